What follows belongs to an exercise in optimizing a design on an open flow for small area, a short achievable clock period and few clock cycles per item; a production flow would make more cautious choices.
At most, simulation tests tie the RTL to the original design; equivalence was not proved.
Order is by start time. A run may have started before the one above it ended, and the first run may already hold edits.
Some runs may be left out. An edit can pass the tests and still lose a function that they never use.
No functional check of the RTL was part of run 3.
Power is estimated from default activity; no workload was simulated.

[flow/config.mk]
export PLATFORM = sky130hd
export DESIGN_NAME = terminal_line_editor
export DESIGN_NICKNAME = terminal_line_editor
export VERILOG_FILES = /design/flow/design.v
export SDC_FILE = /design/flow/constraint.sdc
export NUM_CORES = 4
export LEC_CHECK = 0
export CAP_MARGIN = 20
export CORE_MARGIN = 2
export CORE_UTILIZATION = 40
export PLACE_DENSITY = 0.6
export SLEW_MARGIN = 20
[flow/constraint.sdc]
create_clock -name core_clock -period 7.0 [get_ports {clock}]
set_input_delay 1.4000 -clock core_clock [delete_from_list [all_inputs] [get_ports {clock}]]
set_output_delay 1.4000 -clock core_clock [all_outputs]
set_load 0.01 [all_outputs]
[flow/design.v]
package tle_pkg;
   localparam logic [7:0] KEY_LF     = 8'h0A;
   localparam logic [7:0] KEY_CR     = 8'h0D;
   localparam logic [7:0] KEY_SOH    = 8'h01;
   localparam logic [7:0] KEY_ETX    = 8'h03;
   localparam logic [7:0] KEY_EOT    = 8'h04;
   localparam logic [7:0] KEY_ENQ    = 8'h05;
   localparam logic [7:0] KEY_BS     = 8'h08;
   localparam logic [7:0] KEY_VT     = 8'h0B;
   localparam logic [7:0] KEY_FF     = 8'h0C;
   localparam logic [7:0] KEY_NAK    = 8'h15;
   localparam logic [7:0] KEY_ETB    = 8'h17;
   localparam logic [7:0] KEY_ESC    = 8'h1B;
   localparam logic [7:0] KEY_DEL    = 8'h7F;
   localparam logic [7:0] KEY_LBRACK = 8'h5B;
   localparam logic [7:0] KEY_SS3_O  = 8'h4F;
   localparam logic [7:0] KEY_TILDE  = 8'h7E;
   localparam logic [7:0] KEY_FIN_RIGHT = 8'h43;
   localparam logic [7:0] KEY_FIN_LEFT  = 8'h44;
   localparam logic [7:0] KEY_FIN_HOME  = 8'h48;
   localparam logic [7:0] KEY_FIN_END   = 8'h46;
   localparam logic [6:0] SEQ_HOME1  = 7'd1;
   localparam logic [6:0] SEQ_DELETE = 7'd3;
   localparam logic [6:0] SEQ_END1   = 7'd4;
   localparam logic [6:0] SEQ_HOME2  = 7'd15;
   localparam logic [6:0] SEQ_END2   = 7'd17;
   typedef enum logic [2:0] {
      KIND_STATUS = 3'd0,
      KIND_BYTE   = 3'd1,
      KIND_EMPTY  = 3'd2,
      KIND_ABORT  = 3'd3,
      KIND_EOF    = 3'd4,
      KIND_CLEAR  = 3'd5,
      KIND_FULL   = 3'd6
   } kind_type;
   typedef enum logic [2:0] {
      PH_IDLE = 3'd0,
      PH_ESC  = 3'd1,
      PH_CSI  = 3'd2,
      PH_NUM1 = 3'd3,
      PH_NUM2 = 3'd4,
      PH_SS3  = 3'd5
   } phase_type;
   typedef enum logic [2:0] {
      ACT_NONE  = 3'd0,
      ACT_LEFT  = 3'd1,
      ACT_RIGHT = 3'd2,
      ACT_HOME  = 3'd3,
      ACT_END   = 3'd4,
      ACT_DEL   = 3'd5
   } act_type;
   typedef enum logic [2:0] {
      ST_IDLE   = 3'd0,
      ST_SHIFT  = 3'd1,
      ST_SCAN   = 3'd2,
      ST_EMIT   = 3'd3,
      ST_RESULT = 3'd4
   } state_type;
   typedef enum logic [1:0] {
      CH_HOLD  = 2'd0,
      CH_LEFT  = 2'd1,    
      CH_RIGHT = 2'd2,    
      CH_ROT   = 2'd3     
   } chain_cmd_type;
   typedef struct packed {
      chain_cmd_type cmd;
      logic [6:0]    lo;      
      logic          put;     
      logic [7:0]    put_byte;
   } chain_ctl_type;
endpackage
import tle_pkg::*;
module tle_cell (
   input  logic                   clock,
   input  tle_pkg::chain_ctl_type ctl,
   input  logic                   active,
   input  logic                   put_here,
   input  logic [7:0]             from_below,
   input  logic [7:0]             from_above,
   input  logic [7:0]             from_wrap,
   input  logic                   is_top,
   output logic [7:0]             data
);
   logic [7:0] data_ff, data_in;
   always_comb begin
      data_in = data_ff;
      if (put_here) begin
         data_in = ctl.put_byte;
      end else if (active) begin
         case (ctl.cmd)
            CH_LEFT:  data_in = from_above;
            CH_RIGHT: data_in = from_below;
            CH_ROT:   data_in = is_top ? from_wrap : from_above;
            default:  data_in = data_ff;
         endcase
      end
   end
   always_ff @(posedge clock) begin
      data_ff <= data_in;
   end
   assign data = data_ff;
endmodule
import tle_pkg::*;
module tle_chain #(
   parameter int LINE_CAP = 64
) (
   input  logic                   clock,
   input  tle_pkg::chain_ctl_type ctl,
   output logic [LINE_CAP*8-1:0]  cells
);
   logic [7:0] q [LINE_CAP];
   for (genvar g = 0; g < LINE_CAP; g++) begin : g_cell
      logic [7:0] below, above;
      if (g == 0) begin : g_b0
         assign below = 8'h00;
      end else begin : g_b
         assign below = q[g-1];
      end
      if (g == LINE_CAP - 1) begin : g_a0
         assign above = 8'h00;
      end else begin : g_a
         assign above = q[g+1];
      end
      tle_cell u_cell (
         .clock      (clock),
         .ctl        (ctl),
         .active     (7'(g) >= ctl.lo),
         .put_here   (ctl.put && 7'(g) == ctl.lo),
         .from_below (below),
         .from_above (above),
         .from_wrap  (q[0]),
         .is_top     (g == LINE_CAP - 1),
         .data       (q[g])
      );
      assign cells[g*8 +: 8] = q[g];
   end
endmodule
import tle_pkg::*;
module terminal_line_editor #(
   parameter int LINE_CAP = 64
) (
   input  logic        clock,
   input  logic        reset,
   input  logic        req_tvalid,
   output logic        req_tready,
   input  logic [7:0]  req_tdata,    
   output logic        rsp_tvalid,
   input  logic        rsp_tready,
   output logic [31:0] rsp_tdata,    
   output logic        rsp_tlast,
   output logic        rsp_tuser     
);
   localparam logic [6:0] CAP = 7'(LINE_CAP);
   tle_pkg::state_type state_ff, state_in;
   tle_pkg::phase_type phase_ff, phase_in;
   logic [6:0]    len_ff, len_in, cur_ff, cur_in, seq_ff, seq_in;
   logic [6:0]    cnt_ff, cnt_in, p_ff, p_in;
   logic          wsp_ff, wsp_in;
   logic [7:0]    key_ff, key_in;
   tle_pkg::kind_type okind_ff, okind_in;
   logic [7:0]    ochar_ff, ochar_in;
   logic          ord_ff, ord_in, olast_ff, olast_in, ov_ff, ov_in;
   logic [6:0]    olen_ff, olen_in, ocur_ff, ocur_in;
   tle_pkg::chain_ctl_type ctl;
   logic [LINE_CAP*8-1:0] cells;
   logic [7:0]    c0, cp, cpm;
   function automatic logic is_space(input logic [7:0] b);
      is_space = (b == 8'h20) || (b >= 8'd9 && b <= 8'd13);
   endfunction
   tle_chain #(.LINE_CAP(LINE_CAP)) u_chain (.clock(clock), .ctl(ctl), .cells(cells));
   assign c0  = cells[7:0];
   assign cp  = cells[p_ff[$clog2(LINE_CAP)-1:0]*8 +: 8];
   assign cpm = cells[(p_ff[$clog2(LINE_CAP)-1:0] - 1'b1)*8 +: 8];
   always_comb begin
      logic [7:0] b;
      logic dig;
      tle_pkg::act_type act;
      b = key_ff;
      dig = b >= 8'h30 && b <= 8'h39;
      act = ACT_NONE;
      state_in = state_ff; phase_in = phase_ff; len_in = len_ff; cur_in = cur_ff;
      seq_in = seq_ff; cnt_in = cnt_ff; p_in = p_ff; wsp_in = wsp_ff;
      key_in = key_ff;
      okind_in = okind_ff; ochar_in = ochar_ff; ord_in = ord_ff;
      olast_in = olast_ff; ov_in = ov_ff; olen_in = olen_ff; ocur_in = ocur_ff;
      begin ctl.cmd = CH_HOLD; ctl.lo = 7'd0; ctl.put = 1'b0; ctl.put_byte = 8'h00; end
      req_tready = 1'b0;
      if (ov_ff && rsp_tready) ov_in = 1'b0;
      case (state_ff)
         ST_IDLE: begin
            req_tready = !ov_ff;
            if (req_tvalid && !ov_ff) begin
               key_in = req_tdata;
               state_in = ST_RESULT;
            end
         end
         ST_RESULT: begin
            okind_in = KIND_STATUS; ochar_in = 8'h00; ord_in = 1'b0; olast_in = 1'b1;
            state_in = ST_IDLE;
            if (phase_ff != PH_IDLE) begin
               phase_in = PH_IDLE;
               case (phase_ff)
                  PH_ESC: begin
                     if (b == KEY_LBRACK) phase_in = PH_CSI;
                     else if (b == KEY_SS3_O) phase_in = PH_SS3;
                  end
                  PH_CSI, PH_SS3: begin
                     if (phase_ff == PH_CSI && dig) begin
                        seq_in = {3'd0, b[3:0]}; phase_in = PH_NUM1;
                     end else if (b == KEY_FIN_RIGHT) act = ACT_RIGHT;
                     else if (b == KEY_FIN_LEFT) act = ACT_LEFT;
                     else if (b == KEY_FIN_HOME) act = ACT_HOME;
                     else if (b == KEY_FIN_END) act = ACT_END;
                  end
                  PH_NUM1: begin
                     if (b == KEY_TILDE) begin
                        if (seq_ff == SEQ_HOME1) act = ACT_HOME;
                        else if (seq_ff == SEQ_DELETE) act = ACT_DEL;
                        else if (seq_ff == SEQ_END1) act = ACT_END;
                     end else if (dig) begin
                        seq_in = 7'((seq_ff * 7'd10) + {3'd0, b[3:0]});
                        phase_in = PH_NUM2;
                     end
                  end
                  PH_NUM2: begin
                     if (b == KEY_TILDE) begin
                        if (seq_ff == SEQ_HOME2) act = ACT_HOME;
                        else if (seq_ff == SEQ_END2) act = ACT_END;
                     end
                  end
                  default: ;
               endcase
               case (act)
                  ACT_LEFT: begin
                     ord_in = 1'b1; if (cur_ff != 7'd0) cur_in = cur_ff - 7'd1;
                  end
                  ACT_RIGHT: begin
                     ord_in = 1'b1; if (cur_ff < len_ff) cur_in = cur_ff + 7'd1;
                  end
                  ACT_HOME: begin ord_in = 1'b1; cur_in = 7'd0; end
                  ACT_END: begin ord_in = 1'b1; cur_in = len_ff; end
                  ACT_DEL: if (cur_ff < len_ff) begin
                     ord_in = 1'b1; p_in = cur_ff; cnt_in = 7'd1; state_in = ST_SHIFT;
                  end
                  default: ;
               endcase
               if (state_in == ST_IDLE) begin
                  ov_in = 1'b1; olen_in = len_in; ocur_in = cur_in;
               end
            end else if (b == KEY_LF || b == KEY_CR) begin
               if (len_ff == 7'd0) begin
                  okind_in = KIND_EMPTY; ov_in = 1'b1; olen_in = 7'd0; ocur_in = 7'd0;
               end else begin
                  cnt_in = len_ff; len_in = 7'd0; cur_in = 7'd0; state_in = ST_EMIT;
               end
            end else if (b == KEY_ETX) begin
               len_in = 7'd0; cur_in = 7'd0; okind_in = KIND_ABORT; ov_in = 1'b1;
               olen_in = 7'd0; ocur_in = 7'd0;
            end else if (b == KEY_BS || b == KEY_DEL) begin
               if (cur_ff != 7'd0) begin
                  ord_in = 1'b1; p_in = cur_ff - 7'd1; cnt_in = 7'd1; state_in = ST_SHIFT;
               end else begin
                  ov_in = 1'b1; olen_in = len_ff; ocur_in = cur_ff;
               end
            end else if (b == KEY_NAK) begin
               ord_in = 1'b1;
               if (cur_ff != 7'd0) begin
                  p_in = 7'd0; cnt_in = cur_ff; state_in = ST_SHIFT;
               end else begin
                  ov_in = 1'b1; olen_in = len_ff; ocur_in = cur_ff;
               end
            end else if (b == KEY_ETB) begin
               ord_in = 1'b1;
               if (cur_ff != 7'd0) begin
                  p_in = cur_ff - 7'd1; wsp_in = 1'b1; state_in = ST_SCAN;
               end else begin
                  ov_in = 1'b1; olen_in = len_ff; ocur_in = cur_ff;
               end
            end else if (b >= 8'h20 && b <= 8'h7E) begin
               if (len_ff >= CAP) begin
                  okind_in = KIND_FULL; ov_in = 1'b1; olen_in = len_ff; ocur_in = cur_ff;
               end else begin
                  begin ctl.cmd = CH_RIGHT; ctl.lo = cur_ff; ctl.put = 1'b1; ctl.put_byte = b; end
                  cur_in = cur_ff + 7'd1; len_in = len_ff + 7'd1; ord_in = 1'b1;
                  ov_in = 1'b1; olen_in = len_in; ocur_in = cur_in;
               end
            end else begin
               case (b)
                  KEY_EOT: if (len_ff == 7'd0) okind_in = KIND_EOF;
                  KEY_ESC: phase_in = PH_ESC;
                  KEY_SOH: begin ord_in = 1'b1; cur_in = 7'd0; end
                  KEY_ENQ: begin ord_in = 1'b1; cur_in = len_ff; end
                  KEY_VT:  begin ord_in = 1'b1; len_in = cur_ff; end
                  KEY_FF:  begin ord_in = 1'b1; okind_in = KIND_CLEAR; end
                  default: ;
               endcase
               ov_in = 1'b1; olen_in = len_in; ocur_in = cur_in;
            end
         end
         ST_SCAN: begin
            if (p_ff == 7'd0) begin
               cnt_in = cur_ff; state_in = ST_SHIFT;
            end else if (wsp_ff) begin
               if (is_space(cp)) p_in = p_ff - 7'd1;
               else wsp_in = 1'b0;
            end else begin
               if (!is_space(cpm)) p_in = p_ff - 7'd1;
               else begin cnt_in = cur_ff - p_ff; state_in = ST_SHIFT; end
            end
         end
         ST_SHIFT: begin
            if (cnt_ff != 7'd0) begin
               begin ctl.cmd = CH_LEFT; ctl.lo = p_ff; ctl.put = 1'b0; ctl.put_byte = 8'h00; end
               cnt_in = cnt_ff - 7'd1; len_in = len_ff - 7'd1;
            end else begin
               cur_in = p_ff; state_in = ST_IDLE;
               ov_in = 1'b1; olen_in = len_ff; ocur_in = p_ff;
            end
         end
         ST_EMIT: begin
            if (!ov_ff || rsp_tready) begin
               begin ctl.cmd = CH_ROT; ctl.lo = 7'd0; ctl.put = 1'b0; ctl.put_byte = 8'h00; end
               okind_in = KIND_BYTE; ochar_in = c0; ord_in = 1'b0;
               olast_in = (cnt_ff == 7'd1); ov_in = 1'b1; olen_in = 7'd0; ocur_in = 7'd0;
               cnt_in = cnt_ff - 7'd1;
               if (cnt_ff == 7'd1) state_in = ST_IDLE;
            end
         end
         default: state_in = ST_IDLE;
      endcase
   end
   always_ff @(posedge clock) begin
      if (reset) begin
         state_ff <= ST_IDLE; phase_ff <= PH_IDLE; len_ff <= 7'd0; cur_ff <= 7'd0;
         seq_ff <= 7'd0; ov_ff <= 1'b0;
      end else begin
         state_ff <= state_in; phase_ff <= phase_in; len_ff <= len_in; cur_ff <= cur_in;
         seq_ff <= seq_in; ov_ff <= ov_in;
      end
      cnt_ff <= cnt_in; p_ff <= p_in; wsp_ff <= wsp_in; key_ff <= key_in;
      okind_ff <= okind_in; ochar_ff <= ochar_in; ord_ff <= ord_in;
      olast_ff <= olast_in; olen_ff <= olen_in; ocur_ff <= ocur_in;
   end
   assign rsp_tvalid = ov_ff;
   assign rsp_tdata  = {7'd0, ocur_ff, olen_ff, ochar_ff, okind_ff};
   assign rsp_tlast  = olast_ff;
   assign rsp_tuser  = ord_ff;
endmodule
[flow/run.sh]
#!/bin/bash
# synth_recipe.tcl (not shown) runs the flow's synth.tcl, then flattens the netlist and writes it again
# the make line also repeats each setting of config.mk as NAME=value (left out here)
make -C /OpenROAD-flow-scripts/flow DESIGN_CONFIG=/design/flow/config.mk WORK_HOME=/design/flow/orfs CLKGATE_MAP_FILE= SYNTH_SCRIPT=/design/flow/synth_recipe.tcl finish
==> results of run 1 <==
-- area by class of cell --
class	count	area share
clock buffers	93	0.0444
flip-flops and latches	590	0.386
diodes	5	0.000277
repair buffers	171	0.0331
multi-input cells	3146	0.489
clock inverters	34	0.00642
inverters	42	0.00365
well taps	1368	0.0378
-- metal layers --
| metal | wire (um) | vias up |
|---|---|---|
| met3 | 17100 | 391 |
| met1 | 67500 | 17700 |
| met4 | 7640 | 4 |
| met2 | 71900 | 2334 |
| li1 | - | 15500 |
| met5 | 27 | - |
-- power by group --
group / switching, mW / internal (mW) / total (mW)
clock: 1.57 / 2.20 / 3.77
combinational: 7.81 / 4.77 / 12.6
sequential: 1.74 / 6.08 / 7.82
-- cells in the mapped netlist, drive strengths merged (13+ instances only) --
cell      n
a31oi    24
a221oi   23
nor4     36
and3     27
nor2    498
o221ai   17
edfxtp  562
a21o     13
o21ai   175
a22o     13
inv      41
a211oi   65
and2     42
o211ai   14
o22ai    25
a21oi   568
nand2   440
dfxtp    28
nand2b   15
nand4    20
buf     103
clkbuf  242
o31ai    17
mux4    182
a22oi    39
xnor2    20
nor3    117
nand3    85
ha       33
mux2i   477
-- final timing paths --
check | from | to | cells past startpoint
worst max-delay path | state_ff[1]$_SDFFE_PP0P_ | u_chain.g_cell[9].u_cell.data_ff[0]$_DFFE_PP_ | 8
worst min register to register | seq_ff[6]$_SDFFE_PP0P_ | seq_ff[6]$_SDFFE_PP0P_ | 2
worst max register to register | state_ff[1]$_SDFFE_PP0P_ | u_chain.g_cell[9].u_cell.data_ff[0]$_DFFE_PP_ | 8
worst min-delay path | seq_ff[6]$_SDFFE_PP0P_ | seq_ff[6]$_SDFFE_PP0P_ | 2
-- stage by stage --
step	setup slack [ns]	utilization	power (mW)	hold slack (ns)
after detailed placement	1.46	0.421	20.0	0.461
after global routing	1.14	0.444	25.1	0.494
after global placement	1.22	0.421	19.9	0.447
after CTS	1.43	0.444	23.8	0.471
final	1.32	0.444	24.2	0.473
after floorplan	2.05	-	15.3	0.437
-- cells by family (layout without fill, tap and decap cells) --
group,Yosys count,after routing
flip-flops,590,590
AND/OR/NAND/NOR,1332,1332
other,1,12
adder cells (fa/ha/maj),36,36
multiplexers,661,661
buffers and inverters,387,340
XOR/XNOR,27,27
AO/OA/AOI/OAI,1083,1083
-- worst min-delay path, cell delays in order (launching register included) --
cell and delay (ns):
dfxtp_1 0.31, nand2_1 0.05, a21oi_1 0.06
-- cells in the final DEF (no fill, tap or decap), drive strengths merged, types with 10 or more instances in the layout --
cell | netlist | routed
nand4 | 20 | 20
o22ai | 25 | 25
a31oi | 24 | 24
nand2b | 15 | 15
mux4 | 182 | 182
a221oi | 23 | 23
o21a | 10 | 10
clkdlybuf4s50 | 0 | 40
nor4 | 36 | 36
xnor2 | 20 | 20
o21ai | 175 | 175
or3 | 12 | 12
clkinv | 1 | 26
a22o | 13 | 13
a22oi | 39 | 39
o31ai | 17 | 17
buf | 103 | 131
o211ai | 14 | 14
inv | 41 | 44
a21o | 13 | 13
o221ai | 17 | 17
dfxtp | 28 | 28
a21oi | 568 | 568
nor2 | 498 | 498
nand3 | 85 | 85
ha | 33 | 33
nor2b | 12 | 12
nor3 | 117 | 117
nand2 | 440 | 440
mux2i | 477 | 477
clkbuf | 242 | 93
a211oi | 65 | 65
and3 | 27 | 27
edfxtp | 562 | 562
and2 | 42 | 42
a32o | 10 | 10
==> impl_metrics.env, run 1 <==
export IMPL_synth_top_area_frac=0.411
export IMPL_cp_start_kind="register"
export IMPL_slew_violations=0
export IMPL_min_period_ns=5.68
export IMPL_max_stage_delay_ns=1.01
export IMPL_clockBufferDepth=3
export IMPL_worst_slew_pin_slew_ns=1.19
export IMPL_reg_top3="u_chain.g_cell.u_cell.data_ff (512), key_ff (8), ochar_ff (8)"
export IMPL_power_density_nw_per_um2=535
export IMPL_path_cells="nor3b_2, nand2_1, nor3_4, a22o_1, nand2_1, nor2_1, nand2_1, a22oi_1"
export IMPL_slew_headroom=0.204
export IMPL_met3_usage=0.0543
export IMPL_avgSynthCellArea_um2=9.98
export IMPL_gp_congestion=1.01
export IMPL_grt_use_total=0.301
export IMPL_crit_arrival_ns=5.92
export IMPL_first_pass_iters=6
export IMPL_setup_viol=0
export IMPL_synth_xor_area_frac=0.00594
export IMPL_drt_initial_drc_count=5549
export IMPL_min_period_over_period=0.811
export IMPL_grt_pass1_wl_mm=238
export IMPL_nNetsFinal=4071
export IMPL_synthFlopType="edfxtp_1"
export IMPL_cts_htree_levels=3
export IMPL_synth_comb_area_leader="multiplexers"
export IMPL_wl_per_cell_um=30.1
export IMPL_initial_core_util=0.403
export IMPL_stdcell_area_um2=45200
export IMPL_finalHoldViolations=0
export IMPL_totalWireLength_mm=164
export IMPL_ir_worst_vdd_mv=0.374
export IMPL_synthSimpleGateAreaFrac=0.143
export IMPL_use_met1=0.425
export IMPL_seqCellArea_um2=17400
export IMPL_grt_max_degree=143
export IMPL_clk_pin_slew_ns=0.06
export IMPL_synth_edf_count=562
export IMPL_die_area_um2=105000
export IMPL_finClkSkew_ns=0.0301
export IMPL_multi_input_area_um2=22100
export IMPL_crit_top_cell="nand2_1"
export IMPL_hold_path_class="register to register"
export IMPL_crit_buf_inv=0
export IMPL_worstPathRequired_ns=7.24
export IMPL_worstPathMaxFanout=19
export IMPL_synth_seq_cells=590
export IMPL_antenna_found_initial=8
export IMPL_gr_total_overflow=0
export IMPL_first_global_vias=33000
export IMPL_io_pins=48
export IMPL_synth_seq_area_share=0.424
export IMPL_fmax_mhz=176
export IMPL_grt_met2_usage=0.457
export IMPL_synthTopCellsByArea="edfxtp_1 (41%), mux2i_1 (12%), mux4_2 (9.6%)"
export IMPL_synthMuxAreaShare=0.217
export IMPL_cts_setup_buffers=0
export IMPL_drc=0
export IMPL_async_flop_share=0
export IMPL_area_delta_synth_final_pct=10.1
export IMPL_largest_reg_flops=512
export IMPL_syn_inst=4117
export IMPL_slowest_stage="a22oi_1"
export IMPL_cts_resized_gates=0
export IMPL_synth_area_um2=41100
export IMPL_via_per_inst=6.58
export IMPL_finalNonFillerCells=5449
export IMPL_synth_cell_types=97
export IMPL_hold_buffers=0
export IMPL_clock_sinks=590
export IMPL_yosysWarnings=4
export IMPL_synth_compound_area_share=0.157
export IMPL_synth_fa_ha_area_frac=0.0115
export IMPL_die_width_um=325
export IMPL_largest_register="u_chain.g_cell.u_cell.data_ff"
export IMPL_numCtsBuffers=72
export IMPL_synth_top_cell_by_area="edfxtp_1"
export IMPL_cts_tree="built"
export IMPL_rows=117
export IMPL_gr_max_usage_layer="met2"
export IMPL_status="timing/DRC/antenna clean"
export IMPL_grt_setup_unrepaired="false"
export IMPL_p_leak_nw=14.7
export IMPL_hpwlAfterDp_mm=116
export IMPL_finalSetupTns_ns=0
export IMPL_r2r_slack_ns=1.32
export IMPL_cp_top_family="simple AND/OR/NAND/NOR gates"
export IMPL_cts_root_buf="clkbuf_16"
export IMPL_maxCapViolCount=0
export IMPL_cp_end_kind="register"
export IMPL_path_class="register to register"
export IMPL_numPortBuffers=40
export IMPL_placed_cell_area_um2=42900
export IMPL_die_h_um=325
export IMPL_fill_cells=9707
export IMPL_drive_gt1_frac=0.115
export IMPL_clock_latency_ns=0.65
export IMPL_dp_cells=5315
export IMPL_via_count=35900
export IMPL_coreArea_um2=102000
export IMPL_ant_nets=0
Testbench counts, summed over its fixed seeds: cycles 87,427, keys 24,000.
==> inputs of run 2 (changes only) <==
==> flow/design.v (replaced) <==
package tle_pkg;
   localparam logic [2:0] KIND_STATUS = 3'd0;
   localparam logic [2:0] KIND_BYTE   = 3'd1;
   localparam logic [2:0] KIND_EMPTY  = 3'd2;
   localparam logic [2:0] KIND_ABORT  = 3'd3;
   localparam logic [2:0] KIND_EOF    = 3'd4;
   localparam logic [2:0] KIND_CLEAR  = 3'd5;
   localparam logic [2:0] KIND_FULL   = 3'd6;
endpackage
module tle_cell (
   input  logic       clock,
   input  logic       go,
   input  logic       sel_above,
   input  logic       sel_below,
   input  logic       sel_key,
   input  logic [6:0] from_above,
   input  logic [6:0] from_below,
   input  logic [6:0] key,
   output logic [6:0] data
);
   always_ff @(posedge clock) begin
      if (go & (sel_above | sel_below | sel_key))
         data <= ~(({7{sel_above}} & from_above) | ({7{sel_below}} & from_below)
                 | ({7{sel_key}} & key));
   end
endmodule
module tle_chain #(
   parameter int LINE_CAP = 64
) (
   input  logic                  clock,
   input  logic                  go,
   input  logic [LINE_CAP-1:0]   sel_above,
   input  logic [LINE_CAP-1:0]   sel_below,
   input  logic [LINE_CAP-1:0]   sel_key,
   input  logic [6:0]            key,
   output logic [LINE_CAP*7-1:0] cells       
);
   for (genvar g = 0; g < LINE_CAP; g++) begin : g_cell
      logic [6:0] below, above, k;
      if (g == 0) begin : g_b0
         assign below = 7'h00;
      end else begin : g_b
         assign below = cells[(g-1)*7 +: 7];
      end
      if (g == LINE_CAP - 1) begin : g_a0
         assign above = 7'h00;
      end else begin : g_a
         assign above = cells[(g+1)*7 +: 7];
      end
      assign k = (g % 2 == 1) ? key : ~key;
      tle_cell u_cell (
         .clock      (clock),
         .go         (go),
         .sel_above  (sel_above[g]),
         .sel_below  (sel_below[g]),
         .sel_key    (sel_key[g]),
         .from_above (above),
         .from_below (below),
         .key        (k),
         .data       (cells[g*7 +: 7])
      );
   end
endmodule
import tle_pkg::*;
module terminal_line_editor #(
   parameter int LINE_CAP = 64
) (
   input  logic        clock,
   input  logic        reset,
   input  logic        req_tvalid,
   output logic        req_tready,
   input  logic [7:0]  req_tdata,    
   output logic        rsp_tvalid,
   input  logic        rsp_tready,
   output logic [31:0] rsp_tdata,    
   output logic        rsp_tlast,
   output logic        rsp_tuser     
);
   logic       a_v, b_v;
   logic [7:0] a_d, b_d, a_src;
   logic       cons, a_load;
   logic       a_print, a_bs, a_etb, a_nak, a_enter, a_tilde;
   logic [1:0] a_kc;               
   logic       s_sp;
   assign req_tready = !b_v;
   assign a_src  = b_v ? b_d : req_tdata;
   assign a_load = cons || !a_v;
   assign s_sp   = a_src[6:0] == 7'h20;
   always_ff @(posedge clock) begin
      if (reset) begin
         a_v <= 1'b0;
         b_v <= 1'b0;
      end else begin
         if (a_load) a_v <= b_v || req_tvalid;
         if (a_load) b_v <= 1'b0;
         else if (req_tvalid) b_v <= 1'b1;
      end
      if (a_load) begin
         a_d     <= a_src;
         a_print <= a_src >= 8'h20 && a_src <= 8'h7E;
         a_bs    <= a_src == 8'h08 || a_src == 8'h7F;
         a_etb   <= a_src == 8'h17;
         a_nak   <= a_src == 8'h15;
         a_enter <= a_src == 8'h0A || a_src == 8'h0D;
         a_tilde <= a_src == 8'h7E;
         a_kc    <= (a_src[6] & a_src[5]) ? 2'b00 : s_sp ? 2'b11 : a_src[6:5];
      end
      if (!a_load && !b_v) b_d <= req_tdata;
   end
   logic m_norm, m_emit, m_killw, m_killu;
   logic m_norm_in, m_emit_in, m_killw_in, m_killu_in;
   logic ph_idle, ph_esc, ph_csi, ph_ss3, ph_num1, ph_num2;
   logic ph_idle_in, ph_esc_in, ph_csi_in, ph_ss3_in, ph_num1_in, ph_num2_in;
   logic [3:0] seq_ff, seq_in;     
   logic [6:0] len_ff, len_in, cur_ff, cur_in, cnt_ff, cnt_in;
   logic       ov_ff, ov_in;
   logic [2:0] okind_ff, okind_in;
   logic [6:0] ochar_ff, ochar_in;
   logic       olast_ff, olast_in, ord_ff, ord_in;
   logic       op_ins, op_dc, op_dcm1, op_d0;
   logic       adv, go;
   logic [LINE_CAP*7-1:0] cells;      
   logic [6:0]            c0;
   logic [6:0]            kcode;
   logic [LINE_CAP:0]     ge;         
   logic [LINE_CAP-1:0]   sel_above, sel_below, sel_key;
   logic                  wstop;      
   logic                  wstop2;     
   logic                  wpre;       
   assign kcode = {a_kc, a_d[4:0]};
   assign c0    = {!cells[5], !cells[6] | cells[5], cells[4:0]};
   logic [8:0] lt_h, eq_h;
   logic [7:0] le_l, eq_l;
   for (genvar h = 0; h <= 8; h++) begin : g_h
      assign eq_h[h] = cur_ff[6:3] == 4'(h);
      if (h == 0) begin : g_h0
         assign lt_h[h] = 1'b0;
      end else begin : g_hn
         assign lt_h[h] = |eq_h[h-1:0];
      end
   end
   for (genvar l = 0; l < 8; l++) begin : g_l
      assign eq_l[l] = cur_ff[2:0] == 3'(l);
      assign le_l[l] = |eq_l[l:0];
   end
   for (genvar g = 0; g < LINE_CAP; g++) begin : g_ge
      assign ge[g] = lt_h[g/8] | (eq_h[g/8] & le_l[g%8]);
   end
   assign ge[LINE_CAP] = 1'b1;
   for (genvar g = 0; g < LINE_CAP; g++) begin : g_sel
      if (g == 0) begin : g_z
         assign sel_below[g] = 1'b0;
         assign sel_key[g]   = op_ins & ge[0];
      end else begin : g_nz
         assign sel_below[g] = op_ins & ge[g-1];
         assign sel_key[g]   = op_ins & ge[g] & !ge[g-1];
      end
      assign sel_above[g] = op_d0 | (op_dcm1 & ge[g+1]) | (op_dc & ge[g]);
   end
   tle_chain #(.LINE_CAP(LINE_CAP)) u_chain (
      .clock(clock), .go(adv), .sel_above(sel_above), .sel_below(sel_below),
      .sel_key(sel_key), .key(kcode), .cells(cells)
   );
   logic [LINE_CAP-1:0] blank, mark;
   for (genvar g = 0; g < LINE_CAP; g++) begin : g_blank
      if (g % 2 == 1) begin : g_bo
         assign blank[g] = !cells[g*7+6] & !cells[g*7+5];
      end else begin : g_be
         assign blank[g] = cells[g*7+6] & cells[g*7+5];
      end
      if (g == 0) begin : g_m0
         assign mark[g] = 1'b1;
      end else begin : g_m
         assign mark[g] = blank[g-1] & !blank[g];
      end
   end
   assign wstop  = |(mark & ge[LINE_CAP:1] & ~ge[LINE_CAP-1:0]);
   assign wstop2 = |(mark[LINE_CAP-2:0] & ge[LINE_CAP:2] & ~ge[LINE_CAP-1:1]);
   logic cur_z, cur_end, len_z, len_full, cur_one, cnt_one;
   assign cur_z    = cur_ff == 7'd0;
   assign cur_one  = cur_ff == 7'd1;
   assign cur_end  = cur_ff == len_ff;
   assign len_z    = len_ff == 7'd0;
   assign len_full = len_ff[6];
   assign cnt_one  = cnt_ff == 7'd1;
   assign adv = !ov_ff || rsp_tready;
   assign go  = m_norm && a_v;
   assign op_ins  = go && ph_idle && a_print && !len_full;
   assign op_d0   = m_emit || (go && ph_idle && a_enter);
   assign op_dcm1 = m_killw || m_killu || (go && ph_idle && !cur_z && (a_bs || a_nak));
   assign op_dc   = go && ph_num1 && a_tilde && seq_ff == 4'd3;
   assign cons    = adv && go;
   always_comb begin
      logic [7:0] b;
      logic dig, beat, mv_left, mv_right, mv_home, mv_end;
      b = a_d;
      dig = b >= 8'h30 && b <= 8'h39;
      m_norm_in = m_norm; m_emit_in = m_emit; m_killw_in = m_killw; m_killu_in = m_killu;
      ph_idle_in = ph_idle; ph_esc_in = ph_esc; ph_csi_in = ph_csi; ph_ss3_in = ph_ss3;
      ph_num1_in = ph_num1; ph_num2_in = ph_num2;
      seq_in = seq_ff; len_in = len_ff; cur_in = cur_ff; cnt_in = cnt_ff;
      beat = 1'b0;
      okind_in = 3'd0; ochar_in = 7'h00; olast_in = 1'b1; ord_in = 1'b0;
      mv_left = 1'b0; mv_right = 1'b0; mv_home = 1'b0; mv_end = 1'b0;
      if (m_emit) begin
         beat = 1'b1; okind_in = 3'd1; ochar_in = c0;
         olast_in = cnt_one;
         cnt_in = cnt_ff - 7'd1;
         if (cnt_one) begin m_emit_in = 1'b0; m_norm_in = 1'b1; end
      end
      if (m_killw || m_killu) begin
         ord_in = 1'b1; cur_in = cur_ff - 7'd1; len_in = len_ff - 7'd1;
         if (m_killu ? cur_one : wpre) begin
            beat = 1'b1;
            m_killw_in = 1'b0; m_killu_in = 1'b0; m_norm_in = 1'b1;
         end
      end
      if (go) begin
         beat = 1'b1;
         if (!ph_idle) begin
            ph_idle_in = 1'b1; ph_esc_in = 1'b0; ph_csi_in = 1'b0; ph_ss3_in = 1'b0;
            ph_num1_in = 1'b0; ph_num2_in = 1'b0;
            if (ph_esc) begin
               if (b == 8'h5B) begin ph_idle_in = 1'b0; ph_csi_in = 1'b1; end
               else if (b == 8'h4F) begin ph_idle_in = 1'b0; ph_ss3_in = 1'b1; end
            end
            if (ph_csi && dig) begin
               seq_in = b[3:0]; ph_idle_in = 1'b0; ph_num1_in = 1'b1;
            end else if (ph_csi || ph_ss3) begin
               mv_right = b == 8'h43;
               mv_left  = b == 8'h44;
               mv_home  = b == 8'h48;
               mv_end   = b == 8'h46;
            end
            if (ph_num1) begin
               if (a_tilde) begin
                  mv_home = seq_ff == 4'd1;
                  mv_end  = seq_ff == 4'd4;
                  if (seq_ff == 4'd3 && !cur_end) begin
                     ord_in = 1'b1; len_in = len_ff - 7'd1;
                  end
               end else if (dig) begin
                  ph_idle_in = 1'b0; ph_num2_in = 1'b1;
                  seq_in = (seq_ff == 4'd1 && b[3:0] == 4'd5) ? 4'd1 :
                           (seq_ff == 4'd1 && b[3:0] == 4'd7) ? 4'd2 : 4'd0;
               end
            end
            if (ph_num2 && a_tilde) begin
               mv_home = seq_ff == 4'd1;
               mv_end  = seq_ff == 4'd2;
            end
            if (mv_left) begin
               ord_in = 1'b1; if (!cur_z) cur_in = cur_ff - 7'd1;
            end
            if (mv_right) begin
               ord_in = 1'b1; if (!cur_end) cur_in = cur_ff + 7'd1;
            end
            if (mv_home) begin
               ord_in = 1'b1; cur_in = 7'd0;
            end
            if (mv_end) begin
               ord_in = 1'b1; cur_in = len_ff;
            end
         end else if (a_enter) begin
            if (len_z) begin
               okind_in = 3'd2;
            end else begin
               okind_in = 3'd1; ochar_in = c0;
               olast_in = len_ff == 7'd1;
               cnt_in = len_ff - 7'd1;
               if (len_ff != 7'd1) begin m_norm_in = 1'b0; m_emit_in = 1'b1; end
               len_in = 7'd0; cur_in = 7'd0;
            end
         end else if (a_bs) begin
            if (!cur_z) begin
               ord_in = 1'b1; cur_in = cur_ff - 7'd1; len_in = len_ff - 7'd1;
            end
         end else if (a_nak) begin
            ord_in = 1'b1;
            if (cur_z || cur_end) begin
               cur_in = 7'd0;
               if (cur_end) len_in = 7'd0;
            end else begin
               cur_in = cur_ff - 7'd1; len_in = len_ff - 7'd1;
               if (!cur_one) begin
                  beat = 1'b0; m_norm_in = 1'b0; m_killu_in = 1'b1;
               end
            end
         end else if (a_etb) begin
            ord_in = 1'b1;
            if (!cur_z) begin
               beat = 1'b0; m_norm_in = 1'b0; m_killw_in = 1'b1;
            end
         end else if (a_print) begin
            if (len_full) okind_in = 3'd6;
            else begin
               ord_in = 1'b1; cur_in = cur_ff + 7'd1; len_in = len_ff + 7'd1;
            end
         end else begin
            case (b)
               8'h03: begin okind_in = 3'd3; len_in = 7'd0; cur_in = 7'd0; end
               8'h04: if (len_z) okind_in = 3'd4;
               8'h1B: begin ph_idle_in = 1'b0; ph_esc_in = 1'b1; end
               8'h01: begin ord_in = 1'b1; cur_in = 7'd0; end
               8'h05: begin ord_in = 1'b1; cur_in = len_ff; end
               8'h0B: begin ord_in = 1'b1; len_in = cur_ff; end
               8'h0C: begin ord_in = 1'b1; okind_in = 3'd5; end
               default: ;
            endcase
         end
      end
      ov_in = adv ? beat : ov_ff;
   end
   always_ff @(posedge clock) begin
      if (reset) begin
         m_norm <= 1'b1; m_emit <= 1'b0; m_killw <= 1'b0; m_killu <= 1'b0;
         ph_idle <= 1'b1; ph_esc <= 1'b0; ph_csi <= 1'b0; ph_ss3 <= 1'b0;
         ph_num1 <= 1'b0; ph_num2 <= 1'b0;
         len_ff <= 7'd0; cur_ff <= 7'd0; ov_ff <= 1'b0;
      end else begin
         ov_ff <= ov_in;
         if (adv) begin
            m_norm <= m_norm_in; m_emit <= m_emit_in; m_killw <= m_killw_in;
            m_killu <= m_killu_in;
            ph_idle <= ph_idle_in; ph_esc <= ph_esc_in; ph_csi <= ph_csi_in;
            ph_ss3 <= ph_ss3_in; ph_num1 <= ph_num1_in; ph_num2 <= ph_num2_in;
            len_ff <= len_in; cur_ff <= cur_in;
         end
      end
      if (adv) begin
         wpre <= m_killw ? wstop2 : wstop;
         seq_ff <= seq_in; cnt_ff <= cnt_in;
         okind_ff <= okind_in; ochar_ff <= ochar_in; olast_ff <= olast_in; ord_ff <= ord_in;
      end
   end
   assign rsp_tvalid = ov_ff;
   assign rsp_tdata  = {7'd0, cur_ff, len_ff, 1'b0, ochar_ff, okind_ff};
   assign rsp_tlast  = olast_ff;
   assign rsp_tuser  = ord_ff;
endmodule
--- a/flow/config.mk
+++ b/flow/config.mk
@@ -8,5 +8,6 @@
 export CAP_MARGIN = 20
 export CORE_MARGIN = 2
-export CORE_UTILIZATION = 40
-export PLACE_DENSITY = 0.6
+export CORE_UTILIZATION = 55
+export PLACE_DENSITY = 0.65
+export SETUP_SLACK_MARGIN = 4.0
 export SLEW_MARGIN = 20
==> run 2 against run 1 <==
Against the previous run:
- register-to-register slack better by 2.6 ns
- still clean on timing, DRC and antenna
- utilization is 21 points higher
- synthesized cell count is 32% lower
- count of clock-buffer cells in the layout is 23 lower
==> impl_metrics.env, run 2 <==
export IMPL_status="timing/DRC/antenna clean"
export IMPL_grt_use_total=0.411
export IMPL_crit_path_start="cur_ff[2]$_SDFFE_PP0N_"
export IMPL_clock_sinks=523
export IMPL_ir_worst_vdd_mv=0.228
export IMPL_worst_slew_pin_slew_ns=1.13
export IMPL_fmax_mhz=327
export IMPL_p_leak_nw=10.6
export IMPL_cp_end_kind="register"
export IMPL_synth_area_um2=29200
export IMPL_worstPathMaxFanout=10
export IMPL_first_global_vias=26800
export IMPL_r2r_slack_ns=3.94
export IMPL_synth_edf_count=496
export IMPL_min_to="ph_esc$_SDFFE_PP0P_"
export IMPL_totalWireLength_mm=116
export IMPL_numPortBuffers=39
export IMPL_layout_commonest_cell="edfxtp_1"
export IMPL_drc=0
export IMPL_syn_inst=2790
export IMPL_antenna_cells=0
export IMPL_hold_path_class="register to register"
export IMPL_min_period_ns=3.06
export IMPL_hp_start="ph_esc$_SDFFE_PP0P_"
export IMPL_cp_start_kind="register"
export IMPL_cts_tree="built"
export IMPL_cts_htree_levels=2
export IMPL_initial_core_util=0.555
export IMPL_numCtsBuffers=55
export IMPL_rows=84
export IMPL_slew_headroom=0.249
export IMPL_synth_seq_area_share=0.529
export IMPL_antenna_found_initial=2
export IMPL_synth_top_cell_by_area="edfxtp_1"
export IMPL_mostFrequentLayoutCells="edfxtp_1 (496), nor2_1 (383), a221oi_1 (205)"
export IMPL_wl_per_cell_um=32.3
export IMPL_finClkSkew_ns=0.0329
export IMPL_post_synth_top_count_cell="edfxtp_1"
export IMPL_clk_pin_slew_ns=0.06
export IMPL_path_class="register to register"
export IMPL_drt_initial_drc_count=5125
export IMPL_die_area_um2=54900
export IMPL_die_width_um=234
export IMPL_via_per_inst=7.80
export IMPL_area_delta_synth_final_pct=17.9
export IMPL_synth_seq_cells=523
export IMPL_drive_gt1_frac=0.192
export IMPL_min_period_over_period=0.437
export IMPL_preCtsSetupSlack_ns=2.51
export IMPL_coreArea_um2=52600
export IMPL_reg2reg_depth=10
export IMPL_synthTopCellsByCount="edfxtp_1 (496), nor2_1 (467), nand2_1 (208)"
export IMPL_die_h_um=234
export IMPL_hold_buffers=0
export IMPL_io_pins=48
export IMPL_setup_viol=0
export IMPL_via_count=28100
export IMPL_synth_top_area_frac=0.510
export IMPL_ant_nets=0
export IMPL_clock_latency_ns=0.65
export IMPL_worstPathRequired_ns=7.28
export IMPL_worstReg2RegStart="cur_ff[2]$_SDFFE_PP0N_"
export IMPL_first_pass_iters=11
export IMPL_synthTopCellsByArea="edfxtp_1 (51%), a222oi_1 (6.6%), a221oi_1 (6.2%)"
export IMPL_hold_depth=2
export IMPL_grt_pass1_wl_mm=169
export IMPL_largest_register="u_chain.g_cell.u_cell.data"
export IMPL_finalHoldViolations=0
export IMPL_grt_max_degree=62
export IMPL_crit_arrival_ns=3.34
export IMPL_yosysWarnings=2
export IMPL_reg_top3="u_chain.g_cell.u_cell.data (448), a_d (8), b_d (8)"
export IMPL_largest_reg_flops=448
export IMPL_finalWorstSetupSlack_ns=3.94
export IMPL_maxCapViolCount=0
export IMPL_nNetsFinal=2884
export IMPL_async_flop_share=0
export IMPL_synthFlopType="edfxtp_1"
export IMPL_gr_total_overflow=0
export IMPL_gp_congestion=1.01
export IMPL_hpwlAfterDp_mm=77.3
export IMPL_cts_root_buf="clkbuf_16"
export IMPL_synth_cell_types=98
export IMPL_reg2reg_to="u_chain.g_cell[19].u_cell.data[5]$_DFFE_PP_"
export IMPL_slew_violations=0
export IMPL_power_density_nw_per_um2=269
export IMPL_clockBufferDepth=3
export IMPL_grt_setup_unrepaired="true"
export IMPL_finalSetupTns_ns=0
export IMPL_avgSynthCellArea_um2=10.5
run 2: cell count changes in the layout (fill, tap and decap cells not counted), sizes merged, moves of 30 or more:
cell    change
mux2i     -463
nor3       -46
nor2       -30
edfxtp     -66
o21ai      -67
nand2     -229
a21oi     -363
a222oi    +191
nand3      -45
mux4      -182
a211oi     -34
a221oi    +183
buf        +43
run 2: logic make-up after synthesis:
family	count (synthesis)	share of synthesized area
multiplexers	19	0.00673
XOR/XNOR	35	0.0105
flip-flops	523	0.529
AO/OA/AOI/OAI	1009	0.268
adder cells (fa/ha/maj)	10	0.00429
other	1	0.000129
buffers and inverters	247	0.0356
AND/OR/NAND/NOR	946	0.146
run 2: final cells by class:
class	instances	area (um2)
fill	4153	18200
sequential	523	15500
multi-input combinational	2028	14000
timing repair buffer	217	2090
clock buffer	70	1450
tap	688	861
clock inverter	33	323
inverter	37	159
run 2: where the power goes:
part	leakage (nW)	total (mW)	internal [mW]	switching [mW]
sequential	4.39	4.30	3.98	0.318
clock	0.855	2.94	1.66	1.29
combinational	5.39	2.01	0.684	1.32
run 2: worst max-delay path by stage:
stage | end | slack, ns | cells after the start
final | u_chain.g_cell[19].u_cell.data[5]$_DFFE_PP_ | 3.94 | 10
after CTS | wpre$_DFFE_PN_ | 3.84 | 9
after global placement | cur_ff[2]$_SDFFE_PP0N_ | 2.65 | 10
after global routing | u_chain.g_cell[19].u_cell.data[5]$_DFFE_PP_ | 3.93 | 10
after floorplan | u_chain.g_cell[0].u_cell.data[0]$_DFFE_PP_ | 3.95 | 6
after detailed placement | u_chain.g_cell[28].u_cell.data[1]$_DFFE_PP_ | 2.51 | 10
run 2: through the flow:
step                std cells  power (mW)  instance area, um2   util  hold slack, ns
floorplan                2797        5.40               29300      -           0.432
global placement         3367        6.01               30100  0.573           0.447
finish                   3596        9.25               34400  0.654           0.486
global route             3596        9.49               34400  0.654           0.511
detailed placement       3367        6.07               30100  0.573           0.480
CTS                      3545        9.08               33300  0.634           0.489
run 2: worst max-delay path, cell delays in order, from the launching register on:
cell      delay (ns)
dfxtp_4         0.37
buf_12          0.15
buf_4           0.15
inv_2           0.31
nor2_1          0.20
buf_4           0.29
o21ai_0         0.20
nand2_1         0.14
o221ai_2        0.43
nor2_1          0.11
nor2_2          0.33
run 2: what timing repair did:
action | in CTS | in global routing
setup buffers | 72 | 49
gates cloned | 3 | 2
gates resized for setup | 224 | 138
setup endpoints to repair | 967 | 609
pin swaps | 18 | 45
run 2: layer usage:
metal  wire length, um  vias to the layer above  part of all wire  GRT usage
met4              9060                        2             0.078      0.272
met2             51900                     2362              0.45      0.646
met5                 9                        -          0.000077          0
met1             39800                    13500              0.34      0.508
met3             15500                      610              0.13     0.0973
li1                  -                    11600                 -          -
Testbench counts for the RTL of run 2, summed over its fixed seeds: cycles 34,671, keys 24,000.
==> inputs of run 3 (changes only) <==
--- a/flow/design.v
+++ b/flow/design.v
@@ -114,4 +114,5 @@
    logic [3:0] seq_ff, seq_in;     
    logic [6:0] len_ff, len_in, cur_ff, cur_in, cnt_ff, cnt_in;
+   logic [6:0] curn_ff;            
    logic       ov_ff, ov_in;
    logic [2:0] okind_ff, okind_in;
@@ -126,5 +127,4 @@
    logic [LINE_CAP-1:0]   sel_above, sel_below, sel_key;
    logic                  wstop;      
-   logic                  wstop2;     
    logic                  wpre;       
    assign kcode = {a_kc, a_d[4:0]};
@@ -133,5 +133,5 @@
    logic [7:0] le_l, eq_l;
    for (genvar h = 0; h <= 8; h++) begin : g_h
-      assign eq_h[h] = cur_ff[6:3] == 4'(h);
+      assign eq_h[h] = curn_ff[6:3] == ~4'(h);
       if (h == 0) begin : g_h0
          assign lt_h[h] = 1'b0;
@@ -141,5 +141,5 @@
    end
    for (genvar l = 0; l < 8; l++) begin : g_l
-      assign eq_l[l] = cur_ff[2:0] == 3'(l);
+      assign eq_l[l] = curn_ff[2:0] == ~3'(l);
       assign le_l[l] = |eq_l[l:0];
    end
@@ -176,5 +176,4 @@
    end
    assign wstop  = |(mark & ge[LINE_CAP:1] & ~ge[LINE_CAP-1:0]);
-   assign wstop2 = |(mark[LINE_CAP-2:0] & ge[LINE_CAP:2] & ~ge[LINE_CAP-1:1]);
    logic cur_z, cur_end, len_z, len_full, cur_one, cnt_one;
    assign cur_z    = cur_ff == 7'd0;
@@ -188,6 +187,6 @@
    assign op_ins  = go && ph_idle && a_print && !len_full;
    assign op_d0   = m_emit || (go && ph_idle && a_enter);
-   assign op_dcm1 = m_killw || m_killu || (go && ph_idle && !cur_z && (a_bs || a_nak));
-   assign op_dc   = go && ph_num1 && a_tilde && seq_ff == 4'd3;
+   assign op_dcm1 = m_killu || (go && ph_idle && !cur_z && (a_bs || a_nak));
+   assign op_dc   = m_killw || (go && ph_num1 && a_tilde && seq_ff == 4'd3);
    assign cons    = adv && go;
    always_comb begin
@@ -209,9 +208,16 @@
          if (cnt_one) begin m_emit_in = 1'b0; m_norm_in = 1'b1; end
       end
-      if (m_killw || m_killu) begin
+      if (m_killu) begin
          ord_in = 1'b1; cur_in = cur_ff - 7'd1; len_in = len_ff - 7'd1;
-         if (m_killu ? cur_one : wpre) begin
-            beat = 1'b1;
-            m_killw_in = 1'b0; m_killu_in = 1'b0; m_norm_in = 1'b1;
+         if (cur_one) begin
+            beat = 1'b1; m_killu_in = 1'b0; m_norm_in = 1'b1;
+         end
+      end
+      if (m_killw) begin
+         ord_in = 1'b1; len_in = len_ff - 7'd1;
+         if (wpre) begin
+            beat = 1'b1; m_killw_in = 1'b0; m_norm_in = 1'b1;
+         end else begin
+            cur_in = cur_ff - 7'd1;
          end
       end
@@ -291,4 +297,5 @@
             if (!cur_z) begin
                beat = 1'b0; m_norm_in = 1'b0; m_killw_in = 1'b1;
+               cur_in = cur_ff - 7'd1;
             end
          end else if (a_print) begin
@@ -317,5 +324,5 @@
          ph_idle <= 1'b1; ph_esc <= 1'b0; ph_csi <= 1'b0; ph_ss3 <= 1'b0;
          ph_num1 <= 1'b0; ph_num2 <= 1'b0;
-         len_ff <= 7'd0; cur_ff <= 7'd0; ov_ff <= 1'b0;
+         len_ff <= 7'd0; cur_ff <= 7'd0; curn_ff <= 7'h7F; ov_ff <= 1'b0;
       end else begin
          ov_ff <= ov_in;
@@ -325,9 +332,9 @@
             ph_idle <= ph_idle_in; ph_esc <= ph_esc_in; ph_csi <= ph_csi_in;
             ph_ss3 <= ph_ss3_in; ph_num1 <= ph_num1_in; ph_num2 <= ph_num2_in;
-            len_ff <= len_in; cur_ff <= cur_in;
+            len_ff <= len_in; cur_ff <= cur_in; curn_ff <= ~cur_in;
          end
       end
       if (adv) begin
-         wpre <= m_killw ? wstop2 : wstop;
+         wpre <= wstop;
          seq_ff <= seq_in; cnt_ff <= cnt_in;
          okind_ff <= okind_in; ochar_ff <= ochar_in; olast_ff <= olast_in; ord_ff <= ord_in;
==> run 3 against run 2 <==
Against the previous run:
- count of clock-buffer cells in the layout decreased by 1
- final area decreased by 0.73%
- first-iteration DRC count increased by 5.9%
- via count decreased by 2.3%
- sequential power decreased by 7.4%
- setup slack got worse by 0.039 ns
- synthesized cell count decreased by 0.36%
- power increased by 1.6%
- sequential cell count increased by 7
- area after synthesis decreased by 0.89%
- die area decreased by 0.87%
==> impl_metrics.env, run 3 <==
export IMPL_status="timing/DRC/antenna clean"
export IMPL_synthFlopType="edfxtp_1"
export IMPL_synth_seq_area_share=0.539
export IMPL_crit_arrival_ns=3.50
export IMPL_clockBufferDepth=3
export IMPL_fmax_mhz=323
export IMPL_synthTopCellsByArea="edfxtp_1 (52%), a222oi_1 (6.8%), nor2_1 (5.8%)"
export IMPL_die_h_um=233
export IMPL_synth_edf_count=496
export IMPL_cts_htree_levels=2
export IMPL_drt_initial_drc_count=5428
export IMPL_gr_total_overflow=0
export IMPL_grt_use_total=0.391
export IMPL_worstReg2RegStart="cur_ff[2]$_SDFFE_PP0N_"
export IMPL_clk_pin_slew_ns=0.06
export IMPL_synth_top_area_frac=0.515
export IMPL_numPortBuffers=39
export IMPL_finalHoldViolations=0
export IMPL_slew_headroom=0.214
export IMPL_slowest_stage="nor4_2"
export IMPL_fin_util=0.654
export IMPL_hold_buffers=0
export IMPL_ir_worst_vdd_mv=0.195
export IMPL_cts_tree="built"
export IMPL_hpwlAfterDp_mm=71.7
export IMPL_whs_ns=0.490
export IMPL_cp_end_kind="register"
export IMPL_area_delta_synth_final_pct=18.0
export IMPL_r2r_slack_ns=3.90
export IMPL_numCtsBuffers=56
export IMPL_grt_pass1_wl_mm=160
export IMPL_cts_root_buf="clkbuf_16"
export IMPL_layout_commonest_cell="edfxtp_1"
export IMPL_grt_max_degree=60
export IMPL_yosysWarnings=2
export IMPL_nNetsFinal=2849
export IMPL_largest_register="u_chain.g_cell.u_cell.data"
export IMPL_fill_cells=4037
export IMPL_worstPathMaxFanout=15
export IMPL_reg_top3="u_chain.g_cell.u_cell.data (448), a_d (8), b_d (8)"
export IMPL_synth_area_um2=28900
export IMPL_first_global_vias=25500
export IMPL_path_class="register to register"
export IMPL_reg2reg_to="u_chain.g_cell[17].u_cell.data[0]$_DFFE_PP_"
export IMPL_clock_latency_ns=0.63
export IMPL_post_synth_top_count_cell="edfxtp_1"
export IMPL_die_area_um2=54400
export IMPL_synth_seq_cells=530
export IMPL_synthTopCellsByCount="edfxtp_1 (496), nor2_1 (446), nand2_1 (234)"
export IMPL_setup_viol=0
export IMPL_synth_cell_types=88
export IMPL_hold_depth=2
export IMPL_worst_slew_pin_slew_ns=1.15
export IMPL_io_pins=48
export IMPL_hold_path_class="register to register"
export IMPL_drc=0
export IMPL_reg2reg_depth=9
export IMPL_crit_top_cell="buf_4"
export IMPL_grt_setup_unrepaired="true"
export IMPL_initial_core_util=0.554
export IMPL_preCtsSetupSlack_ns=2.81
export IMPL_clock_sinks=530
export IMPL_cp_start_kind="register"
export IMPL_path_cells="buf_4, buf_4, nor4_2, nand2_2, a31oi_4, bufbuf_16, o221ai_2, buf_4, a222oi_1"
export IMPL_syn_inst=2780
export IMPL_largest_reg_flops=448
export IMPL_antenna_found_initial=1
export IMPL_min_period_ns=3.10
export IMPL_via_count=27400
export IMPL_totalWireLength_mm=112
export IMPL_drive_gt1_frac=0.178
export IMPL_async_flop_share=0
export IMPL_mostFrequentLayoutCells="edfxtp_1 (496), nor2_1 (369), nand2_1 (222)"
export IMPL_power_density_nw_per_um2=276
export IMPL_finalPower_mw=9.41
export IMPL_die_width_um=233
export IMPL_maxCapViolCount=0
export IMPL_worstPathRequired_ns=7.40
export IMPL_finalSetupTns_ns=0
export IMPL_finClkSkew_ns=0.0215
export IMPL_min_period_over_period=0.443
export IMPL_hp_start="ph_ss3$_SDFFE_PP0P_"
export IMPL_ant_nets=0
export IMPL_via_per_inst=7.71
export IMPL_wl_per_cell_um=31.5
export IMPL_gp_congestion=0.971
export IMPL_synth_top_cell_by_area="edfxtp_1"
export IMPL_slew_violations=0
export IMPL_coreArea_um2=52200
export IMPL_p_leak_nw=10.2
export IMPL_max_stage_delay_ns=0.46
export IMPL_min_to="ph_ss3$_SDFFE_PP0P_"
export IMPL_rows=84
export IMPL_avgSynthCellArea_um2=10.4
export IMPL_finalWorstSetupSlack_ns=3.90
export IMPL_first_pass_iters=11
## run 3: what timing repair did
action | CTS | global route
pin swaps | 10 | 20
setup endpoints to repair | 959 | 633
cloned | 2 | 7
setup buffers | 44 | 51
resized for setup | 273 | 124
## run 3: layout make-up
type,instances,area [um2],share of cell area
multi-input combinational,2010,13700,0.402
timing repair buffer,190,1980,0.0580
sequential,530,15600,0.458
inverter,40,174,0.00509
clock inverter,29,292,0.00854
clock buffer,69,1470,0.0431
tap,688,861,0.0252
antenna,1,2.50,0.0000733
## run 3: power by group
group	switching (mW)	internal (mW)	total (mW)	leakage, nW
Combinational	1.68	0.784	2.47	5.00
Sequential	0.217	3.76	3.98	4.33
Clock	1.29	1.67	2.96	0.848
## run 3: per-stage QoR
step	cell area (um2)	std cells
floorplan	29000	2787
detailed placement	29800	3353
finish	34100	3557
global route	34100	3556
CTS	33000	3497
global placement	29800	3353
## run 3: cells by family after synthesis
logic type | Yosys count | synth area share
buf+inv | 247 | 0.0339
fa+ha+maj | 9 | 0.00389
simple gates | 946 | 0.145
other cells | 1 | 0.000130
mux | 17 | 0.00623
compound gates | 985 | 0.259
xor+xnor | 45 | 0.0136
flops | 530 | 0.539
## run 3: worst max-delay path, delay by kind of cell (launching register included)
kind	cells	cell delay, ns
AO/OA/AOI/OAI	3	0.96
flip-flops	1	0.36
AND/OR/NAND/NOR	2	0.62
buffers and inverters	4	0.93
## run 3: metal layers
| metal | track usage | wire length (um) | up-vias |
|---|---|---|---|
| li1 | - | - | 11400 |
| met1 | 0.522 | 40700 | 13300 |
| met2 | 0.590 | 49200 | 2300 |
| met3 | 0.106 | 15400 | 443 |
| met4 | 0.191 | 6550 | 0 |
| met5 | 0 | 0 | - |
## run 3: worst max path at each step
stage                           startpoint                                     endpoint  slack, ns
detailed placement              rsp_tready                             b_d[6]$_DFFE_PP_       2.81
global placement                rsp_tready                             b_d[4]$_DFFE_PP_       2.92
finish              cur_ff[2]$_SDFFE_PP0N_  u_chain.g_cell[17].u_cell.data[0]$_DFFE_PP_       3.90
CTS                             rsp_tready                       cur_ff[2]$_SDFFE_PP0N_       3.99
global route        cur_ff[2]$_SDFFE_PP0N_  u_chain.g_cell[17].u_cell.data[0]$_DFFE_PP_       3.91
floorplan                       rsp_tready  u_chain.g_cell[34].u_cell.data[0]$_DFFE_PP_       4.00
==> inputs of run 4 (changes only) <==
--- a/flow/design.v
+++ b/flow/design.v
@@ -133,5 +133,5 @@
    logic [7:0] le_l, eq_l;
    for (genvar h = 0; h <= 8; h++) begin : g_h
-      assign eq_h[h] = curn_ff[6:3] == ~4'(h);
+      assign eq_h[h] = curn_ff[6:3] == 4'(15 - h);
       if (h == 0) begin : g_h0
          assign lt_h[h] = 1'b0;
@@ -141,5 +141,5 @@
    end
    for (genvar l = 0; l < 8; l++) begin : g_l
-      assign eq_l[l] = curn_ff[2:0] == ~3'(l);
+      assign eq_l[l] = curn_ff[2:0] == 3'(7 - l);
       assign le_l[l] = |eq_l[l:0];
    end
--- a/flow/config.mk
+++ b/flow/config.mk
@@ -9,4 +9,5 @@
 export CORE_MARGIN = 2
 export CORE_UTILIZATION = 55
+export CTS_BUF_LIST = sky130_fd_sc_hd__clkbuf_8
 export PLACE_DENSITY = 0.65
 export SETUP_SLACK_MARGIN = 4.0
==> run 4 against run 3 <==
Against the previous run:
- area after synthesis rose by 0.61%
- clock power fell by about 10%
- critical path depth down 3
- sequential power rose by 23%
- largest cell class unchanged
==> impl_metrics.env, run 4 <==
export IMPL_status="timing/DRC/antenna clean"
export IMPL_first_global_vias=26300
export IMPL_stdcell_area_um2=33500
export IMPL_synthFlopType="edfxtp_1"
export IMPL_initial_core_util=0.555
export IMPL_path_class="register to register"
export IMPL_p_leak_nw=10.4
export IMPL_slew_headroom=0.164
export IMPL_maxCapViolCount=0
export IMPL_die_width_um=234
export IMPL_path_cells="buf_12, or3_1, o21ai_1, o2111a_1, nand4_1, or4_1"
export IMPL_grt_use_total=0.393
export IMPL_worst_slew_pin_slew_ns=1.22
export IMPL_async_flop_share=0
export IMPL_layout_commonest_cell="edfxtp_1"
export IMPL_synthTopCellsByArea="edfxtp_1 (51%), a222oi_1 (7.2%), nor2_1 (6.0%)"
export IMPL_worstPathMaxFanout=37
export IMPL_cp_end_kind="register"
export IMPL_grt_pass1_wl_mm=162
export IMPL_max_stage_delay_ns=0.75
export IMPL_numPortBuffers=39
export IMPL_synth_edf_count=496
export IMPL_finClkSkew_ns=0.0410
export IMPL_drc=0
export IMPL_io_pins=48
export IMPL_cp_top_family="simple AND/OR/NAND/NOR gates"
export IMPL_via_per_inst=7.69
export IMPL_finalHoldViolations=0
export IMPL_clockBufferDepth=3
export IMPL_synth_area_um2=29100
export IMPL_first_pass_iters=15
export IMPL_die_h_um=234
export IMPL_placed_cell_area_um2=29900
export IMPL_nNetsFinal=2825
export IMPL_avgSynthCellArea_um2=10.5
export IMPL_cts_root_buf="clkbuf_8"
export IMPL_numCtsBuffers=90
export IMPL_pwr_share_clk=0.238
export IMPL_wl_per_cell_um=30.7
export IMPL_synth_top_cell_by_area="edfxtp_1"
export IMPL_mostFrequentLayoutCells="edfxtp_1 (496), nor2_1 (387), nand2_1 (224)"
export IMPL_slowest_stage="o21ai_1"
export IMPL_synthTopCellsByCount="edfxtp_1 (496), nor2_1 (468), nand2_1 (234)"
export IMPL_dp_cells=3348
export IMPL_worstPathRequired_ns=7.43
export IMPL_yosysWarnings=2
export IMPL_grt_setup_unrepaired="true"
export IMPL_synth_cell_types=99
export IMPL_coreArea_um2=52400
export IMPL_clock_latency_ns=0.72
export IMPL_drive_gt1_frac=0.171
export IMPL_area_delta_synth_final_pct=15.0
export IMPL_slew_violations=0
export IMPL_reg_top3="u_chain.g_cell.u_cell.data (448), a_d (8), b_d (8)"
export IMPL_largest_reg_flops=448
export IMPL_power_density_nw_per_um2=333
export IMPL_ant_nets=0
export IMPL_clk_pin_slew_ns=0.06
export IMPL_crit_arrival_ns=3.73
export IMPL_min_period_over_period=0.472
export IMPL_crit_buf_inv=1
export IMPL_cp_start_kind="register"
export IMPL_post_synth_top_count_cell="edfxtp_1"
export IMPL_p_int_mw=6.89
export IMPL_via_count=27400
export IMPL_rows=84
export IMPL_seq_power_share=0.439
export IMPL_syn_inst=2779
export IMPL_antenna_found_initial=3
export IMPL_hpwlAfterDp_mm=70.1
export IMPL_gp_congestion=1.07
export IMPL_cts_htree_levels=3
export IMPL_min_period_ns=3.31
export IMPL_hold_buffers=0
export IMPL_finalNonFillerCells=3561
export IMPL_clock_sinks=530
export IMPL_hold_path_class="register to register"
export IMPL_synth_seq_cells=530
export IMPL_synth_seq_area_share=0.535
export IMPL_synth_top_area_frac=0.512
export IMPL_fmax_mhz=302
export IMPL_totalWireLength_mm=109
export IMPL_cts_tree="built"
export IMPL_drt_initial_drc_count=5026
export IMPL_ir_worst_vdd_mv=0.196
export IMPL_switching_share=0.382
export IMPL_gr_total_overflow=0
export IMPL_power_switching_mw=4.26
export IMPL_die_area_um2=54800
export IMPL_grt_max_degree=68
export IMPL_setup_viol=0
export IMPL_largest_register="u_chain.g_cell.u_cell.data"
export IMPL_whs_ns=0.475
export IMPL_finalSetupTns_ns=0
export IMPL_power_frac_comb=0.323
-- run 4: power groups by stage --
stage | Clock [mW] | Sequential (mW) | Combinational [mW]
4_1_cts | 2.66 | 4.87 | 3.34
3_5_place_dp | 0 | 4.97 | 3.02
6_report | 2.66 | 4.90 | 3.60
3_3_place_gp | 0 | 4.96 | 2.93
5_1_grt | 2.80 | 4.92 | 3.81
2_1_floorplan | 0 | 4.67 | 2.21
-- run 4: worst paths after layout --
check,end,slack (ns),cells past startpoint,from
max,wpre$_DFFE_PN_,3.69,6,curn_ff[2]$_SDFFE_PP1N_
min,ph_ss3$_SDFFE_PP0P_,0.47,2,ph_ss3$_SDFFE_PP0P_
max reg2reg,wpre$_DFFE_PN_,3.69,6,curn_ff[2]$_SDFFE_PP1N_
min reg2reg,ph_ss3$_SDFFE_PP0P_,0.47,2,ph_ss3$_SDFFE_PP0P_
-- run 4: worst reg2reg max path, cell delays in order (launching register included) --
cell,delay (ns)
dfxtp_1,0.33
buf_12,0.19
or3_1,0.58
o21ai_1,0.75
o2111a_1,0.40
nand4_1,0.24
or4_1,0.56
-- run 4: timing repair --
action | CTS | global route
setup endpoints to repair | 956 | 632
pin swaps | 14 | 11
resized for setup | 268 | 102
gates cloned | 2 | 0
setup buffers | 42 | 8
-- run 4: final cells by class --
cell class                 count  area, um2
fill                        4187      19000
sequential                   530      15600
multi-input combinational   2013      13900
timing repair buffer         133       1320
clock buffer                  93       1280
tap                          688        861
clock inverter                65        359
inverter                      36        153
antenna                        3       7.51
-- run 4: cell families after synthesis --
group / after synthesis / share of synthesized area
xor gates and xnor gates: 48 / 0.0144
other: 1 / 0.000129
and+or+nand+nor: 975 / 0.151
AOI/OAI and AO/OA: 959 / 0.254
adders and majority gates: 9 / 0.00387
buffers and inverters: 244 / 0.0364
DFF: 530 / 0.535
muxes: 13 / 0.00460
-- run 4: metal layers --
metal	global-route usage	vias up	part of all wire
met5	0	-	0.00046
met4	0.199	2	0.061
met3	0.112	528	0.14
met2	0.597	2306	0.44
met1	0.517	13100	0.36
li1	-	11400	-
-- run 4: per-stage QoR --
step / utilization / power (mW) / worst slack [ns]
CTS: 0.628 / 10.9 / 3.87
floorplan: - / 6.88 / 3.89
global placement: 0.571 / 7.89 / 2.77
global route: 0.638 / 11.5 / 3.73
detailed placement: 0.571 / 7.99 / 2.63
finish: 0.638 / 11.2 / 3.69
Testbench counts for the RTL of run 4, summed over its fixed seeds: cycles 34,671, keys 24,000.
==> inputs of run 5 (changes only) <==
--- a/flow/config.mk
+++ b/flow/config.mk
@@ -9,6 +9,5 @@
 export CORE_MARGIN = 2
 export CORE_UTILIZATION = 55
-export CTS_BUF_LIST = sky130_fd_sc_hd__clkbuf_8
 export PLACE_DENSITY = 0.65
-export SETUP_SLACK_MARGIN = 4.0
+export SETUP_SLACK_MARGIN = 4.15
 export SLEW_MARGIN = 20
==> run 5 against run 4 <==
Against the previous run:
- still clean
- worst hold slack improved by 0.0043 ns
- final cell count is 0.34% higher
- final area is 3.9% higher
- count of clock-buffer cells in the layout decreased by 26
- routed wire length rose by 4.7%
- clock skew is 0.026 ns lower
- highest routed layer is now met4
==> impl_metrics.env, run 5 <==
export IMPL_grt_setup_unrepaired="true"
export IMPL_drc=0
export IMPL_min_period_over_period=0.445
export IMPL_clockBufferDepth=3
export IMPL_numCtsBuffers=56
export IMPL_reg2reg_depth=9
export IMPL_finalWorstSetupSlack_ns=3.88
export IMPL_stdcell_area_um2=34800
export IMPL_finClkSkew_ns=0.0147
export IMPL_reg_top3="u_chain.g_cell.u_cell.data (448), a_d (8), b_d (8)"
export IMPL_area_delta_synth_final_pct=19.5
export IMPL_worst_slew_pin_slew_ns=1.27
export IMPL_gr_total_overflow=0
export IMPL_crit_buf_inv=3
export IMPL_die_width_um=234
export IMPL_synth_seq_cells=530
export IMPL_synthFlopType="edfxtp_1"
export IMPL_die_area_um2=54800
export IMPL_drt_initial_drc_count=5836
export IMPL_synth_seq_area_share=0.535
export IMPL_slew_violations=0
export IMPL_p_leak_nw=10.9
export IMPL_worstReg2RegStart="curn_ff[3]$_SDFFE_PP1N_"
export IMPL_fill_cells=3990
export IMPL_max_stage_delay_ns=0.57
export IMPL_antenna_cells=0
export IMPL_hold_depth=2
export IMPL_dp_cells=3355
export IMPL_grt_max_degree=68
export IMPL_worstPathMaxFanout=14
export IMPL_coreArea_um2=52400
export IMPL_hp_start="ph_ss3$_SDFFE_PP0P_"
export IMPL_cp_top_family="simple AND/OR/NAND/NOR gates"
export IMPL_crit_arrival_ns=3.47
export IMPL_preCtsSetupSlack_ns=2.70
export IMPL_rows=84
export IMPL_reg2reg_to="wpre$_DFFE_PN_"
export IMPL_via_count=27800
export IMPL_drive_gt1_frac=0.208
export IMPL_hold_buffers=0
export IMPL_totalWireLength_mm=114
export IMPL_power_density_nw_per_um2=343
export IMPL_min_period_ns=3.12
export IMPL_r2r_slack_ns=3.88
export IMPL_via_per_inst=7.79
export IMPL_cp_end_kind="register"
export IMPL_io_pins=48
export IMPL_hpwlAfterDp_mm=71.8
export IMPL_slowest_stage="or4_4"
export IMPL_path_cells="buf_12, clkinvlp_4, buf_4, nand2_2, a2111o_1, o2111ai_2, nor4_4, nand4_1, or4_4"
export IMPL_finalPower_mw=11.9
export IMPL_numPortBuffers=39
export IMPL_clock_sinks=530
export IMPL_gp_congestion=1.01
export IMPL_finalNonFillerCells=3573
export IMPL_mostFrequentLayoutCells="edfxtp_1 (496), nor2_1 (370), nand2_1 (218)"
export IMPL_maxCapViolCount=0
export IMPL_synth_area_um2=29100
export IMPL_initial_core_util=0.555
export IMPL_avgSynthCellArea_um2=10.5
export IMPL_synth_edf_count=496
export IMPL_first_global_vias=25900
export IMPL_layout_commonest_cell="edfxtp_1"
export IMPL_grt_use_total=0.396
export IMPL_synthTopCellsByArea="edfxtp_1 (51%), a222oi_1 (7.2%), nor2_1 (6.0%)"
export IMPL_clock_latency_ns=0.63
export IMPL_largest_reg_flops=448
export IMPL_slew_headroom=0.135
export IMPL_synth_cell_types=99
export IMPL_first_pass_iters=14
export IMPL_path_class="register to register"
export IMPL_min_to="ph_ss3$_SDFFE_PP0P_"
export IMPL_fmax_mhz=321
export IMPL_cp_start_kind="register"
export IMPL_ir_worst_vdd_mv=0.210
export IMPL_die_h_um=234
export IMPL_cts_root_buf="clkbuf_16"
export IMPL_post_synth_top_count_cell="edfxtp_1"
export IMPL_largest_register="u_chain.g_cell.u_cell.data"
export IMPL_wl_per_cell_um=32.0
export IMPL_cts_tree="built"
export IMPL_hold_path_class="register to register"
export IMPL_finalHoldViolations=0
export IMPL_status="timing/DRC/antenna clean"
export IMPL_fin_util=0.663
export IMPL_clk_pin_slew_ns=0.06
export IMPL_async_flop_share=0
export IMPL_synth_top_cell_by_area="edfxtp_1"
export IMPL_grt_pass1_wl_mm=163
export IMPL_syn_inst=2779
export IMPL_yosysWarnings=2
export IMPL_whs_ns=0.479
export IMPL_ant_nets=0
export IMPL_synthTopCellsByCount="edfxtp_1 (496), nor2_1 (468), nand2_1 (234)"
export IMPL_finalSetupTns_ns=0
export IMPL_worstPathRequired_ns=7.35
export IMPL_synth_top_area_frac=0.512
export IMPL_setup_viol=0
export IMPL_antenna_found_initial=3
export IMPL_placed_cell_area_um2=30100
export IMPL_cts_htree_levels=2
export IMPL_nNetsFinal=2860
-- run 5: worst register-to-register path: stages, from the launching register on --
cell	delay, ns
dfxtp_4	0.44
buf_12	0.20
clkinvlp_4	0.24
buf_4	0.22
nand2_2	0.17
a2111o_1	0.21
o2111ai_2	0.17
nor4_4	0.47
nand4_1	0.17
or4_4	0.57
-- run 5: cells by family after synthesis --
kind of cell / share of synthesized area
muxes: 0.00460
DFF: 0.535
adders and majority gates: 0.00387
xor gates and xnor gates: 0.0144
buffers and inverters: 0.0364
and+or+nand+nor: 0.151
AOI/OAI and AO/OA: 0.254
other: 0.000129
-- run 5: layout make-up --
class                      count  area (um2)  area share
sequential                   530       15600       0.450
multi-input combinational   2013       14100       0.407
timing repair buffer         202        2080      0.0598
clock buffer                  67        1480      0.0427
tap                          688         861      0.0248
clock inverter                37         410      0.0118
inverter                      36         163     0.00468
-- run 5: worst max path at each step --
| stage | from | to | slack [ns] | depth (start not counted) |
|---|---|---|---|---|
| final | curn_ff[3]$_SDFFE_PP1N_ | wpre$_DFFE_PN_ | 3.88 | 9 |
| after CTS | curn_ff[2]$_SDFFE_PP1N_ | wpre$_DFFE_PN_ | 3.89 | 8 |
| after floorplan | cur_ff[1]$_SDFFE_PP0N_ | u_chain.g_cell[3].u_cell.data[0]$_DFFE_PP_ | 4.17 | 12 |
| after global routing | curn_ff[6]$_SDFFE_PP1N_ | wpre$_DFFE_PN_ | 3.94 | 9 |
| after global placement | curn_ff[1]$_SDFFE_PP1N_ | wpre$_DFFE_PN_ | 2.70 | 8 |
| after detailed placement | curn_ff[1]$_SDFFE_PP1N_ | wpre$_DFFE_PN_ | 2.70 | 8 |
-- run 5: repair_timing --
action / CTS / global route
cloned: 2 / 8
pin swaps: 11 / 34
gates resized for setup: 297 / 174
setup endpoints to repair: 993 / 837
setup buffers: 35 / 69
-- run 5: layer usage --
layer | vias to the layer above | share of wire | GRT usage
li1 | 11500 | - | -
met1 | 13400 | 0.36 | 0.537
met2 | 2488 | 0.43 | 0.596
met3 | 515 | 0.15 | 0.106
met4 | 0 | 0.059 | 0.178
met5 | - | 0 | 0
-- run 5: where the power goes --
group / switching, mW / total [mW] / internal [mW]
registers: 0.533 / 4.92 / 4.39
logic: 2.54 / 3.86 / 1.32
clock network: 1.34 / 3.15 / 1.81
total: 4.41 / 11.9 / 7.52
==> inputs of run 6 (changes only) <==
--- a/flow/design.v
+++ b/flow/design.v
@@ -175,5 +175,17 @@
       end
    end
-   assign wstop  = |(mark & ge[LINE_CAP:1] & ~ge[LINE_CAP-1:0]);
+   logic [8:0] wgrp;
+   for (genvar h = 0; h <= 8; h++) begin : g_wg
+      logic [7:0] m;
+      for (genvar l = 0; l < 8; l++) begin : g_wl
+         if (8*h + l >= 1 && 8*h + l <= LINE_CAP) begin : g_in
+            assign m[l] = mark[8*h+l-1];
+         end else begin : g_out
+            assign m[l] = 1'b0;
+         end
+      end
+      assign wgrp[h] = |(m & eq_l);
+   end
+   assign wstop = |(wgrp & eq_h);
    logic cur_z, cur_end, len_z, len_full, cur_one, cnt_one;
    assign cur_z    = cur_ff == 7'd0;
--- a/flow/config.mk
+++ b/flow/config.mk
@@ -10,4 +10,4 @@
 export CORE_UTILIZATION = 55
 export PLACE_DENSITY = 0.65
-export SETUP_SLACK_MARGIN = 4.15
+export SETUP_SLACK_MARGIN = 4.0
 export SLEW_MARGIN = 20
==> run 6 against run 5 <==
Against the previous run:
- clock power shrank 8.6%
- sequential power is essentially flat
- synthesized cell count grew 1.8%
- power shrank 6.3%
- highest routed layer unchanged
- utilization shrank 3.1 points
- still clean
- fmax grew 0.98%
==> impl_metrics.env, run 6 <==
export IMPL_totalWireLength_mm=101
export IMPL_mostFrequentLayoutCells="edfxtp_1 (496), nor2_1 (382), nand2_1 (262)"
export IMPL_preCtsSetupSlack_ns=2.46
export IMPL_crit_path_start="curn_ff[1]$_SDFFE_PP1N_"
export IMPL_min_period_ns=3.09
export IMPL_reg_top3="u_chain.g_cell.u_cell.data (448), a_d (8), b_d (8)"
export IMPL_area_delta_synth_final_pct=13.6
export IMPL_cts_tree="built"
export IMPL_clock_latency_ns=0.63
export IMPL_hold_path_class="register to register"
export IMPL_finalHoldViolations=0
export IMPL_maxCapViolCount=0
export IMPL_antenna_found_initial=0
export IMPL_worstPathMaxFanout=20
export IMPL_placed_cell_area_um2=29900
export IMPL_cp_end_kind="register"
export IMPL_worstPathRequired_ns=7.34
export IMPL_yosysWarnings=2
export IMPL_synthTopCellsByCount="edfxtp_1 (496), nor2_1 (469), nand2_1 (274)"
export IMPL_finalNonFillerCells=3544
export IMPL_synth_seq_area_share=0.533
export IMPL_grt_use_total=0.361
export IMPL_grt_setup_unrepaired="true"
export IMPL_via_per_inst=7.47
export IMPL_min_period_over_period=0.441
export IMPL_path_class="register to register"
export IMPL_coreArea_um2=52600
export IMPL_cts_htree_levels=2
export IMPL_synthTopCellsByArea="edfxtp_1 (51%), a221oi_1 (6.5%), nor2_1 (6.0%)"
export IMPL_finalSetupTns_ns=0
export IMPL_layout_commonest_cell="edfxtp_1"
export IMPL_fmax_mhz=324
export IMPL_clk_pin_slew_ns=0.07
export IMPL_io_pins=48
export IMPL_fill_cells=4265
export IMPL_avgSynthCellArea_um2=10.3
export IMPL_finalPower_mw=11.2
export IMPL_hp_start="ph_ss3$_SDFFE_PP0P_"
export IMPL_synth_edf_count=496
export IMPL_synth_area_um2=29200
export IMPL_worst_slew_pin_slew_ns=1.09
export IMPL_drt_initial_drc_count=4341
export IMPL_finalWorstSetupSlack_ns=3.91
export IMPL_synth_cell_types=102
export IMPL_initial_core_util=0.556
export IMPL_stdcell_area_um2=33200
export IMPL_largest_register="u_chain.g_cell.u_cell.data"
export IMPL_slew_violations=0
export IMPL_largest_reg_flops=448
export IMPL_synth_top_area_frac=0.509
export IMPL_gr_total_overflow=0
export IMPL_nNetsFinal=2832
export IMPL_ant_nets=0
export IMPL_synthFlopType="edfxtp_1"
export IMPL_dp_cells=3385
export IMPL_slew_headroom=0.273
export IMPL_numCtsBuffers=55
export IMPL_hpwlAfterDp_mm=66.1
export IMPL_ir_worst_vdd_mv=0.206
export IMPL_synth_seq_cells=530
export IMPL_cp_start_kind="register"
export IMPL_die_h_um=235
export IMPL_first_global_vias=25600
export IMPL_power_density_nw_per_um2=337
export IMPL_die_area_um2=55000
export IMPL_grt_max_degree=75
export IMPL_wl_per_cell_um=28.4
export IMPL_cts_root_buf="clkbuf_16"
export IMPL_synth_top_cell_by_area="edfxtp_1"
export IMPL_gp_congestion=0.947
export IMPL_syn_inst=2829
export IMPL_clock_sinks=530
export IMPL_post_synth_top_count_cell="edfxtp_1"
export IMPL_first_pass_iters=10
export IMPL_clockBufferDepth=3
export IMPL_drive_gt1_frac=0.163
export IMPL_setup_viol=0
export IMPL_finClkSkew_ns=0.0222
export IMPL_crit_arrival_ns=3.43
export IMPL_drc=0
export IMPL_grt_pass1_wl_mm=153
export IMPL_async_flop_share=0
export IMPL_status="timing/DRC/antenna clean"
export IMPL_rows=84
export IMPL_via_count=26500
export IMPL_hold_buffers=0
export IMPL_worstReg2RegStart="curn_ff[1]$_SDFFE_PP1N_"
export IMPL_die_width_um=235
export IMPL_numPortBuffers=39
export IMPL_p_leak_nw=10.3
export IMPL_r2r_slack_ns=3.91
[run 6: cell count changes in the layout (fill, tap and decap cells not counted), sizes merged, moves of 7 or more]
cell	previous run	this run
a31oi	24	38
a221oi	180	217
nor4	31	19
a222oi	210	168
nand2	235	277
o21ai	116	125
buf	154	95
clkinvlp	10	3
o31ai	21	11
clkbuf	79	70
clkdlybuf4s50	11	24
and2	16	23
o221ai	23	15
o211ai	15	22
[run 6: cell type report]
cell class / count / area (um2) / area share
multi-input combinational: 2055 / 13500 / 0.408
antenna: 1 / 2.50 / 0.0000754
timing repair buffer: 137 / 1320 / 0.0396
tap: 688 / 861 / 0.0259
sequential: 530 / 15600 / 0.471
clock inverter: 31 / 260 / 0.00784
clock buffer: 70 / 1450 / 0.0438
inverter: 32 / 131 / 0.00396
[run 6: stage by stage]
| stage | utilization | hold slack, ns |
|---|---|---|
| 3_3_place_gp | 0.569 | 0.450 |
| 5_1_grt | 0.632 | 0.492 |
| 4_1_cts | 0.624 | 0.457 |
| 2_1_floorplan | - | 0.427 |
| 3_5_place_dp | 0.570 | 0.448 |
| 6_report | 0.632 | 0.465 |
[run 6: metal layers]
metal / track usage / wire [um]
met1: 0.482 / 38600
met2: 0.580 / 46900
met3: 0.0675 / 11000
met4: 0.154 / 4130
met5: 0 / 0
[run 6: what timing repair did]
item / in CTS / in global routing
resized for setup: 238 / 75
setup endpoints to repair: 967 / 603
setup buffers: 34 / 20
gates cloned: 3 / 0
pin swaps: 14 / 9
[run 6: cells by family (layout without fill, tap and decap cells)]
| kind of cell | count (synthesis) | count (layout) | synth area share |
|---|---|---|---|
| XOR/XNOR | 37 | 37 | 0.0111 |
| flip-flops | 530 | 530 | 0.533 |
| multiplexers | 13 | 13 | 0.00471 |
| adder cells (fa/ha/maj) | 9 | 9 | 0.00385 |
| AND/OR/NAND/NOR | 1017 | 1017 | 0.156 |
| AO/OA/AOI/OAI | 971 | 971 | 0.254 |
| buffers and inverters | 251 | 270 | 0.0368 |
| other | 1 | 9 | 0.000128 |
[run 6: report_power, final]
group / internal, mW / switching [mW] / total [mW]
Clock: 1.61 / 1.27 / 2.88
Combinational: 1.12 / 2.26 / 3.38
Sequential: 4.42 / 0.499 / 4.92
Total: 7.15 / 4.03 / 11.2
[run 6: critical path: stages, from the launching register on]
cell,delay [ns]
dfxtp_1,0.32
buf_4,0.34
clkinvlp_4,0.30
buf_4,0.25
nand3_2,0.34
nor3_1,0.14
or4_1,0.49
o211ai_1,0.42
o2111ai_1,0.19
[run 6: final timing paths]
kind                         endpoint  cells after the start
setup reg to reg       wpre$_DFFE_PN_                      8
hold / removal    ph_ss3$_SDFFE_PP0P_                      2
hold reg to reg   ph_ss3$_SDFFE_PP0P_                      2
setup / recovery       wpre$_DFFE_PN_                      8
Testbench counts for the RTL of run 6, summed over its fixed seeds: cycles 34,671, keys 24,000.
==> inputs of run 7 (changes only) <==
--- a/flow/config.mk
+++ b/flow/config.mk
@@ -10,4 +10,4 @@
 export CORE_UTILIZATION = 55
 export PLACE_DENSITY = 0.65
-export SETUP_SLACK_MARGIN = 4.0
-export SLEW_MARGIN = 20
+export SETUP_SLACK_MARGIN = 4.1
+export SLEW_MARGIN = 35
==> run 7 against run 6 <==
Against the previous run:
- synthesized cell count unchanged
- utilization up 1.1 points
- final area up 1.7%
- via count up 0.74%
- routed wire length up 2.6%
- sequential cell count unchanged
- fmax up 5.9%
- clock power up 2%
- highest routed layer unchanged
==> impl_metrics.env, run 7 <==
export IMPL_status="timing/DRC/antenna clean"
export IMPL_fin_util=0.643
export IMPL_p_int_mw=7.24
export IMPL_fmax_mhz=343
export IMPL_top_layer_used="met4"
export IMPL_post_synth_top_count_cell="edfxtp_1"
export IMPL_io_pins=48
export IMPL_worstPathMaxFanout=20
export IMPL_pwr_share_clk=0.257
export IMPL_switching_share=0.365
export IMPL_wl_met3_mm=12.4
export IMPL_first_pass_iters=14
export IMPL_path_class="register to register"
export IMPL_cp_end_kind="register"
export IMPL_first_global_vias=25400
export IMPL_hold_buffers=0
export IMPL_min_to="ph_ss3$_SDFFE_PP0P_"
export IMPL_drive_gt1_frac=0.179
export IMPL_setup_viol=0
export IMPL_finClkSkew_ns=0.0268
export IMPL_drt_initial_drc_count=4668
export IMPL_grt_pass1_wl_mm=153
export IMPL_min_period_over_period=0.416
export IMPL_synth_edf_count=496
export IMPL_largest_register="u_chain.g_cell.u_cell.data"
export IMPL_finalPower_mw=11.4
export IMPL_power_density_nw_per_um2=338
export IMPL_cts_htree_levels=2
export IMPL_hold_depth=2
export IMPL_syn_inst=2829
export IMPL_cts_root_buf="clkbuf_16"
export IMPL_via_count=26700
export IMPL_synth_cell_types=102
export IMPL_layout_commonest_cell="edfxtp_1"
export IMPL_clock_latency_ns=0.64
export IMPL_clk_pin_slew_ns=0.07
export IMPL_whs_ns=0.458
export IMPL_antenna_cells=0
export IMPL_multi_input_area_um2=13800
export IMPL_reg2reg_depth=8
export IMPL_slew_violations=0
export IMPL_ir_worst_vdd_mv=0.210
export IMPL_worstReg2RegStart="curn_ff[1]$_SDFFE_PP1N_"
export IMPL_wl_per_cell_um=29.0
export IMPL_grt_max_degree=73
export IMPL_fill_cells=4201
export IMPL_r2r_slack_ns=4.09
export IMPL_grt_use_total=0.363
export IMPL_numPortBuffers=39
export IMPL_yosysWarnings=2
export IMPL_hp_start="ph_ss3$_SDFFE_PP0P_"
export IMPL_initial_core_util=0.556
export IMPL_synthTopCellsByCount="edfxtp_1 (496), nor2_1 (469), nand2_1 (274)"
export IMPL_die_width_um=235
export IMPL_antenna_found_initial=0
export IMPL_synth_top_area_frac=0.509
export IMPL_gr_total_overflow=0
export IMPL_die_area_um2=55000
export IMPL_synthTopCellsByArea="edfxtp_1 (51%), a221oi_1 (6.5%), nor2_1 (6.0%)"
export IMPL_reg2reg_to="wpre$_DFFE_PN_"
export IMPL_reg_top3="u_chain.g_cell.u_cell.data (448), a_d (8), b_d (8)"
export IMPL_area_delta_synth_final_pct=15.5
export IMPL_nNetsFinal=2849
export IMPL_synth_seq_cells=530
export IMPL_cp_start_kind="register"
export IMPL_hpwlAfterDp_mm=67.3
export IMPL_async_flop_share=0
export IMPL_p_leak_nw=10.5
export IMPL_die_h_um=235
export IMPL_synth_seq_area_share=0.533
export IMPL_coreArea_um2=52600
export IMPL_dr_wl_met2_mm=47.7
export IMPL_seq_power_share=0.432
export IMPL_avgSynthCellArea_um2=10.3
export IMPL_grt_setup_unrepaired="true"
export IMPL_worst_slew_pin_slew_ns=1.08
export IMPL_power_switching_mw=4.16
export IMPL_cts_tree="built"
export IMPL_ant_nets=0
export IMPL_worstPathRequired_ns=7.42
export IMPL_numCtsBuffers=56
export IMPL_clock_sinks=530
export IMPL_finalHoldViolations=0
export IMPL_met1Wirelength_mm=38.4
export IMPL_drc=0
export IMPL_synth_area_um2=29200
export IMPL_totalWireLength_mm=103
export IMPL_crit_arrival_ns=3.33
export IMPL_finalSetupTns_ns=0
export IMPL_seqCellArea_um2=15600
export IMPL_synthFlopType="edfxtp_1"
export IMPL_via_per_inst=7.49
export IMPL_maxCapViolCount=0
export IMPL_power_frac_comb=0.311
export IMPL_min_period_ns=2.91
export IMPL_gp_congestion=0.978
export IMPL_slew_headroom=0.276
export IMPL_largest_reg_flops=448
export IMPL_crit_path_start="curn_ff[1]$_SDFFE_PP1N_"
export IMPL_clockBufferDepth=3
export IMPL_synth_top_cell_by_area="edfxtp_1"
export IMPL_hold_path_class="register to register"
export IMPL_mostFrequentLayoutCells="edfxtp_1 (496), nor2_1 (374), nand2_1 (261)"
export IMPL_rows=84
-- run 7: cell counts after synthesis --
Identical to the previous run, type by type.
-- run 7: worst max-delay path by stage --
stage	endpoint	cells past startpoint
global placement	cur_ff[0]$_SDFFE_PP0N_	10
detailed placement	cur_ff[0]$_SDFFE_PP0N_	10
global route	u_chain.g_cell[3].u_cell.data[1]$_DFFE_PP_	8
floorplan	u_chain.g_cell[26].u_cell.data[0]$_DFFE_PP_	12
CTS	u_chain.g_cell[5].u_cell.data[2]$_DFFE_PP_	8
finish	wpre$_DFFE_PN_	8
-- run 7: per-layer routing --
metal  GRT usage  vias to the layer above
met3      0.0718                      396
li1            -                    11400
met1       0.487                    12900
met4       0.167                        0
met5           0                        -
met2       0.571                     2023
-- run 7: area by class of cell --
| cell class | instances | share of cell area |
|---|---|---|
| Timing Repair Buffer | 153 | 0.0462 |
| Clock buffer | 72 | 0.0448 |
| Clock inverter | 31 | 0.00722 |
| Sequential cell | 530 | 0.463 |
| Tap cell | 688 | 0.0255 |
| Multi-Input combinational cell | 2055 | 0.410 |
| Inverter | 32 | 0.00404 |
-- run 7: logic make-up (layout without fill, tap and decap cells) --
| family | after synthesis | after routing | synth area share |
|---|---|---|---|
| flip-flops | 530 | 530 | 0.533 |
| XOR/XNOR | 37 | 37 | 0.0111 |
| multiplexers | 13 | 13 | 0.00471 |
| adder cells (fa/ha/maj) | 9 | 9 | 0.00385 |
| AO/OA/AOI/OAI | 971 | 971 | 0.254 |
| buffers and inverters | 251 | 288 | 0.0368 |
| other | 1 | 8 | 0.000128 |
| AND/OR/NAND/NOR | 1017 | 1017 | 0.156 |
-- run 7: power by group through the flow --
stage	Combinational [mW]	Clock (mW)	Sequential, mW
final	3.55	2.93	4.92
after global routing	3.78	3.06	4.96
after CTS	3.23	2.94	4.90
after detailed placement	2.96	0	4.99
after global placement	2.87	0	4.99
after floorplan	2.16	0	4.72
-- run 7: metrics by stage --
stage,cell area (um2),cells,setup WS (ns)
after floorplan,29300,2836,4.02
after global placement,30000,3386,2.90
after detailed placement,30000,3387,2.83
after CTS,32800,3521,4.00
after global routing,33800,3561,3.99
final,33800,3561,4.09
-- run 7: worst max-delay path, cell delays in order (launching register included) --
cell and delay, ns:
dfxtp_1 0.36, buf_12 0.20, clkinvlp_4 0.17, buf_4 0.18, nor3_1 0.76, a31oi_1 0.18, a311oi_1 0.35, a21oi_1 0.14
o2111ai_2 0.31
-- run 7: what timing repair did --
item	CTS	global route
setup buffers	30	36
gates cloned	1	4
resized for setup	245	142
setup endpoints to repair	953	678
pin swaps	10	23
==> inputs of run 8 (changes only) <==
--- a/flow/config.mk
+++ b/flow/config.mk
@@ -10,4 +10,4 @@
 export CORE_UTILIZATION = 55
 export PLACE_DENSITY = 0.65
-export SETUP_SLACK_MARGIN = 4.1
+export SETUP_SLACK_MARGIN = 4.25
 export SLEW_MARGIN = 35
==> run 8 against run 7 <==
Against the previous run:
- synthesized cell count unchanged
- routed wire length increased by 9.1%
- sequential cell count unchanged
- fmax up 2.0%
- combinational power rose by 12%
- register-to-register slack better by 0.06 ns
- final cell count grew 2.9%
- global-route usage up 2.5 points
- clock power grew 2%
- die area unchanged
==> impl_metrics.env, run 8 <==
export IMPL_die_area_um2=55000
export IMPL_seq_power_share=0.413
export IMPL_setup_viol=0
export IMPL_p_leak_nw=11.2
export IMPL_grt_max_degree=75
export IMPL_grt_use_total=0.388
export IMPL_reg_top3="u_chain.g_cell.u_cell.data (448), a_d (8), b_d (8)"
export IMPL_pwr_share_clk=0.251
export IMPL_cp_start_kind="register"
export IMPL_met1Wirelength_mm=40.8
export IMPL_via_per_inst=7.62
export IMPL_worstPathMaxFanout=10
export IMPL_syn_inst=2829
export IMPL_synth_seq_area_share=0.533
export IMPL_fill_cells=4012
export IMPL_cp_top_family="compound AO/OA/AOI/OAI gates"
export IMPL_drive_gt1_frac=0.222
export IMPL_clock_sinks=530
export IMPL_coreArea_um2=52600
export IMPL_clockBufferDepth=3
export IMPL_wl_met3_mm=15.0
export IMPL_hp_start="ph_ss3$_SDFFE_PP0P_"
export IMPL_status="timing/DRC/antenna clean"
export IMPL_synth_top_cell_by_area="edfxtp_1"
export IMPL_synth_edf_count=496
export IMPL_hold_path_class="register to register"
export IMPL_whs_ns=0.458
export IMPL_drc=0
export IMPL_finalNonFillerCells=3665
export IMPL_cp_end_kind="register"
export IMPL_worst_slew_pin_slew_ns=0.970
export IMPL_cts_htree_levels=2
export IMPL_r2r_slack_ns=4.14
export IMPL_dr_wl_met2_mm=50.3
export IMPL_numCtsBuffers=56
export IMPL_clock_latency_ns=0.66
export IMPL_path_class="register to register"
export IMPL_mostFrequentLayoutCells="edfxtp_1 (496), nor2_1 (371), nand2_1 (257)"
export IMPL_cts_tree="built"
export IMPL_p_int_mw=7.48
export IMPL_grt_setup_unrepaired="true"
export IMPL_min_period_ns=2.86
export IMPL_slowest_stage="o221ai_2"
export IMPL_finalSetupTns_ns=0
export IMPL_slew_headroom=0.336
export IMPL_post_synth_top_count_cell="edfxtp_1"
export IMPL_hold_buffers=0
export IMPL_totalWireLength_mm=113
export IMPL_power_frac_comb=0.335
export IMPL_synth_seq_cells=530
export IMPL_initial_core_util=0.556
export IMPL_synthTopCellsByCount="edfxtp_1 (496), nor2_1 (469), nand2_1 (274)"
export IMPL_via_count=27900
export IMPL_crit_buf_inv=4
export IMPL_avgSynthCellArea_um2=10.3
export IMPL_clk_pin_slew_ns=0.06
export IMPL_first_pass_iters=10
export IMPL_antenna_found_initial=3
export IMPL_die_h_um=235
export IMPL_synthTopCellsByArea="edfxtp_1 (51%), a221oi_1 (6.5%), nor2_1 (6.0%)"
export IMPL_rows=84
export IMPL_cts_root_buf="clkbuf_16"
export IMPL_grt_pass1_wl_mm=161
export IMPL_max_stage_delay_ns=0.46
export IMPL_area_delta_synth_final_pct=20.6
export IMPL_fmax_mhz=350
export IMPL_nNetsFinal=2951
export IMPL_synth_top_area_frac=0.509
export IMPL_crit_top_cell="buf_4"
export IMPL_synth_area_um2=29200
export IMPL_dp_cells=3395
export IMPL_largest_register="u_chain.g_cell.u_cell.data"
export IMPL_crit_arrival_ns=3.17
export IMPL_switching_share=0.372
export IMPL_slew_violations=0
export IMPL_layout_commonest_cell="edfxtp_1"
export IMPL_power_density_nw_per_um2=338
export IMPL_synthFlopType="edfxtp_1"
export IMPL_async_flop_share=0
export IMPL_top_layer_used="met5"
export IMPL_die_width_um=235
export IMPL_finalPower_mw=11.9
export IMPL_path_cells="buf_12, clkinvlp_4, buf_4, buf_4, nand2_1, o21ai_1, o221ai_2, nor2_1, nor2_2"
export IMPL_largest_reg_flops=448
export IMPL_first_global_vias=25900
export IMPL_ir_worst_vdd_mv=0.218
export IMPL_gp_congestion=0.952
export IMPL_worstReg2RegStart="curn_ff[1]$_SDFFE_PP1N_"
export IMPL_ant_nets=0
export IMPL_min_period_over_period=0.408
export IMPL_io_pins=48
export IMPL_wl_per_cell_um=30.7
export IMPL_hpwlAfterDp_mm=69.1
export IMPL_crit_path_start="curn_ff[1]$_SDFFE_PP1N_"
export IMPL_yosysWarnings=2
export IMPL_finalHoldViolations=0
export IMPL_drt_initial_drc_count=5254
export IMPL_power_switching_mw=4.42
export IMPL_gr_total_overflow=0
export IMPL_finClkSkew_ns=0.0289
export IMPL_numPortBuffers=39
export IMPL_maxCapViolCount=0
export IMPL_synth_cell_types=102
export IMPL_worstPathRequired_ns=7.31
## run 8: cell counts after synthesis
Identical to the previous run, type by type.
## run 8: area by class of cell
class                   instances  area (um2)  area share
flip-flops and latches        530       15600       0.443
multi-input cells            2059       14300       0.406
repair buffers                251        2500      0.0710
clock buffers                  70        1470      0.0418
well taps                     688         861      0.0244
clock inverters                33         342     0.00969
inverters                      32         138     0.00390
diodes                          2        5.00    0.000142
## run 8: layer usage
metal	track usage	up-vias
met1	0.515	13600
met2	0.602	2276
met5	0	-
met4	0.200	2
li1	-	11600
met3	0.0845	492
## run 8: cell families after synthesis
group / count (synthesis) / synth area share
other: 1 / 0.000128
AND/OR/NAND/NOR: 1017 / 0.156
XOR/XNOR: 37 / 0.0111
flip-flops: 530 / 0.533
multiplexers: 13 / 0.00471
AO/OA/AOI/OAI: 971 / 0.254
adder cells (fa/ha/maj): 9 / 0.00385
buffers and inverters: 251 / 0.0368
## run 8: timing repair
action / 4_1_cts / 5_1_grt
hold endpoints to repair: 0 / 0
setup buffers: 85 / 64
setup endpoints to repair: 973 / 736
resized for setup: 325 / 149
pin swaps: 38 / 35
cloned: 10 / 6
## run 8: power groups by stage
stage	registers (mW)	logic, mW	clock network, mW
detailed placement	4.97	3.05	0
floorplan	4.71	2.22	0
global placement	4.97	2.95	0
CTS	4.90	3.59	2.99
global route	4.95	4.21	3.11
finish	4.92	3.99	2.99
## run 8: per-stage QoR
step            util  setup WS, ns  area [um2]
6_report       0.671          4.14       35300
5_1_grt        0.671          4.09       35300
4_1_cts        0.648          4.17       34100
3_5_place_dp   0.576          2.80       30300
3_3_place_gp   0.575          2.90       30200
2_1_floorplan      -          4.14       29500
## run 8: path summary, 6_finish.rpt
path / depth (start not counted) / end
setup / recovery: 9 / u_chain.g_cell[60].u_cell.data[0]$_DFFE_PP_
hold / removal: 2 / ph_ss3$_SDFFE_PP0P_
setup reg to reg: 9 / u_chain.g_cell[60].u_cell.data[0]$_DFFE_PP_
hold reg to reg: 2 / ph_ss3$_SDFFE_PP0P_
## run 8: worst min-delay path, stage by stage, from the launching register on
cell and delay (ns):
dfxtp_1 0.31, nand2_1 0.05, a21oi_1 0.05
==> inputs of run 9 (changes only) <==
--- a/flow/config.mk
+++ b/flow/config.mk
@@ -8,6 +8,6 @@
 export CAP_MARGIN = 20
 export CORE_MARGIN = 2
-export CORE_UTILIZATION = 55
-export PLACE_DENSITY = 0.65
-export SETUP_SLACK_MARGIN = 4.25
+export CORE_UTILIZATION = 60
+export PLACE_DENSITY = 0.7
+export SETUP_SLACK_MARGIN = 4.1
 export SLEW_MARGIN = 35
==> run 9 against run 8 <==
Against the previous run:
- still clean on timing, DRC and antenna
- sequential power hardly changed
- setup slack worse by 0.026 ns
- count of clock-buffer cells in the layout is 7 lower
- die area is 8.2% lower
- routed wire length shrank 9.5%
- power is 3.9% lower
- sequential cell count is the same
- synthesized cell count did not move
- register-to-register slack lost 0.03 ns
- fmax down 0.91%
- sequential share of layout area increased by 2.0 points
- global-route usage is 0.52 points higher
==> impl_metrics.env, run 9 <==
export IMPL_path_cells="buf_12, nor2_4, nand2_2, nor3_1, a31oi_1, a311oi_1, a21oi_1, o2111ai_2"
export IMPL_cts_root_buf="clkbuf_16"
export IMPL_crit_buf_inv=1
export IMPL_die_area_um2=50500
export IMPL_met1Wirelength_mm=37.0
export IMPL_preCtsSetupSlack_ns=2.88
export IMPL_worst_slew_pin_slew_ns=0.903
export IMPL_grt_pass1_wl_mm=153
export IMPL_finalHoldViolations=0
export IMPL_power_density_nw_per_um2=339
export IMPL_synth_seq_cells=530
export IMPL_synth_edf_count=496
export IMPL_slowest_stage="nor2_4"
export IMPL_setup_viol=0
export IMPL_seq_power_share=0.430
export IMPL_drc=0
export IMPL_via_per_inst=7.77
export IMPL_clock_latency_ns=0.63
export IMPL_cts_tree="built"
export IMPL_whs_ns=0.450
export IMPL_hold_path_class="register to register"
export IMPL_clk_pin_slew_ns=0.06
export IMPL_mostFrequentLayoutCells="edfxtp_1 (496), nor2_1 (377), nand2_1 (258)"
export IMPL_numPortBuffers=39
export IMPL_power_frac_comb=0.310
export IMPL_largest_register="u_chain.g_cell.u_cell.data"
export IMPL_path_class="register to register"
export IMPL_drive_gt1_frac=0.181
export IMPL_synthTopCellsByArea="edfxtp_1 (51%), a221oi_1 (6.5%), nor2_1 (6.0%)"
export IMPL_initial_core_util=0.610
export IMPL_layout_commonest_cell="edfxtp_1"
export IMPL_rows=80
export IMPL_synth_seq_area_share=0.533
export IMPL_async_flop_share=0
export IMPL_first_pass_iters=13
export IMPL_power_switching_mw=4.15
export IMPL_hold_buffers=0
export IMPL_wl_per_cell_um=29.2
export IMPL_reg2reg_depth=8
export IMPL_status="timing/DRC/antenna clean"
export IMPL_totalWireLength_mm=102
export IMPL_die_width_um=225
export IMPL_drt_initial_drc_count=4911
export IMPL_min_period_over_period=0.412
export IMPL_reg2reg_to="wpre$_DFFE_PN_"
export IMPL_finalWorstSetupSlack_ns=4.12
export IMPL_min_period_ns=2.88
export IMPL_coreArea_um2=47900
export IMPL_min_to="ph_ss3$_SDFFE_PP0P_"
export IMPL_hpwlAfterDp_mm=66.6
export IMPL_worstReg2RegStart="curn_ff[2]$_SDFFE_PP1N_"
export IMPL_wl_met3_mm=13.6
export IMPL_top_layer_used="met4"
export IMPL_yosysWarnings=2
export IMPL_synth_cell_types=102
export IMPL_worstPathMaxFanout=33
export IMPL_cp_end_kind="register"
export IMPL_synth_area_um2=29200
export IMPL_hp_start="ph_ss3$_SDFFE_PP0P_"
export IMPL_max_stage_delay_ns=0.56
export IMPL_antenna_found_initial=0
export IMPL_pwr_share_clk=0.260
export IMPL_finClkSkew_ns=0.0300
export IMPL_grt_use_total=0.394
export IMPL_avgSynthCellArea_um2=10.3
export IMPL_finalPower_mw=11.4
export IMPL_nNetsFinal=2854
export IMPL_switching_share=0.363
export IMPL_cts_htree_levels=2
export IMPL_io_pins=48
export IMPL_p_int_mw=7.29
export IMPL_cp_start_kind="register"
export IMPL_ir_worst_vdd_mv=0.262
export IMPL_grt_setup_unrepaired="false"
export IMPL_synthFlopType="edfxtp_1"
export IMPL_clockBufferDepth=3
export IMPL_cp_top_family="simple AND/OR/NAND/NOR gates"
export IMPL_dr_wl_met2_mm=46.0
export IMPL_r2r_slack_ns=4.12
export IMPL_largest_reg_flops=448
export IMPL_clock_sinks=530
export IMPL_area_delta_synth_final_pct=15.4
export IMPL_grt_max_degree=73
export IMPL_slew_violations=0
export IMPL_fmax_mhz=347
export IMPL_via_count=27100
export IMPL_antenna_cells=0
export IMPL_hold_depth=2
export IMPL_syn_inst=2829
export IMPL_numCtsBuffers=55
export IMPL_synth_top_area_frac=0.509
export IMPL_finalSetupTns_ns=0
export IMPL_synthTopCellsByCount="edfxtp_1 (496), nor2_1 (469), nand2_1 (274)"
export IMPL_post_synth_top_count_cell="edfxtp_1"
export IMPL_ant_nets=0
export IMPL_synth_top_cell_by_area="edfxtp_1"
export IMPL_gp_congestion=0.971
export IMPL_fill_cells=3426
export IMPL_die_h_um=225
export IMPL_slew_headroom=0.398
export IMPL_maxCapViolCount=0
export IMPL_first_global_vias=25900
export IMPL_crit_arrival_ns=3.28
export IMPL_worstPathRequired_ns=7.39
export IMPL_reg_top3="u_chain.g_cell.u_cell.data (448), a_d (8), b_d (8)"
export IMPL_p_leak_nw=10.6
export IMPL_gr_total_overflow=0
export IMPL_fin_util=0.704
==> run 9: cell counts after synthesis <==
Identical to the previous run, type by type.
==> run 9: per-stage QoR <==
step | cell area, um2 | std cells
after floorplan | 29300 | 2836
after global placement | 29900 | 3318
after detailed placement | 29900 | 3319
after CTS | 32900 | 3446
after global routing | 33700 | 3487
final | 33700 | 3487
==> run 9: kinds of logic after synthesis <==
kind of cell | share of synthesized area
XOR/XNOR | 0.0111
AND/OR/NAND/NOR | 0.156
other | 0.000128
multiplexers | 0.00471
adder cells (fa/ha/maj) | 0.00385
AO/OA/AOI/OAI | 0.254
buffers and inverters | 0.0368
flip-flops | 0.533
==> run 9: tightest hold or removal path: cells and delay by family (launching register included) <==
kind	cells	cell delay, ns
AOI/OAI and AO/OA	1	0.05
DFF	1	0.30
and+or+nand+nor	1	0.05
==> run 9: what timing repair did <==
| item | 4_1_cts | 5_1_grt |
|---|---|---|
| endpoints found under the setup margin | 969 | 683 |
| resized for setup | 283 | 110 |
| pin swaps | 14 | 17 |
| gates cloned | 3 | 1 |
| endpoints found under the hold margin | 0 | 0 |
| setup buffers | 28 | 40 |
==> run 9: area by class of cell <==
class	count	area, um2	share of cell area
flip-flops and latches	530	15600	0.463
multi-input cells	2055	13900	0.411
repair buffers	159	1590	0.0471
clock buffers	63	1430	0.0423
well taps	615	769	0.0228
clock inverters	33	337	0.00998
inverters	32	133	0.00393
==> run 9: layer usage <==
layer | vias up | GRT usage
li1 | 11400 | -
met1 | 13000 | 0.517
met2 | 2274 | 0.609
met3 | 430 | 0.0941
met4 | 0 | 0.207
met5 | - | 0
==> run 9: how the worst max path moves through the flow <==
stage | cells after the start | startpoint | endpoint | slack (ns)
5_1_grt | 8 | curn_ff[0]$_SDFFE_PP1N_ | u_chain.g_cell[50].u_cell.data[2]$_DFFE_PP_ | 4.05
6_report | 8 | curn_ff[2]$_SDFFE_PP1N_ | wpre$_DFFE_PN_ | 4.12
4_1_cts | 10 | cur_ff[1]$_SDFFE_PP0N_ | u_chain.g_cell[12].u_cell.data[0]$_DFFE_PP_ | 4.07
3_3_place_gp | 6 | curn_ff[4]$_SDFFE_PP1N_ | u_chain.g_cell[1].u_cell.data[4]$_DFFE_PP_ | 2.81
3_5_place_dp | 8 | a_print$_DFFE_PP_ | u_chain.g_cell[1].u_cell.data[3]$_DFFE_PP_ | 2.88
2_1_floorplan | 12 | cur_ff[0]$_SDFFE_PP0N_ | u_chain.g_cell[26].u_cell.data[0]$_DFFE_PP_ | 4.02
==> run 9: power groups by stage <==
stage,Sequential (mW),Combinational [mW],Clock [mW]
floorplan,4.72,2.16,0
global placement,4.96,2.86,0
detailed placement,4.97,2.96,0
CTS,4.89,3.26,2.96
global route,4.95,3.76,3.08
finish,4.92,3.55,2.97
==> inputs of run 10 (changes only) <==
--- a/flow/config.mk
+++ b/flow/config.mk
@@ -8,6 +8,6 @@
 export CAP_MARGIN = 20
 export CORE_MARGIN = 2
-export CORE_UTILIZATION = 60
-export PLACE_DENSITY = 0.7
+export CORE_UTILIZATION = 55
+export PLACE_DENSITY = 0.65
 export SETUP_SLACK_MARGIN = 4.1
-export SLEW_MARGIN = 35
+export SLEW_MARGIN = 50
==> run 10 against run 9 <==
Against the previous run:
- final area increased by 0.38%
- critical path depth unchanged
- sequential power barely moved
- routed wire length is 1.5% higher
- clock skew up 0.0060 ns
- sequential share of layout area down 0.16 points
- power rose by 0.26%
- via count is 1.4% lower
- non-clock buffer count rose by 1
- setup slack worse by 0.092 ns
- first-iteration DRC count decreased by 8.9%
- sequential cell count is the same
- critical endpoint is now curn_ff[4]$_SDFFE_PP1N_
- largest cell class unchanged
- highest routed layer unchanged
==> impl_metrics.env, run 10 <==
export IMPL_initial_core_util=0.556
export IMPL_reg_top3="u_chain.g_cell.u_cell.data (448), a_d (8), b_d (8)"
export IMPL_power_density_nw_per_um2=339
export IMPL_grt_max_degree=73
export IMPL_whs_ns=0.478
export IMPL_numPortBuffers=39
export IMPL_clk_pin_slew_ns=0.08
export IMPL_slew_violations=0
export IMPL_cts_tree="built"
export IMPL_cp_start_kind="input port"
export IMPL_synthTopCellsByCount="edfxtp_1 (496), nor2_1 (469), nand2_1 (274)"
export IMPL_finalHoldViolations=0
export IMPL_clock_latency_ns=0.65
export IMPL_io_pins=48
export IMPL_synth_edf_count=496
export IMPL_grt_setup_unrepaired="true"
export IMPL_p_leak_nw=10.6
export IMPL_avgSynthCellArea_um2=10.3
export IMPL_drc=0
export IMPL_path_cells="clkdlybuf4s50_1, nor2b_4, buf_4, nor2_4, nand3_1, o31ai_1, a221oi_1, a31o_2"
export IMPL_coreArea_um2=52600
export IMPL_setup_viol=0
export IMPL_status="timing/DRC/antenna clean"
export IMPL_slowest_stage="clkdlybuf4s50_1"
export IMPL_worstPathMaxFanout=18
export IMPL_via_per_inst=7.49
export IMPL_numCtsBuffers=55
export IMPL_path_class="input port to register"
export IMPL_post_synth_top_count_cell="edfxtp_1"
export IMPL_async_flop_share=0
export IMPL_min_period_over_period=0.425
export IMPL_max_stage_delay_ns=0.52
export IMPL_yosysWarnings=2
export IMPL_gp_congestion=0.978
export IMPL_finClkSkew_ns=0.0361
export IMPL_area_delta_synth_final_pct=15.9
export IMPL_worstPathRequired_ns=7.53
export IMPL_ant_nets=0
export IMPL_slew_headroom=0.496
export IMPL_synth_top_cell_by_area="edfxtp_1"
export IMPL_layout_commonest_cell="edfxtp_1"
export IMPL_nNetsFinal=2855
export IMPL_antenna_found_initial=0
export IMPL_ir_worst_vdd_mv=0.227
export IMPL_drt_initial_drc_count=4472
export IMPL_cts_htree_levels=2
export IMPL_synth_seq_area_share=0.533
export IMPL_synthFlopType="edfxtp_1"
export IMPL_grt_use_total=0.363
export IMPL_grt_pass1_wl_mm=152
export IMPL_synthTopCellsByArea="edfxtp_1 (51%), a221oi_1 (6.5%), nor2_1 (6.0%)"
export IMPL_die_h_um=235
export IMPL_wl_per_cell_um=29.0
export IMPL_rows=84
export IMPL_die_area_um2=55000
export IMPL_min_period_ns=2.98
export IMPL_gr_total_overflow=0
export IMPL_drive_gt1_frac=0.181
export IMPL_first_pass_iters=13
export IMPL_via_count=26700
export IMPL_totalWireLength_mm=103
export IMPL_clockBufferDepth=3
export IMPL_hold_buffers=0
export IMPL_die_width_um=235
export IMPL_synth_area_um2=29200
export IMPL_clock_sinks=530
export IMPL_worst_slew_pin_slew_ns=0.757
export IMPL_synth_top_area_frac=0.509
export IMPL_largest_reg_flops=448
export IMPL_maxCapViolCount=0
export IMPL_largest_register="u_chain.g_cell.u_cell.data"
export IMPL_finalSetupTns_ns=0
export IMPL_synth_seq_cells=530
export IMPL_synth_cell_types=102
export IMPL_hpwlAfterDp_mm=67.0
export IMPL_hold_path_class="register to register"
export IMPL_fin_util=0.645
export IMPL_cp_end_kind="register"
export IMPL_crit_arrival_ns=3.50
export IMPL_fmax_mhz=336
export IMPL_first_global_vias=25600
export IMPL_syn_inst=2829
export IMPL_mostFrequentLayoutCells="edfxtp_1 (496), nor2_1 (375), nand2_1 (261)"
export IMPL_cts_root_buf="clkbuf_16"
-- run 10: cell counts after synthesis --
No cell type changed its count.
-- run 10: metrics by stage --
stage	cells	instance area, um2	worst slack (ns)	total power, mW
floorplan	2836	29300	4.02	6.88
finish	3565	33900	4.02	11.5
global placement	3386	30000	2.90	7.86
CTS	3525	33100	4.07	11.2
detailed placement	3386	30100	2.81	7.96
global route	3564	33900	4.02	11.9
-- run 10: path summary, 6_finish.rpt --
path                                         startpoint                      end  slack (ns)  cells after the start
worst max-delay path                         rsp_tready  curn_ff[4]$_SDFFE_PP1N_        4.02                      8
worst min-delay path                ph_ss3$_SDFFE_PP0P_      ph_ss3$_SDFFE_PP0P_        0.48                      2
worst max register to register  curn_ff[2]$_SDFFE_PP1N_           wpre$_DFFE_PN_        4.07                      8
worst min register to register      ph_ss3$_SDFFE_PP0P_      ph_ss3$_SDFFE_PP0P_        0.48                      2
-- run 10: power breakdown --
group,leakage (nW),internal [mW],switching [mW]
combinational,5.20,1.20,2.36
clock,0.866,1.69,1.31
sequential,4.51,4.42,0.494
total,10.6,7.31,4.17
-- run 10: layout make-up --
type | instances | area [um2]
Antenna cell | 1 | 2.50
Clock buffer | 67 | 1440
Clock inverter | 32 | 353
Fill cell | 4183 | 18700
Inverter | 32 | 130
Multi-Input combinational cell | 2055 | 13900
Sequential cell | 530 | 15600
Tap cell | 688 | 861
Timing Repair Buffer | 160 | 1600
-- run 10: critical path, delay by kind of cell --
family	cells	cell delay [ns]
AOI/OAI and AO/OA	3	0.84
buffers and inverters	2	0.75
and+or+nand+nor	3	0.51
-- run 10: cells by family after synthesis --
| logic type | share of synthesized area |
|---|---|
| AOI/OAI and AO/OA | 0.254 |
| xor gates and xnor gates | 0.0111 |
| adders and majority gates | 0.00385 |
| buffers and inverters | 0.0368 |
| DFF | 0.533 |
| muxes | 0.00471 |
| other | 0.000128 |
| and+or+nand+nor | 0.156 |
-- run 10: what timing repair did --
action / 4_1_cts / 5_1_grt
cloned: 2 / 3
pin swaps: 17 / 18
setup buffers: 38 / 34
gates resized for setup: 265 / 86
setup endpoints to repair: 952 / 532
-- run 10: metal layers --
| metal | GRT usage | vias to the layer above | share of wire | wire (um) |
|---|---|---|---|---|
| li1 | - | 11400 | - | - |
| met1 | 0.478 | 12900 | 0.37 | 38600 |
| met2 | 0.567 | 2020 | 0.46 | 47200 |
| met3 | 0.0832 | 406 | 0.12 | 12500 |
| met4 | 0.182 | 0 | 0.050 | 5190 |
| met5 | 0 | - | 0 | 0 |
==> inputs of run 11 (changes only) <==
--- a/flow/config.mk
+++ b/flow/config.mk
@@ -8,6 +8,6 @@
 export CAP_MARGIN = 20
 export CORE_MARGIN = 2
-export CORE_UTILIZATION = 55
-export PLACE_DENSITY = 0.65
+export CORE_UTILIZATION = 65
+export PLACE_DENSITY = 0.75
 export SETUP_SLACK_MARGIN = 4.1
-export SLEW_MARGIN = 50
+export SLEW_MARGIN = 35
==> run 11 against run 10 <==
Against the previous run:
- die area decreased by 15%
- utilization increased by 12 points
- still clean on timing, DRC and antenna
- setup slack got worse by 0.028 ns
- largest cell class unchanged
- power increased by 0.66%
- critical endpoint is now wpre$_DFFE_PN_
- final area decreased by 0.45%
- critical path type is now register to register
- largest power group unchanged
- via count increased by 2.6%
- fmax decreased by 0.93%
==> impl_metrics.env, run 11 <==
export IMPL_coreArea_um2=44300
export IMPL_area_delta_synth_final_pct=15.3
export IMPL_hpwlAfterDp_mm=65.0
export IMPL_synth_area_um2=29200
export IMPL_min_period_ns=3.00
export IMPL_finClkSkew_ns=0.0290
export IMPL_initial_core_util=0.660
export IMPL_die_h_um=216
export IMPL_ant_nets=0
export IMPL_drc=0
export IMPL_ir_worst_vdd_mv=0.251
export IMPL_grt_pass1_wl_mm=151
export IMPL_whs_ns=0.457
export IMPL_crit_arrival_ns=3.43
export IMPL_grt_max_degree=75
export IMPL_cp_top_family="simple AND/OR/NAND/NOR gates"
export IMPL_hold_depth=2
export IMPL_gr_total_overflow=0
export IMPL_avgSynthCellArea_um2=10.3
export IMPL_via_per_inst=7.91
export IMPL_slew_violations=0
export IMPL_synthFlopType="edfxtp_1"
export IMPL_via_count=27400
export IMPL_cts_htree_levels=2
export IMPL_placed_cell_area_um2=29900
export IMPL_synthTopCellsByArea="edfxtp_1 (51%), a221oi_1 (6.5%), nor2_1 (6.0%)"
export IMPL_path_class="register to register"
export IMPL_layout_commonest_cell="edfxtp_1"
export IMPL_numCtsBuffers=52
export IMPL_synth_top_cell_by_area="edfxtp_1"
export IMPL_pwr_share_clk=0.260
export IMPL_fill_cells=2958
export IMPL_largest_register="u_chain.g_cell.u_cell.data"
export IMPL_wl_met3_mm=15.4
export IMPL_synth_seq_area_share=0.533
export IMPL_clk_pin_slew_ns=0.06
export IMPL_async_flop_share=0
export IMPL_dr_wl_met2_mm=44.7
export IMPL_status="timing/DRC/antenna clean"
export IMPL_reg_top3="u_chain.g_cell.u_cell.data (448), a_d (8), b_d (8)"
export IMPL_die_area_um2=46700
export IMPL_setup_viol=0
export IMPL_cts_tree="built"
export IMPL_clock_latency_ns=0.63
export IMPL_power_density_nw_per_um2=342
export IMPL_stdcell_area_um2=33700
export IMPL_min_period_over_period=0.429
export IMPL_first_global_vias=25900
export IMPL_numPortBuffers=39
export IMPL_slowest_stage="nor2_1"
export IMPL_yosysWarnings=2
export IMPL_worst_slew_pin_slew_ns=1.13
export IMPL_maxCapViolCount=0
export IMPL_switching_share=0.359
export IMPL_synthTopCellsByCount="edfxtp_1 (496), nor2_1 (469), nand2_1 (274)"
export IMPL_finalSetupTns_ns=0
export IMPL_multi_input_area_um2=13900
export IMPL_largest_reg_flops=448
export IMPL_p_int_mw=7.40
export IMPL_rows=77
export IMPL_synth_cell_types=102
export IMPL_totalWireLength_mm=102
export IMPL_clockBufferDepth=3
export IMPL_drt_initial_drc_count=5715
export IMPL_worstPathRequired_ns=7.43
export IMPL_power_frac_comb=0.314
export IMPL_fmax_mhz=333
export IMPL_mostFrequentLayoutCells="edfxtp_1 (496), nor2_1 (377), nand2_1 (257)"
export IMPL_grt_setup_unrepaired="true"
export IMPL_cp_start_kind="register"
export IMPL_top_layer_used="met5"
export IMPL_cp_depth=8
export IMPL_reg2reg_depth=8
export IMPL_met1Wirelength_mm=35.4
export IMPL_antenna_found_initial=2
export IMPL_slew_headroom=0.247
export IMPL_post_synth_top_count_cell="edfxtp_1"
export IMPL_nNetsFinal=2849
export IMPL_cts_root_buf="clkbuf_16"
export IMPL_synth_top_area_frac=0.509
export IMPL_die_width_um=216
export IMPL_hold_buffers=0
export IMPL_seqCellArea_um2=15600
export IMPL_crit_buf_inv=1
export IMPL_worstPathMaxFanout=21
export IMPL_cp_end_kind="register"
export IMPL_p_leak_nw=10.5
export IMPL_first_pass_iters=14
export IMPL_seq_power_share=0.426
export IMPL_gp_congestion=1.03
export IMPL_wl_per_cell_um=29.5
export IMPL_max_stage_delay_ns=0.86
export IMPL_grt_use_total=0.416
export IMPL_io_pins=48
export IMPL_path_cells="buf_8, nand2_1, nor2_1, nand3_1, o311ai_0, or4_1, nand4_1, o2111ai_2"
export IMPL_power_switching_mw=4.15
export IMPL_synth_edf_count=496
export IMPL_synth_seq_cells=530
export IMPL_clock_sinks=530
export IMPL_drive_gt1_frac=0.178
export IMPL_syn_inst=2829
export IMPL_finalHoldViolations=0
export IMPL_hold_path_class="register to register"
export IMPL_finalPower_mw=11.5
[run 11: cell count changes in the layout (fill, tap and decap cells not counted), sizes merged, moves of 2 or more]
cell,change
buf,-2
bufbuf,-2
bufinv,+3
clkbuf,+3
clkdlybuf4s50,+4
clkinv,-7
dlygate4sd2,-5
[run 11: cell families after synthesis]
| logic type | count (synthesis) | share of synthesized area |
|---|---|---|
| and+or+nand+nor | 1017 | 0.156 |
| AOI/OAI and AO/OA | 971 | 0.254 |
| DFF | 530 | 0.533 |
| buffers and inverters | 251 | 0.0368 |
| xor gates and xnor gates | 37 | 0.0111 |
| muxes | 13 | 0.00471 |
| adders and majority gates | 9 | 0.00385 |
| other | 1 | 0.000128 |
[run 11: what timing repair did]
item / CTS / global route
setup buffers: 33 / 37
resized for setup: 244 / 130
setup endpoints to repair: 938 / 690
cloned: 0 / 5
pin swaps: 12 / 16
[run 11: through the flow]
step / std cells / worst slack, ns / utilization
6_report: 3464 / 4.00 / 0.761
5_1_grt: 3463 / 3.97 / 0.761
4_1_cts: 3421 / 4.04 / 0.739
3_5_place_dp: 3291 / 2.93 / 0.675
3_3_place_gp: 3290 / 3.08 / 0.673
2_1_floorplan: 2836 / 4.02 / -
[run 11: layout make-up]
type,instances,area share
Sequential cell,530,0.463
Inverter,32,0.00386
Clock buffer,70,0.0425
Timing Repair Buffer,156,0.0463
Clock inverter,27,0.0111
Multi-Input combinational cell,2056,0.411
Tap cell,592,0.0220
Antenna cell,1,0.0000742
[run 11: final timing paths]
kind                           startpoint             endpoint  slack (ns)
setup reg to reg  curn_ff[2]$_SDFFE_PP1N_       wpre$_DFFE_PN_        4.00
hold / removal        ph_ss3$_SDFFE_PP0P_  ph_ss3$_SDFFE_PP0P_        0.46
setup / recovery  curn_ff[2]$_SDFFE_PP1N_       wpre$_DFFE_PN_        4.00
hold reg to reg       ph_ss3$_SDFFE_PP0P_  ph_ss3$_SDFFE_PP0P_        0.46
[run 11: worst register-to-register path, stage by stage, from the launching register on]
cell and delay (ns):
dfxtp_4 0.47, buf_8 0.26, nand2_1 0.11, nor2_1 0.86, nand3_1 0.13, o311ai_0 0.17, or4_1 0.26, nand4_1 0.35
o2111ai_2 0.22
[run 11: per-layer routing]
| layer | GRT usage | up-vias |
|---|---|---|
| li1 | - | 11400 |
| met5 | 0 | - |
| met3 | 0.0945 | 555 |
| met4 | 0.237 | 2 |
| met2 | 0.633 | 2562 |
| met1 | 0.555 | 12900 |
[run 11: power groups by stage]
| stage | Clock [mW] | Combinational (mW) | Sequential (mW) |
|---|---|---|---|
| finish | 3.01 | 3.62 | 4.92 |
| global route | 3.11 | 3.81 | 4.95 |
| CTS | 2.99 | 3.21 | 4.89 |
| detailed placement | 0 | 2.94 | 4.98 |
| global placement | 0 | 2.83 | 4.97 |
| floorplan | 0 | 2.16 | 4.72 |
==> inputs of run 12 (changes only) <==
--- a/flow/config.mk
+++ b/flow/config.mk
@@ -8,6 +8,6 @@
 export CAP_MARGIN = 20
 export CORE_MARGIN = 2
-export CORE_UTILIZATION = 65
-export PLACE_DENSITY = 0.75
-export SETUP_SLACK_MARGIN = 4.1
+export CORE_UTILIZATION = 60
+export PLACE_DENSITY = 0.7
+export SETUP_SLACK_MARGIN = 4.15
 export SLEW_MARGIN = 35
==> run 12 against run 11 <==
Against the previous run:
- clock power down 2%
- final area grew 1.4%
- setup slack gained 0.076 ns
- sequential cell count is the same
- fmax rose by 2.6%
- worst hold slack improved by 0.0034 ns
- highest routed layer unchanged
- first-iteration DRC count shrank 10%
- count of clock-buffer cells in the layout rose by 3
- combinational power up 2%
- via count decreased by 0.11%
- sequential power about the same
==> impl_metrics.env, run 12 <==
export IMPL_hold_depth=2
export IMPL_synth_fa_ha_area_frac=0.00385
export IMPL_cp_end_kind="register"
export IMPL_synth_cell_types=102
export IMPL_hp_start="ph_ss3$_SDFFE_PP0P_"
export IMPL_cts_htree_levels=2
export IMPL_die_width_um=225
export IMPL_path_class="input port to register"
export IMPL_largest_reg_flops=448
export IMPL_syn_inst=2829
export IMPL_synthTopCellsByCount="edfxtp_1 (496), nor2_1 (469), nand2_1 (274)"
export IMPL_setup_viol=0
export IMPL_hold_buffers=0
export IMPL_max_stage_delay_ns=0.50
export IMPL_nNetsFinal=2882
export IMPL_worstPathMaxFanout=60
export IMPL_initial_core_util=0.610
export IMPL_finClkSkew_ns=0.0326
export IMPL_finalWorstSetupSlack_ns=4.07
export IMPL_reg2reg_to="curn_ff[3]$_SDFFE_PP1N_"
export IMPL_via_count=27400
export IMPL_grt_use_total=0.398
export IMPL_preCtsSetupSlack_ns=2.73
export IMPL_largest_register="u_chain.g_cell.u_cell.data"
export IMPL_synth_edf_count=496
export IMPL_synth_top_area_frac=0.509
export IMPL_synthMuxAreaShare=0.00471
export IMPL_status="timing/DRC/antenna clean"
export IMPL_synthSimpleGateAreaFrac=0.156
export IMPL_antenna_found_initial=2
export IMPL_cp_start_kind="input port"
export IMPL_power_density_nw_per_um2=337
export IMPL_reg_top3="u_chain.g_cell.u_cell.data (448), a_d (8), b_d (8)"
export IMPL_gr_total_overflow=0
export IMPL_reg2reg_depth=9
export IMPL_die_area_um2=50500
export IMPL_fmax_mhz=342
export IMPL_grt_pass1_wl_mm=154
export IMPL_r2r_slack_ns=4.07
export IMPL_clock_latency_ns=0.63
export IMPL_first_pass_iters=13
export IMPL_grt_max_degree=75
export IMPL_finalHoldViolations=0
export IMPL_area_delta_synth_final_pct=17.0
export IMPL_synth_seq_cells=530
export IMPL_layout_commonest_cell="edfxtp_1"
export IMPL_ir_worst_vdd_mv=0.264
export IMPL_min_to="ph_ss3$_SDFFE_PP0P_"
export IMPL_rows=80
export IMPL_slew_violations=0
export IMPL_hold_path_class="register to register"
export IMPL_ant_nets=0
export IMPL_cts_root_buf="clkbuf_16"
export IMPL_p_leak_nw=10.7
export IMPL_synth_comb_area_leader="compound AO/OA/AOI/OAI gates"
export IMPL_clock_sinks=530
export IMPL_grt_setup_unrepaired="true"
export IMPL_crit_top_cell="buf_12"
export IMPL_crit_arrival_ns=3.21
export IMPL_crit_buf_inv=4
export IMPL_clockBufferDepth=3
export IMPL_antenna_cells=0
export IMPL_min_period_over_period=0.418
export IMPL_numPortBuffers=39
export IMPL_via_per_inst=7.78
export IMPL_hpwlAfterDp_mm=66.6
export IMPL_first_global_vias=25800
export IMPL_finalSetupTns_ns=0
export IMPL_coreArea_um2=47900
export IMPL_numCtsBuffers=55
export IMPL_synthTopCellsByArea="edfxtp_1 (51%), a221oi_1 (6.5%), nor2_1 (6.0%)"
export IMPL_synth_xor_area_frac=0.0111
export IMPL_worstPathRequired_ns=7.28
export IMPL_async_flop_share=0
export IMPL_post_synth_top_count_cell="edfxtp_1"
export IMPL_gp_congestion=0.972
export IMPL_path_cells="dlygate4sd2_1, nor2b_4, buf_4, buf_12, buf_12, nor2_2"
export IMPL_drc=0
export IMPL_worstReg2RegStart="a_d[1]$_DFFE_PP_"
export IMPL_whs_ns=0.461
export IMPL_fill_cells=3381
export IMPL_dp_cells=3318
export IMPL_drive_gt1_frac=0.195
export IMPL_slowest_stage="nor2_2"
export IMPL_mostFrequentLayoutCells="edfxtp_1 (496), nor2_1 (372), nand2_1 (257)"
export IMPL_slew_headroom=0.290
export IMPL_totalWireLength_mm=104
export IMPL_die_h_um=225
export IMPL_yosysWarnings=2
export IMPL_synth_compound_area_share=0.254
export IMPL_io_pins=48
export IMPL_wl_per_cell_um=29.4
export IMPL_drt_initial_drc_count=5139
export IMPL_finalNonFillerCells=3519
export IMPL_clk_pin_slew_ns=0.06
export IMPL_worst_slew_pin_slew_ns=1.06
export IMPL_synthFlopType="edfxtp_1"
export IMPL_synth_top_cell_by_area="edfxtp_1"
export IMPL_cts_tree="built"
export IMPL_maxCapViolCount=0
export IMPL_min_period_ns=2.93
export IMPL_synth_seq_area_share=0.533
export IMPL_avgSynthCellArea_um2=10.3
export IMPL_synth_area_um2=29200
export IMPL_cp_top_family="buffers and inverters"
-- run 12: worst max path at each step --
stage | from | endpoint | slack (ns) | depth (start not counted)
after floorplan | cur_ff[0]$_SDFFE_PP0N_ | u_chain.g_cell[26].u_cell.data[0]$_DFFE_PP_ | 4.02 | 12
after global placement | rsp_tready | u_chain.g_cell[24].u_cell.data[0]$_DFFE_PP_ | 2.69 | 4
after detailed placement | cur_ff[0]$_SDFFE_PP0N_ | u_chain.g_cell[5].u_cell.data[2]$_DFFE_PP_ | 2.73 | 10
after CTS | curn_ff[4]$_SDFFE_PP1N_ | u_chain.g_cell[3].u_cell.data[0]$_DFFE_PP_ | 4.09 | 8
after global routing | seq_ff[3]$_DFFE_PP_ | u_chain.g_cell[22].u_cell.data[0]$_DFFE_PP_ | 4.03 | 7
final | rsp_tready | u_chain.g_cell[18].u_cell.data[2]$_DFFE_PP_ | 4.07 | 6
-- run 12: layer usage --
layer,part of all wire,track usage,vias to the layer above
met5,0.00011,0,-
met4,0.057,0.212,2
met3,0.14,0.0964,447
met2,0.44,0.608,2259
met1,0.36,0.529,13200
li1,-,-,11500
-- run 12: timing repair --
| item | in CTS | in global routing |
|---|---|---|
| endpoints found under the setup margin | 961 | 721 |
| resized for setup | 257 | 147 |
| setup buffers | 40 | 55 |
| gates cloned | 3 | 3 |
| pin swaps | 11 | 35 |
-- run 12: per-stage QoR --
stage | total power, mW | util | area, um2
CTS | 11.1 | 0.689 | 33000
finish | 11.5 | 0.713 | 34200
global route | 11.9 | 0.713 | 34200
global placement | 7.83 | 0.625 | 30000
floorplan | 6.90 | - | 29400
detailed placement | 7.94 | 0.626 | 30000
-- run 12: kinds of logic after synthesis --
kind of cell / count (synthesis)
compound gates: 971
xor+xnor: 37
fa+ha+maj: 9
buf+inv: 251
flops: 530
mux: 13
other cells: 1
simple gates: 1017
-- run 12: power by group --
group | internal, mW | leakage, nW | switching [mW]
Combinational | 1.25 | 5.36 | 2.43
Sequential | 4.42 | 4.51 | 0.479
Clock | 1.66 | 0.842 | 1.28
-- run 12: tightest hold or removal path: stages, from the launching register on --
cell     delay, ns
dfxtp_1       0.31
nand2_1       0.05
a21oi_1       0.05
-- run 12: layout make-up --
cell class	count	area [um2]	area share
clock inverters	27	304	0.00889
well taps	615	769	0.0225
inverters	32	134	0.00391
flip-flops and latches	530	15600	0.457
repair buffers	185	1870	0.0546
multi-input cells	2057	14000	0.410
clock buffers	73	1470	0.0428

separate check: timing with driven ports:
The results above use ideal ports. As a check the final layouts listed here were re-extracted and re-timed, cells and wires unchanged.
Step 1, drivers: a clkbuf_16 drives clock and a buf_2 each remaining input, both assumed.
Step 2 adds t to the input delays and takes it off the output delays; t is the mean of the earliest and latest rising clock arrival at the registers after step 1. Input paths then give back, and output paths get back, about the clock's delay inside the block.
Slacks: ideal / step 1 / step 2; pairs: ideal / step 1.
run	shift t [ns]	setup slack, ns	hold WS [ns]	worst setup path after step 2	slew at the worst register clock pin (ns)
run 1	0.706	1.321 / 1.321 / 1.321	0.473 / 0.473 / 0.473	register to register	0.06 / 0.06
run 2	0.697	3.941 / 3.926 / 3.378	0.486 / 0.486 / 0.486	input to register	0.07 / 0.07
run 3	0.687	3.902 / 3.902 / 3.383	0.490 / 0.490 / 0.490	input to register	0.07 / 0.07
run 4	0.760	3.694 / 3.694 / 3.311	0.475 / 0.475 / 0.475	input to register	0.07 / 0.07
run 5	0.688	3.885 / 3.885 / 3.522	0.479 / 0.479 / 0.479	input to register	0.07 / 0.07
run 6	0.678	3.915 / 3.915 / 3.566	0.465 / 0.465 / 0.465	input to register	0.07 / 0.07
run 7	0.688	4.085 / 4.084 / 3.500	0.458 / 0.458 / 0.458	input to register	0.07 / 0.07
run 8	0.714	4.143 / 4.143 / 3.593	0.458 / 0.458 / 0.458	input to register	0.07 / 0.07
run 9	0.679	4.116 / 4.075 / 3.506	0.450 / 0.450 / 0.450	input to register	0.07 / 0.07
run 10	0.694	4.025 / 4.056 / 3.362	0.478 / 0.478 / 0.478	input to register	0.08 / 0.08
run 11	0.679	3.997 / 3.997 / 3.439	0.457 / 0.457 / 0.457	input to register	0.07 / 0.07
run 12	0.681	4.073 / 4.075 / 3.431	0.461 / 0.461 / 0.461	input to register	0.07 / 0.07
After both steps every run listed still meets setup and hold. For run 10, which loses most, drivers alone change the setup slack by +0.031 ns; drivers and shift together by -0.663 ns.
